From an optimization exercise on the open Yosys and OpenROAD flow, aimed at small area and a short achievable clock period; shortcuts taken in it are not production practice.
The RTL was checked by simulation tests, not by an equivalence proof against the original design.
The runs stand in the order in which they began. Some may have run side by side, so a run need not build on the results above it, and the first need not be the original design.
Not every run is shown, and edits may drop behaviour that the tests do not exercise.
Power and IR drop assume default switching activity.

**flow/run.sh**
```bash
#!/bin/bash
# synth_recipe.tcl (not shown) runs the flow's synth.tcl, then flattens the netlist and writes it again
# the make line also repeats each setting of config.mk as NAME=value (left out here)
make -C /OpenROAD-flow-scripts/flow DESIGN_CONFIG=/design/flow/config.mk WORK_HOME=/design/flow/orfs CLKGATE_MAP_FILE= SYNTH_SCRIPT=/design/flow/synth_recipe.tcl finish
```
**flow/config.mk**
```make
export PLATFORM = sky130hd
export DESIGN_NAME = rvv_rt_xrf_wb_buffer
export DESIGN_NICKNAME = rvv_rt_xrf_wb_buffer
export VERILOG_FILES = /design/flow/design.v
export SDC_FILE = /design/flow/constraint.sdc
export NUM_CORES = 4
export LEC_CHECK = 0
export CAP_MARGIN = 20
export CORE_MARGIN = 2
export CORE_UTILIZATION = 40
export SLEW_MARGIN = 20
```
**flow/constraint.sdc**
```tcl
create_clock -name core_clock -period 5.5 [get_ports {clk}]
set_input_delay 1.1000 -clock core_clock [delete_from_list [all_inputs] [get_ports {clk}]]
set_output_delay 1.1000 -clock core_clock [all_outputs]
set_load 0.01 [all_outputs]
```
**flow/design.v**
```verilog
module rvv_rt_xrf_wb_buffer #(
   parameter int unsigned NUM_RT = 4,
   parameter int unsigned NUM_WP = 2,
   parameter int unsigned DEPTH  = 8,
   parameter int unsigned XLEN   = 32,
   parameter int unsigned AW     = 5
) (
   input  logic                   clk,
   input  logic                   rst,
   input  logic [NUM_RT-1:0]      rt_valid,
   input  logic [NUM_RT*AW-1:0]   rt_addr,
   input  logic [NUM_RT*XLEN-1:0] rt_data,
   output logic [NUM_RT-1:0]      rt_ready,
   output logic [NUM_WP-1:0]      wp_valid,
   output logic [NUM_WP*AW-1:0]   wp_addr,
   output logic [NUM_WP*XLEN-1:0] wp_data,
   input  logic [NUM_WP-1:0]      wp_ready,
   output logic                   buf_empty,
   output logic                   buf_full
   ,
   output logic [$clog2(DEPTH+1)-1:0] stat_max_occ,
   output logic [31:0]                stat_full_stall
);
   localparam int unsigned PW = (DEPTH > 1) ? $clog2(DEPTH) : 1;
   localparam int unsigned CW = $clog2(DEPTH + 1);
   typedef logic [PW-1:0] ptr_t;
   typedef logic [CW-1:0] cnt_t;
   function automatic logic [PW-1:0] ptr_add(input logic [PW-1:0] p, input logic [31:0] n);
      logic [31:0] s;
      s = 32'(p) + n;
      s = (s >= DEPTH) ? (s - DEPTH) : s;
      ptr_add = s[PW-1:0];
   endfunction
   logic [DEPTH-1:0][AW-1:0]   mem_addr_q;
   logic [DEPTH-1:0][AW-1:0]   mem_addr_d;
   logic [DEPTH-1:0][XLEN-1:0] mem_data_q;
   logic [DEPTH-1:0][XLEN-1:0] mem_data_d;
   ptr_t rd_ptr_q, rd_ptr_d;
   ptr_t wr_ptr_q, wr_ptr_d;
   cnt_t count_q, count_d;
   cnt_t space_d;
   cnt_t push_s, pop_s;
   logic [NUM_RT-1:0]      rt_ready_q, rt_ready_d;
   logic                   empty_q, empty_d;
   logic                   full_q, full_d;
   logic [NUM_WP-1:0]      wp_valid_s;
   logic [NUM_WP*AW-1:0]   wp_addr_s;
   logic [NUM_WP*XLEN-1:0] wp_data_s;
   logic [NUM_WP-1:0][AW-1:0] cand_addr_s;
   always_comb begin
      mem_addr_d = mem_addr_q;
      mem_data_d = mem_data_q;
      wr_ptr_d   = wr_ptr_q;
      push_s     = '0;
      for (int unsigned i = 0; i < NUM_RT; i++) begin
         logic store;
         store = rt_valid[i] & rt_ready_q[i] & (rt_addr[i*AW +: AW] != '0);
         if (store) begin
            mem_addr_d[wr_ptr_d] = rt_addr[i*AW +: AW];
            mem_data_d[wr_ptr_d] = rt_data[i*XLEN +: XLEN];
            wr_ptr_d             = ptr_add(wr_ptr_d, 32'd1);
            push_s               = push_s + cnt_t'(1);
         end else begin
            push_s = push_s;
         end
      end
   end
   always_comb begin
      logic stall;
      stall      = 1'b0;
      wp_valid_s = '0;
      wp_addr_s  = '0;
      wp_data_s  = '0;
      for (int unsigned j = 0; j < NUM_WP; j++) begin
         ptr_t cp;
         cp                          = ptr_add(rd_ptr_q, j);
         cand_addr_s[j]              = mem_addr_q[cp];
         wp_addr_s[j*AW +: AW]       = mem_addr_q[cp];
         wp_data_s[j*XLEN +: XLEN]   = mem_data_q[cp];
         for (int unsigned k = 0; k < j; k++) begin
            stall = stall | (cand_addr_s[k] == cand_addr_s[j]);
         end
         wp_valid_s[j] = (cnt_t'(j) < count_q) & ~stall;
      end
   end
   always_comb begin
      logic run;
      run   = 1'b1;
      pop_s = '0;
      for (int unsigned j = 0; j < NUM_WP; j++) begin
         run   = run & wp_valid_s[j] & wp_ready[j];
         pop_s = pop_s + (run ? cnt_t'(1) : cnt_t'(0));
      end
      rd_ptr_d = ptr_add(rd_ptr_q, 32'(pop_s));
      count_d  = count_q + push_s - pop_s;
      space_d  = cnt_t'(DEPTH) - count_d;
      for (int unsigned i = 0; i < NUM_RT; i++) begin
         rt_ready_d[i] = (space_d > cnt_t'(i));
      end
      empty_d = (count_d == '0);
      full_d  = (count_d == cnt_t'(DEPTH));
   end
   always_ff @(posedge clk) begin
      if (rst) begin
         rd_ptr_q   <= '0;
         wr_ptr_q   <= '0;
         count_q    <= '0;
         rt_ready_q <= '1;
         empty_q    <= 1'b1;
         full_q     <= 1'b0;
      end else begin
         rd_ptr_q   <= rd_ptr_d;
         wr_ptr_q   <= wr_ptr_d;
         count_q    <= count_d;
         rt_ready_q <= rt_ready_d;
         empty_q    <= empty_d;
         full_q     <= full_d;
      end
   end
   always_ff @(posedge clk) begin
      if (!rst) begin
         mem_addr_q <= mem_addr_d;
         mem_data_q <= mem_data_d;
      end
   end
   assign rt_ready     = rt_ready_q;
   assign wp_valid     = wp_valid_s;
   assign wp_addr      = wp_addr_s;
   assign wp_data      = wp_data_s;
   assign buf_empty    = empty_q;
   assign buf_full     = full_q;
   cnt_t        max_occ_q, max_occ_d;
   logic [31:0] full_stall_q, full_stall_d;
   always_comb begin
      max_occ_d    = (count_d > max_occ_q) ? count_d : max_occ_q;
      full_stall_d = (full_q && rt_valid[0] && (full_stall_q != '1)) ?
                     (full_stall_q + 32'd1) : full_stall_q;
   end
   always_ff @(posedge clk) begin
      if (rst) begin
         max_occ_q    <= '0;
         full_stall_q <= '0;
      end else begin
         max_occ_q    <= max_occ_d;
         full_stall_q <= full_stall_d;
      end
   end
   assign stat_max_occ    = max_occ_q;
   assign stat_full_stall = full_stall_q;
endmodule
```
==> impl_metrics.py, run 1 <==
metrics = {
    "drt": {
        "first_pass_iters": 9,
        "drc": 0,
        "antenna_left": 0,
        "vias_per_cell": 7.73,
        "avgRoutedWirePerCell_um": 36.5,
        "wl_um": 148000,
        "via_count": 31390,
        "dr.first_iter.drc_count": 5473,
    },
    "yosys": {
        "yosysWarnings": 1,
        "synth_top_cells_by_count": "340 x a22oi_1, 296 x edfxtp_1, 279 x clkbuf_1, 194 x a22o_1, 148 x mux4_2",
        "synth-edff-count": 296,
        "ys_ff_latch": 348,
        "synthArstFlopShare_pct": 0,
        "synth_area_per_cell_um2": 10.4,
        "syn_area_um2": 29300,
        "synth_top_cell_area_share_pct": 30.3,
        "yosys.area.top_type": "edfxtp_1",
        "yosysMostFrequentCell": "a22oi_1",
        "postSynthNetCount": 3026,
        "yosysUniqueCellTypes": 81,
        "synth.area.top_cells": "edfxtp_1 30%, mux4_2 11%, a22oi_1 8.7%",
        "synth_seq_area_share_pct": 33.9,
        "synthCells": 2822,
        "synthFlopType": "edfxtp_1",
    },
    "final_layout": {
        "n_fill_cell": 6417,
        "layout.nets": 3267,
        "antenna_cells": 0,
        "seqCellArea_um2": 9940,
        "utilization_pct": 50.1,
        "drive_gt1_share_pct": 23.5,
        "multi_input_area_um2": 17900,
        "syn2layout_area_growth_pct": 24.2,
    },
    "pwr": {
        "finalPower_mw": 22.8,
        "vdd_drop_max_v": 0.000441,
        "p_leak_nw": 13.0,
        "cellPowerDensity_nw_per_um2": 627,
    },
    "clock_network": {
        "clkTransAtPathRegs_ps": 60,
        "cts.sinks": 348,
        "clock_latency_ps": 620,
        "cts_root_buf": "clkbuf_16",
        "clockBufferDepth": 3,
        "cts_tree": "done",
        "htreeDepth": 2,
        "numCtsBuffers": 46,
        "ctsHoldBuffers": 0,
    },
    "run_status": {
        "status": "no timing/DRC/antenna violations",
    },
    "floorplan": {
        "io-pin-count": 274,
        "die_y_um": 275,
        "die_x_um": 275,
        "row_count": 99,
        "core-area_um2": 72700,
        "start_util_pct": 40.3,
        "die_area_um2": 75400,
    },
    "sta": {
        "fmaxAchievable_mhz": 188,
        "hold_viol": 0,
        "min_period_over_period_pct": 96.8,
        "slew_viol_final": 0,
        "tightestPinTransition_ps": 1170,
        "period_minus_slack_ps": 5320,
        "fin_skew_ps": 17.3,
        "setup_viol": 0,
        "slew_headroom_pct": 21.8,
    },
    "critical_path": {
        "cp_data_arrival_time_ps": 5830,
        "critPathSlowestCell": "fa_1",
        "cp-end-kind": "flop",
        "crit_top_cell": "ha_1",
        "cp-start-kind": "flop",
        "crit_family": "adder cells",
        "path_max_fanout": 7,
        "cp_num_buf_inv": 5,
        "critPathMaxStageDelay_ps": 560,
        "critPathKind": "reg -> reg",
        "crit_chain": "ha_4, buf_6, mux4_2, mux2_2, xor2_1, nor2_2, a21oi_1, and3_1, ha_1, ha_1, inv_1, ha_1, inv_1, fa_1, inv_1, ha_1, nor2b_1, o21ai_0, nand2b_1, a21oi_1, a41o_2, buf_4, a211oi_1",
        "cp.required_ps": 6010,
    },
    "placement": {
        "port_buffers": 273,
        "gp_congestion": 0.971,
        "post-dp-hpwl_um": 91200,
    },
    "global_route": {
        "antenna_found_initial": 2,
        "track_usage_pct": 38.0,
        "grt_pass1_wl_um": 213000,
        "grt-ovfl-total": 0,
        "grt_start_max_net_pins": 157,
        "grt_pass1_vias": 31391,
    },
    "flow_run": {
        "maxCapViolCount": 0,
    },
    "hold_path": {
        "hold_path_class": "reg -> reg",
    },
}
## logic make-up after synthesis
logic type / after synthesis / synth area share (%)
DFF: 348 / 33.9
muxes: 298 / 17.1
buffers and inverters: 460 / 6.21
xor gates and xnor gates: 45 / 1.39
AOI/OAI and AO/OA: 1176 / 31.0
adders and majority gates: 48 / 2.13
and+or+nand+nor: 447 / 8.29
## stage by stage
step	hold slack [ps]	setup slack, ps	std cells	TNS [ps]	instance area (um^2)
2_1_floorplan	501	-358	2822	-106440	29500
3_3_place_gp	481	-234	3966	-4870	34700
3_5_place_dp	492	-227	3966	-8700	34700
4_1_cts	503	91.3	4052	0	36300
5_1_grt	544	-10.4	4060	-17.9	36400
6_report	505	178	4060	0	36400
## layout make-up
cell class	count	area share, %
multi-input cells	2014	49.1
flip-flops and latches	348	27.3
repair buffers	570	15.0
clock buffers	61	3.67
well taps	959	3.30
inverters	83	0.873
clock inverters	25	0.753
## registers in the layout, summed over array words and instances, names as in the netlist
| register | cells |
|---|---|
| mem_addr_q | 40 |
| full_q | 1 |
| count_q | 4 |
| mem_data_q | 256 |
| empty_q | 1 |
| rt_ready_q | 4 |
| max_occ_q | 4 |
| full_stall_q | 32 |
| rd_ptr_q | 3 |
| wr_ptr_q | 3 |
## routing by layer
metal | global-route usage (%) | up-vias | routed length [um] | part of all wire (%)
li1 | - | 12150 | - | -
met2 | 56.8 | 3184 | 62800 | 42
met4 | 21.9 | 9 | 10800 | 7.3
met1 | 46.6 | 15174 | 51100 | 34
met5 | 0.940 | - | 95 | 0.064
met3 | 15.0 | 873 | 23600 | 16
## worst reg2reg max path, cell delays in order (launching register included)
cell and delay, ps:
dfxtp_4 350, ha_4 350, buf_6 180, mux4_2 510, mux2_2 300, xor2_1 150, nor2_2 210, a21oi_1 120
and3_1 200, ha_1 320, ha_1 280, inv_1 60, ha_1 150, inv_1 60, fa_1 560, inv_1 70
ha_1 280, nor2b_1 140, o21ai_0 100, nand2b_1 90, a21oi_1 80, a41o_2 280, buf_4 150, a211oi_1 240
## power by group
part           switching [mW]  internal, mW
clock                    1.33          1.99
combinational            7.51          6.79
sequential              0.864          4.36
total                    9.70          13.1
## layout by cell type (no fill, tap or decap), types with 14 or more instances in the layout
master / synthesis / final
nand2_1: 115 / 113
clkdlybuf4s50_1: 0 / 272
edfxtp_1: 296 / 296
o2bb2ai_1: 64 / 64
a32o_1: 115 / 115
a21oi_1: 25 / 25
dfxtp_1: 52 / 49
mux2i_1: 20 / 19
o21ai_1: 34 / 35
o22ai_1: 96 / 96
nor2_1: 95 / 82
a221o_1: 20 / 20
a32oi_1: 64 / 64
clkbuf_16: 0 / 52
xor2_1: 24 / 22
nor4b_1: 32 / 32
ha_1: 45 / 39
nor3_1: 29 / 24
buf_12: 0 / 40
mux2_2: 130 / 129
a2bb2oi_1: 32 / 32
buf_4: 6 / 254
a22oi_1: 340 / 340
mux4_2: 148 / 148
xnor2_1: 20 / 20
inv_1: 81 / 79
a22o_1: 194 / 194
o21ai_0: 146 / 143
nand4_1: 45 / 45
and2_1: 14 / 14
nand3_1: 34 / 33
## repair_timing
action | 4_1_cts | 5_1_grt
setup endpoints to repair | 0 | 4
setup buffers | 0 | 8
resized for setup | 0 | 6
## worst paths after layout
check | cells past startpoint | start | slack, ps | to
worst max-delay path | 23 | rd_ptr_q[0] | 180 | max_occ_q[1]
worst min-delay path | 2 | max_occ_q[3] | 500 | max_occ_q[3]
worst max register to register | 23 | rd_ptr_q[0] | 180 | max_occ_q[1]
worst min register to register | 2 | max_occ_q[3] | 500 | max_occ_q[3]
==> run 2, diff against run 1 <==
==> flow/design.v (replaced) <==
module rvv_rt_xrf_wb_buffer #(
   parameter int unsigned NUM_RT = 4,
   parameter int unsigned NUM_WP = 2,
   parameter int unsigned DEPTH  = 8,
   parameter int unsigned XLEN   = 32,
   parameter int unsigned AW     = 5
) (
   input  logic                   clk,
   input  logic                   rst,
   input  logic [NUM_RT-1:0]      rt_valid,
   input  logic [NUM_RT*AW-1:0]   rt_addr,
   input  logic [NUM_RT*XLEN-1:0] rt_data,
   output logic [NUM_RT-1:0]      rt_ready,
   output logic [NUM_WP-1:0]      wp_valid,
   output logic [NUM_WP*AW-1:0]   wp_addr,
   output logic [NUM_WP*XLEN-1:0] wp_data,
   input  logic [NUM_WP-1:0]      wp_ready,
   output logic                   buf_empty,
   output logic                   buf_full
   ,
   output logic [$clog2(DEPTH+1)-1:0] stat_max_occ,
   output logic [31:0]                stat_full_stall
);
   localparam int unsigned EW = AW + XLEN;    
   logic [7:0][EW-1:0] mem_q;
   logic [2:0]         rd_ptr_q, wr_ptr_q;
   logic [7:0]         occ_q;                 
   logic [3:0]          st;                   
   logic [3:0][EW-1:0]  ch;
   logic [3:0][1:0]     rank;                 
   logic [3:0]          npush;                
   always_comb begin
      for (int i = 0; i < 4; i++) begin
         st[i] = rt_valid[i] & ~occ_q[7-i] & (rt_addr[i*AW +: AW] != '0);
         ch[i] = {rt_addr[i*AW +: AW], rt_data[i*XLEN +: XLEN]};
      end
      rank[0] = 2'd0;
      rank[1] = {1'b0, st[0]};
      rank[2] = {st[0] & st[1], st[0] ^ st[1]};
      rank[3] = 2'(st[0]) + 2'(st[1]) + 2'(st[2]);
      npush[0] = |st;
      npush[1] = (st[0] & st[1]) | (st[0] & st[2]) | (st[0] & st[3]) |
                 (st[1] & st[2]) | (st[1] & st[3]) | (st[2] & st[3]);
      npush[2] = (st[0] & st[1] & st[2]) | (st[0] & st[1] & st[3]) |
                 (st[0] & st[2] & st[3]) | (st[1] & st[2] & st[3]);
      npush[3] = &st;
   end
   logic [3:0][EW-1:0] lane;
   always_comb begin
      for (int b = 0; b < 4; b++) begin
         lane[b] = '0;
         for (int i = 0; i < 4; i++) begin
            if (st[i] && (2'(wr_ptr_q[1:0] + rank[i]) == 2'(b)))
               lane[b] = lane[b] | ch[i];
         end
      end
   end
   logic [7:0] we;
   always_comb begin
      for (int e = 0; e < 8; e++) begin
         logic [2:0] dst;
         dst  = 3'(e) - wr_ptr_q;
         we[e] = ~dst[2] & npush[dst[1:0]];
      end
   end
   always_ff @(posedge clk) begin
      for (int e = 0; e < 8; e++)
         if (we[e]) mem_q[e] <= lane[e % 4];
   end
   logic [EW-1:0] ev, od, head0, head1;
   logic [1:0]    ev_idx;
   always_comb begin
      ev_idx = rd_ptr_q[2:1] + 2'(rd_ptr_q[0]);
      ev     = mem_q[{ev_idx, 1'b0}];
      od     = mem_q[{rd_ptr_q[2:1], 1'b1}];
      head0  = rd_ptr_q[0] ? od : ev;
      head1  = rd_ptr_q[0] ? ev : od;
   end
   logic       waw;
   logic [1:0] wpv;
   assign waw    = (head0[EW-1 -: AW] == head1[EW-1 -: AW]);
   assign wpv[0] = occ_q[0];
   assign wpv[1] = occ_q[1] & ~waw;
   logic pop1, pop2;
   assign pop1 = wpv[0] & wp_ready[0];
   assign pop2 = pop1 & wpv[1] & wp_ready[1];
   logic [7:0] occ_pop, occ_d;
   always_comb begin
      for (int i = 0; i < 8; i++) begin
         logic a1, a2;
         a1 = (i + 1 < 8) ? occ_q[(i + 1) % 8] : 1'b0;
         a2 = (i + 2 < 8) ? occ_q[(i + 2) % 8] : 1'b0;
         occ_pop[i] = pop2 ? a2 : (pop1 ? a1 : occ_q[i]);
      end
      for (int i = 0; i < 8; i++) begin
         logic v;
         v = occ_pop[i];
         for (int k = 0; k < 4; k++) begin
            if (npush[k]) v = (i - k - 1 >= 0) ? occ_pop[(i - k - 1 + 8) % 8] : 1'b1;
         end
         occ_d[i] = v;
      end
   end
   always_ff @(posedge clk) begin
      if (rst) begin
         rd_ptr_q <= '0;
         wr_ptr_q <= '0;
         occ_q    <= '0;
      end else begin
         rd_ptr_q <= rd_ptr_q + {1'b0, pop2, pop1 & ~pop2};
         wr_ptr_q <= wr_ptr_q + 3'(st[0]) + 3'(st[1]) + 3'(st[2]) + 3'(st[3]);
         occ_q    <= occ_d;
      end
   end
   always_comb begin
      for (int i = 0; i < 4; i++) rt_ready[i] = ~occ_q[7-i];
   end
   assign wp_valid  = wpv;
   assign wp_addr   = {head1[EW-1 -: AW], head0[EW-1 -: AW]};
   assign wp_data   = {head1[XLEN-1:0], head0[XLEN-1:0]};
   assign buf_empty = ~occ_q[0];
   assign buf_full  = occ_q[7];
   logic [7:0]  max_occ_q;                    
   logic [31:0] full_stall_q;
   always_ff @(posedge clk) begin
      if (rst) begin
         max_occ_q    <= '0;
         full_stall_q <= '0;
      end else begin
         max_occ_q    <= max_occ_q | occ_d;
         if (occ_q[7] && rt_valid[0] && (full_stall_q != '1))
            full_stall_q <= full_stall_q + 32'd1;
      end
   end
   assign stat_max_occ[3] = max_occ_q[7];
   assign stat_max_occ[2] = max_occ_q[3] & ~max_occ_q[7];
   assign stat_max_occ[1] = (max_occ_q[1] & ~max_occ_q[3]) | (max_occ_q[5] & ~max_occ_q[7]);
   assign stat_max_occ[0] = (max_occ_q[0] & ~max_occ_q[1]) | (max_occ_q[2] & ~max_occ_q[3]) |
                            (max_occ_q[4] & ~max_occ_q[5]) | (max_occ_q[6] & ~max_occ_q[7]);
   assign stat_full_stall = full_stall_q;
endmodule
==> impl_metrics.py, run 2 <==
metrics = {
    "run_status": {
        "status": "no timing/DRC/antenna violations",
    },
    "yosys": {
        "yosysMostFrequentCell": "edfxtp_1",
        "syn_area_um2": 17900,
        "synth_top_cell_area_share_pct": 49.7,
        "yosys.area.top_type": "edfxtp_1",
        "ys_ff_latch": 350,
        "synth.area.top_cells": "edfxtp_1 50%, a22oi_1 10%, mux4_2 9.6%",
        "synth-edff-count": 296,
        "synthFlopType": "edfxtp_1",
        "synthArstFlopShare_pct": 0,
        "synth_top_cells_by_count": "296 x edfxtp_1, 238 x a22oi_1, 166 x nand2_1, 79 x clkbuf_1, 76 x mux4_2",
        "postSynthNetCount": 1532,
        "synth_seq_area_share_pct": 55.7,
        "yosysUniqueCellTypes": 60,
        "yosysWarnings": 1,
        "synth_area_per_cell_um2": 13.2,
        "synthCells": 1359,
    },
    "floorplan": {
        "die_area_um2": 46400,
        "start_util_pct": 40.5,
        "io-pin-count": 274,
        "die_x_um": 215,
        "row_count": 77,
        "die_y_um": 215,
        "core-area_um2": 44200,
    },
    "sta": {
        "tns_ps": 0,
        "slew_viol_final": 0,
        "min_period_over_period_pct": 87.8,
        "tightestPinTransition_ps": 1170,
        "fmaxAchievable_mhz": 207,
        "fin_skew_ps": 19.2,
        "hold_viol": 0,
        "hold_slack_ps": 469,
        "rsz0062_at_grt": "false",
        "slew_headroom_pct": 22.0,
        "period_minus_slack_ps": 4830,
        "timing.final.ws_setup_ps": 669,
        "setup_viol": 0,
    },
    "final_layout": {
        "layout_commonest_cell": "edfxtp_1",
        "layout.nets": 1788,
        "final_cells": 2241,
        "final_area_um2": 22800,
        "top_register": "mem_q",
        "final_cell_mix": "296 x edfxtp_1, 272 x clkdlybuf4s50_1, 238 x a22oi_1, 166 x nand2_1, 76 x mux4_2",
        "syn2layout_area_growth_pct": 27.5,
        "utilization_pct": 51.6,
        "largest_reg_flops": 296,
        "top_regs": "mem_q: 296 flops, full_stall_q: 32 flops",
        "drive_gt1_share_pct": 17.3,
    },
    "critical_path": {
        "cp-start-kind": "flop",
        "reg2reg_depth": 9,
        "r2r_slack_ps": 1420,
        "critPathKind": "reg -> out",
        "rr_endpoint": "max_occ_q[7]",
        "cp-startpoint": "rd_ptr_q[1]",
        "cp-end-kind": "output port",
        "cp_data_arrival_time_ps": 3730,
        "cp.required_ps": 4400,
        "path_max_fanout": 25,
        "r2r-start": "rd_ptr_q[1]",
    },
    "clock_network": {
        "clock_latency_ps": 560,
        "cts_setup_buffers": 0,
        "ctsHoldBuffers": 0,
        "cts_root_buf": "clkbuf_16",
        "cts.repair.resized": 0,
        "clockBufferDepth": 3,
        "cts.sinks": 350,
        "cts_tree": "done",
        "clkTransAtPathRegs_ps": 60,
        "numCtsBuffers": 39,
        "htreeDepth": 2,
    },
    "drt": {
        "first_pass_iters": 6,
        "drc": 0,
        "vias_per_cell": 6.20,
        "avgRoutedWirePerCell_um": 26.7,
        "dr.first_iter.drc_count": 1427,
        "wl_um": 59900,
        "via_count": 13893,
        "antenna_left": 0,
    },
    "placement": {
        "post-place-ws_ps": 475,
        "port_buffers": 273,
        "place_inst": 2165,
        "gp_congestion": 0.869,
        "place_area_um2": 21500,
        "post-dp-hpwl_um": 38400,
    },
    "hold_path": {
        "hold_start": "max_occ_q[2]",
        "hold_end": "max_occ_q[2]",
        "hold_path_class": "reg -> reg",
        "hold_depth": 2,
    },
    "global_route": {
        "antenna_found_initial": 6,
        "grt_pass1_wl_um": 89300,
        "grt_start_max_net_pins": 76,
        "track_usage_pct": 25.6,
        "grt_pass1_vias": 14105,
        "grt-ovfl-total": 0,
    },
    "flow_run": {
        "maxCapViolCount": 0,
    },
    "pwr": {
        "finalPower_mw": 13.2,
        "cellPowerDensity_nw_per_um2": 578,
        "p_leak_nw": 7.92,
        "vdd_drop_max_v": 0.000372,
    },
}
run 2: area by class of cell:
cell class | count | area (um^2)
inverters | 22 | 82.6
diodes | 5 | 12.5
clock buffers | 45 | 1020
multi-input cells | 888 | 7590
repair buffers | 314 | 3180
clock inverters | 25 | 206
well taps | 592 | 741
flip-flops and latches | 350 | 9980
fillers | 3743 | 21400
run 2: critical path: stages (launching register included):
cell,delay (ps)
dfxtp_4,650
ha_4,620
mux4_2,650
xnor2_1,330
nand3_1,150
nor2_1,190
nor2b_1,80
clkdlybuf4s50_1,500
run 2: power breakdown:
part | total (mW) | switching, mW | internal (mW)
clock | 2.53 | 1.07 | 1.47
sequential | 4.73 | 0.279 | 4.45
combinational | 5.92 | 3.38 | 2.54
run 2: logic make-up (layout without fill, tap and decap cells):
logic type               Yosys count  after routing  share of synthesized area, %
multiplexers                     155            155                          14.5
AO/OA/AOI/OAI                    356            356                          15.5
buffers and inverters            121            406                          2.64
adder cells (fa/ha/maj)           17             17                          1.40
other                              0              5                             0
AND/OR/NAND/NOR                  313            313                          7.79
XOR/XNOR                          47             47                          2.41
flip-flops                       350            350                          55.7
run 2: routing by layer:
| layer | vias to the layer above | GRT usage [%] | share of wire, % |
|---|---|---|---|
| li1 | 5955 | - | - |
| met1 | 6915 | 33.5 | 40 |
| met2 | 861 | 41.7 | 47 |
| met3 | 160 | 4.82 | 9.5 |
| met4 | 2 | 10.8 | 4.0 |
| met5 | - | 0 | 0.022 |
run 2: worst max path at each step:
| stage | endpoint | slack (ps) | cells after the start |
|---|---|---|---|
| global placement | mem_q[116] | 320 | 11 |
| CTS | wp_valid[1] | 560 | 7 |
| finish | wp_valid[1] | 670 | 7 |
| detailed placement | mem_q[70] | 470 | 11 |
| floorplan | mem_q[37] | 80 | 8 |
| global route | wp_valid[1] | 410 | 7 |
==> run 3, diff against run 2 <==
--- a/flow/design.v
+++ b/flow/design.v
@@ -23,15 +23,27 @@
 );
-   localparam int unsigned EW = AW + XLEN;    
+   localparam int unsigned EW = 1 + AW + XLEN;    
    logic [7:0][EW-1:0] mem_q;
-   logic [2:0]         rd_ptr_q, wr_ptr_q;
-   logic [7:0]         occ_q;                 
-   logic [3:0]          st;                   
+   logic [7:0]         rd_oh_q, wr_oh_q;          
+   logic [7:0]         occ_q;                     
+   logic [AW-1:0]      last_q;                    
+   logic [3:0]          st;                       
+   logic [3:0][AW-1:0]  ad;
+   logic [3:0]          same;                     
    logic [3:0][EW-1:0]  ch;
-   logic [3:0][1:0]     rank;                 
-   logic [3:0]          npush;                
+   logic [3:0][1:0]     rank;                     
+   logic [3:0]          npush;                    
+   logic [AW-1:0]       last_d;
    always_comb begin
       for (int i = 0; i < 4; i++) begin
-         st[i] = rt_valid[i] & ~occ_q[7-i] & (rt_addr[i*AW +: AW] != '0);
-         ch[i] = {rt_addr[i*AW +: AW], rt_data[i*XLEN +: XLEN]};
+         ad[i] = rt_addr[i*AW +: AW];
+         st[i] = rt_valid[i] & ~occ_q[7-i] & (ad[i] != '0);
       end
+      same[0] = (ad[0] == last_q);
+      same[1] = st[0] ? (ad[1] == ad[0]) : (ad[1] == last_q);
+      same[2] = st[1] ? (ad[2] == ad[1]) : st[0] ? (ad[2] == ad[0]) : (ad[2] == last_q);
+      same[3] = st[2] ? (ad[3] == ad[2]) : st[1] ? (ad[3] == ad[1]) :
+                st[0] ? (ad[3] == ad[0]) : (ad[3] == last_q);
+      last_d  = st[3] ? ad[3] : st[2] ? ad[2] : st[1] ? ad[1] : st[0] ? ad[0] : last_q;
+      for (int i = 0; i < 4; i++)
+         ch[i] = {same[i], ad[i], rt_data[i*XLEN +: XLEN]};
       rank[0] = 2'd0;
@@ -47,4 +59,6 @@
    end
+   logic [3:0]         wr4;                       
    logic [3:0][EW-1:0] lane;
    always_comb begin
+      for (int b = 0; b < 4; b++) wr4[b] = wr_oh_q[b] | wr_oh_q[b+4];
       for (int b = 0; b < 4; b++) begin
@@ -52,4 +66,7 @@
          for (int i = 0; i < 4; i++) begin
-            if (st[i] && (2'(wr_ptr_q[1:0] + rank[i]) == 2'(b)))
-               lane[b] = lane[b] | ch[i];
+            logic hit;
+            hit = 1'b0;
+            for (int r = 0; r <= i; r++)
+               hit = hit | ((rank[i] == 2'(r)) & wr4[(b - r + 4) % 4]);
+            if (st[i] && hit) lane[b] = lane[b] | ch[i];
          end
@@ -60,5 +77,5 @@
       for (int e = 0; e < 8; e++) begin
-         logic [2:0] dst;
-         dst  = 3'(e) - wr_ptr_q;
-         we[e] = ~dst[2] & npush[dst[1:0]];
+         we[e] = 1'b0;
+         for (int k = 0; k < 4; k++)
+            we[e] = we[e] | (wr_oh_q[(e - k + 8) % 8] & npush[k]);
       end
@@ -69,16 +86,14 @@
    end
-   logic [EW-1:0] ev, od, head0, head1;
-   logic [1:0]    ev_idx;
+   logic [EW-1:0] head0, head1;
    always_comb begin
-      ev_idx = rd_ptr_q[2:1] + 2'(rd_ptr_q[0]);
-      ev     = mem_q[{ev_idx, 1'b0}];
-      od     = mem_q[{rd_ptr_q[2:1], 1'b1}];
-      head0  = rd_ptr_q[0] ? od : ev;
-      head1  = rd_ptr_q[0] ? ev : od;
+      head0 = '0;
+      head1 = '0;
+      for (int e = 0; e < 8; e++) begin
+         head0 = head0 | ({EW{rd_oh_q[e]}} & mem_q[e]);
+         head1 = head1 | ({EW{rd_oh_q[e]}} & mem_q[(e + 1) % 8]);
+      end
    end
-   logic       waw;
    logic [1:0] wpv;
-   assign waw    = (head0[EW-1 -: AW] == head1[EW-1 -: AW]);
    assign wpv[0] = occ_q[0];
-   assign wpv[1] = occ_q[1] & ~waw;
+   assign wpv[1] = occ_q[1] & ~head1[EW-1];
    logic pop1, pop2;
@@ -86,3 +101,3 @@
    assign pop2 = pop1 & wpv[1] & wp_ready[1];
-   logic [7:0] occ_pop, occ_d;
+   logic [7:0] occ_pop, occ_d, rd_oh_d, wr_oh_d;
    always_comb begin
@@ -93,10 +108,16 @@
          occ_pop[i] = pop2 ? a2 : (pop1 ? a1 : occ_q[i]);
+         rd_oh_d[i] = pop2 ? rd_oh_q[(i + 6) % 8] : (pop1 ? rd_oh_q[(i + 7) % 8] : rd_oh_q[i]);
       end
       for (int i = 0; i < 8; i++) begin
-         logic v;
+         logic v, w;
          v = occ_pop[i];
+         w = wr_oh_q[i];
          for (int k = 0; k < 4; k++) begin
-            if (npush[k]) v = (i - k - 1 >= 0) ? occ_pop[(i - k - 1 + 8) % 8] : 1'b1;
+            if (npush[k]) begin
+               v = (i - k - 1 >= 0) ? occ_pop[(i - k - 1 + 8) % 8] : 1'b1;
+               w = wr_oh_q[(i - k - 1 + 8) % 8];
+            end
          end
-         occ_d[i] = v;
+         occ_d[i]   = v;
+         wr_oh_d[i] = w;
       end
@@ -105,10 +126,13 @@
       if (rst) begin
-         rd_ptr_q <= '0;
-         wr_ptr_q <= '0;
-         occ_q    <= '0;
+         rd_oh_q <= 8'd1;
+         wr_oh_q <= 8'd1;
+         occ_q   <= '0;
       end else begin
-         rd_ptr_q <= rd_ptr_q + {1'b0, pop2, pop1 & ~pop2};
-         wr_ptr_q <= wr_ptr_q + 3'(st[0]) + 3'(st[1]) + 3'(st[2]) + 3'(st[3]);
-         occ_q    <= occ_d;
+         rd_oh_q <= rd_oh_d;
+         wr_oh_q <= wr_oh_d;
+         occ_q   <= occ_d;
       end
+   end
+   always_ff @(posedge clk) begin
+      last_q <= last_d;
    end
@@ -118,3 +142,3 @@
    assign wp_valid  = wpv;
-   assign wp_addr   = {head1[EW-1 -: AW], head0[EW-1 -: AW]};
+   assign wp_addr   = {head1[XLEN +: AW], head0[XLEN +: AW]};
    assign wp_data   = {head1[XLEN-1:0], head0[XLEN-1:0]};
@@ -122,3 +146,3 @@
    assign buf_full  = occ_q[7];
-   logic [7:0]  max_occ_q;                    
+   logic [7:0]  max_occ_q;                        
    logic [31:0] full_stall_q;
==> impl_metrics.py, run 3 <==
metrics = {
    "sta": {
        "tightestPinTransition_ps": 1090,
        "slew_viol_final": 0,
        "rsz0062_at_grt": "false",
        "period_minus_slack_ps": 4510,
        "hold_viol": 0,
        "slew_headroom_pct": 27.4,
        "setup_viol": 0,
        "timing.final.ws_setup_ps": 989,
        "tns_ps": 0,
        "min_period_over_period_pct": 82.0,
        "fmaxAchievable_mhz": 222,
        "hold_slack_ps": 482,
        "fin_skew_ps": 9.63,
    },
    "final_layout": {
        "n_fill_cell": 4260,
        "largest_reg_flops": 304,
        "top_regs": "mem_q: 304 flops, full_stall_q: 32 flops",
        "final_cell_mix": "358 x nand2_1, 311 x a22oi_1, 309 x edfxtp_1, 272 x clkdlybuf4s50_1, 143 x a222oi_1",
        "syn2layout_area_growth_pct": 25.5,
        "layout_commonest_cell": "nand2_1",
        "top_register": "mem_q",
        "drive_gt1_share_pct": 8.08,
        "antenna_cells": 0,
        "layout.nets": 2283,
    },
    "drt": {
        "wl_met2_um": 37300,
        "wl_um": 80000,
        "antenna_left": 0,
        "via_count": 19338,
        "vias_per_cell": 6.86,
        "met1_length_um": 29200,
        "highest-signal-layer": "met5",
        "drc": 0,
        "met3_length_um": 10200,
        "first_pass_iters": 12,
        "dr.first_iter.drc_count": 3290,
        "avgRoutedWirePerCell_um": 28.4,
    },
    "clock_network": {
        "cts_root_buf": "clkbuf_16",
        "cts_setup_buffers": 0,
        "clockBufferDepth": 3,
        "ctsHoldBuffers": 0,
        "htreeDepth": 2,
        "cts.repair.resized": 0,
        "cts.sinks": 373,
        "cts_tree": "done",
        "clkTransAtPathRegs_ps": 60,
        "clock_latency_ps": 570,
        "numCtsBuffers": 41,
    },
    "placement": {
        "post-dp-hpwl_um": 50000,
        "port_buffers": 273,
        "gp_congestion": 0.943,
        "post-place-ws_ps": 484,
    },
    "yosys": {
        "synth_top_cell_area_share_pct": 46.7,
        "synthArstFlopShare_pct": 0,
        "syn_area_um2": 19900,
        "synth_top_cells_by_count": "366 x nand2_1, 311 x a22oi_1, 309 x edfxtp_1, 156 x clkbuf_1, 143 x a222oi_1",
        "yosysUniqueCellTypes": 61,
        "synthFlopType": "edfxtp_1",
        "yosysMostFrequentCell": "nand2_1",
        "synth-edff-count": 309,
        "synth_area_per_cell_um2": 10.3,
        "yosysWarnings": 1,
        "yosys.area.top_type": "edfxtp_1",
        "synth_seq_area_share_pct": 53.1,
        "synth.area.top_cells": "edfxtp_1 47%, a22oi_1 12%, a222oi_1 7.2%",
        "postSynthNetCount": 2084,
        "ys_ff_latch": 373,
        "synthCells": 1922,
    },
    "global_route": {
        "track_usage_pct": 30.1,
        "grt-ovfl-total": 0,
        "grt_pass1_vias": 18663,
        "grt_start_max_net_pins": 78,
        "grt_pass1_wl_um": 116000,
        "antenna_found_initial": 1,
    },
    "floorplan": {
        "start_util_pct": 40.6,
        "row_count": 81,
        "die_area_um2": 51500,
        "die_x_um": 227,
        "io-pin-count": 274,
        "die_y_um": 227,
        "core-area_um2": 49000,
    },
    "pwr": {
        "cellPowerDensity_nw_per_um2": 565,
        "p_leak_nw": 8.52,
        "finalPower_mw": 14.1,
        "vdd_drop_max_v": 0.000326,
    },
    "critical_path": {
        "critPathMaxStageDelay_ps": 810,
        "critPathSlowestCell": "nor3_2",
        "rr_endpoint": "occ_q[6]",
        "cp-start-kind": "primary input",
        "crit_chain": "clkdlybuf4s50_1, nor3_2, a21o_1, inv_2, ha_1, a222oi_1, nor2_4, buf_4, a222oi_1, nand2_1",
        "cp_data_arrival_time_ps": 4800,
        "critPathKind": "in -> reg",
        "reg2reg_depth": 8,
        "cp.required_ps": 5790,
        "r2r_slack_ps": 2080,
        "path_max_fanout": 17,
        "crit_top_cell": "a222oi_1",
        "cp-end-kind": "flop",
        "r2r-start": "rd_oh_q[2]",
    },
    "run_status": {
        "status": "no timing/DRC/antenna violations",
    },
    "hold_path": {
        "hold_start": "max_occ_q[0]",
        "hold_depth": 2,
        "hold_path_class": "reg -> reg",
        "hold_end": "max_occ_q[0]",
    },
    "flow_run": {
        "maxCapViolCount": 0,
    },
}
## run 3: cell types whose count changed in the layout (fill, tap and decap cells not counted), sizes merged, moves of 29 or more
| cell | change |
|---|---|
| nand2 | +200 |
| a222oi | +143 |
| nand4 | +77 |
| mux4 | -76 |
| mux2 | -74 |
| a22oi | +73 |
| a221o | -30 |
| nor2 | +29 |
## run 3: worst max path at each step
stage,start,endpoint,slack [ps],depth (start not counted)
after floorplan,rt_addr[10],mem_q[266],910,11
after global placement,rt_addr[3],mem_q[3],690,10
after detailed placement,rt_addr[3],mem_q[158],480,10
after CTS,rt_addr[3],mem_q[158],1070,10
after global routing,rt_addr[3],mem_q[158],840,10
final,rt_addr[3],mem_q[184],990,10
## run 3: final cells by class
type                            count  area, um^2  share of cell area (%)
Tap cell                          664         831                    3.33
Inverter                           16        60.1                   0.241
Timing Repair Buffer              340        3460                    13.9
Sequential cell                   373       10600                    42.4
Multi-Input combinational cell   1349        8700                    34.9
Clock inverter                     18         159                   0.637
Clock buffer                       57        1150                    4.61
## run 3: cells by family after synthesis
family	Yosys count	share of synthesized area, %
fa+ha+maj	6	0.416
simple gates	651	14.7
buf+inv	200	3.87
compound gates	638	25.4
mux	6	0.302
xor+xnor	48	2.12
flops	373	53.1
## run 3: routing by layer
layer | vias up | track usage, %
met2 | 1600 | 48.6
met5 | - | 0
met3 | 280 | 7.10
met1 | 9301 | 38.7
li1 | 8155 | -
met4 | 2 | 12.8
## run 3: report_power, final
| group | internal, mW | total [mW] | switching (mW) | leakage [nW] |
|---|---|---|---|---|
| clock | 1.60 | 2.74 | 1.14 | 0.641 |
| sequential | 4.83 | 5.60 | 0.772 | 3.51 |
| combinational | 2.13 | 5.74 | 3.62 | 4.36 |
## run 3: worst max-delay path, delay by kind of cell
family                     cells  cell delay [ps]
AOI/OAI and AO/OA              3             1230
adders and majority gates      1              250
buffers and inverters          3             1000
and+or+nand+nor                3             1200
## run 3: through the flow
step / util [%] / area (um^2) / instances
floorplan: - / 19900 / 1922
global placement: 48.2 / 23600 / 2742
detailed placement: 48.2 / 23600 / 2742
CTS: 50.9 / 24900 / 2817
global route: 50.9 / 24900 / 2817
finish: 50.9 / 24900 / 2817
==> run 4, diff against run 3 <==
--- a/flow/config.mk
+++ b/flow/config.mk
@@ -9,3 +9,4 @@
 export CORE_MARGIN = 2
-export CORE_UTILIZATION = 40
+export CORE_UTILIZATION = 60
+export SETUP_SLACK_MARGIN = 2.0
 export SLEW_MARGIN = 20
==> impl_metrics.py, run 4 <==
metrics = {
    "run_status": {
        "status": "no timing/DRC/antenna violations",
    },
    "yosys": {
        "synth_top_cells_by_count": "366 x nand2_1, 311 x a22oi_1, 309 x edfxtp_1, 156 x clkbuf_1, 143 x a222oi_1",
        "synth_top_cell_area_share_pct": 46.7,
        "synthCells": 1922,
        "synthArstFlopShare_pct": 0,
        "yosysWarnings": 1,
        "yosys.area.top_type": "edfxtp_1",
        "synth-edff-count": 309,
        "synthFlopType": "edfxtp_1",
        "ys_ff_latch": 373,
        "synth_area_per_cell_um2": 10.3,
        "postSynthNetCount": 2084,
        "yosysMostFrequentCell": "nand2_1",
        "yosysUniqueCellTypes": 61,
        "synth.area.top_cells": "edfxtp_1 47%, a22oi_1 12%, a222oi_1 7.2%",
        "syn_area_um2": 19900,
        "synth_seq_area_share_pct": 53.1,
    },
    "sta": {
        "slew_headroom_pct": 44.8,
        "tns_ps": 0,
        "rsz0062_at_grt": "true",
        "setup_viol": 0,
        "tightestPinTransition_ps": 828,
        "min_period_over_period_pct": 64.9,
        "fin_skew_ps": 17.7,
        "fmaxAchievable_mhz": 280,
        "period_minus_slack_ps": 3570,
        "slew_viol_final": 0,
        "hold_viol": 0,
    },
    "floorplan": {
        "row_count": 66,
        "die_x_um": 186,
        "die_area_um2": 34600,
        "io-pin-count": 274,
        "start_util_pct": 61.1,
        "core-area_um2": 32500,
        "die_y_um": 186,
    },
    "final_layout": {
        "top_regs": "mem_q: 304 flops, full_stall_q: 32 flops",
        "largest_reg_flops": 304,
        "layout.nets": 2364,
        "drive_gt1_share_pct": 13.0,
        "n_fill_cell": 2040,
        "layout_commonest_cell": "nand2_1",
        "top_register": "mem_q",
        "syn2layout_area_growth_pct": 30.7,
        "utilization_pct": 79.8,
        "final_cell_mix": "358 x nand2_1, 311 x a22oi_1, 309 x edfxtp_1, 251 x clkdlybuf4s50_1, 143 x a222oi_1",
        "final_cells": 2673,
    },
    "pwr": {
        "vdd_drop_max_v": 0.000473,
        "finalPower_mw": 14.8,
        "cellPowerDensity_nw_per_um2": 571,
        "p_leak_nw": 9.18,
    },
    "drt": {
        "dr.first_iter.drc_count": 4676,
        "first_pass_iters": 14,
        "wl_um": 80700,
        "avgRoutedWirePerCell_um": 30.2,
        "antenna_left": 0,
        "drc": 0,
        "vias_per_cell": 7.68,
        "via_count": 20535,
    },
    "clock_network": {
        "clkTransAtPathRegs_ps": 60,
        "cts_root_buf": "clkbuf_16",
        "cts_tree": "done",
        "clockBufferDepth": 3,
        "ctsHoldBuffers": 0,
        "clock_latency_ps": 540,
        "htreeDepth": 2,
        "cts.sinks": 373,
        "numCtsBuffers": 38,
    },
    "critical_path": {
        "r2r_slack_ps": 2460,
        "critPathKind": "in -> reg",
        "reg2reg_depth": 11,
        "r2r-start": "occ_q[6]",
        "path_max_fanout": 10,
        "cp-start-kind": "primary input",
        "cp.required_ps": 5760,
        "cp_data_arrival_time_ps": 3830,
        "cp-end-kind": "flop",
        "rr_endpoint": "mem_q[77]",
    },
    "global_route": {
        "grt_start_max_net_pins": 78,
        "track_usage_pct": 44.7,
        "grt_pass1_vias": 19946,
        "grt_pass1_wl_um": 115000,
        "grt-ovfl-total": 0,
        "antenna_found_initial": 1,
    },
    "placement": {
        "gp_congestion": 0.975,
        "place_inst": 2515,
        "port_buffers": 273,
        "post-dp-hpwl_um": 44500,
    },
    "hold_path": {
        "hold_depth": 2,
        "hold_path_class": "reg -> reg",
        "hold_start": "max_occ_q[0]",
        "hold_end": "max_occ_q[0]",
    },
    "flow_run": {
        "maxCapViolCount": 0,
    },
}
-- run 4: cell counts after synthesis --
No cell type changed its count.
-- run 4: where the power goes --
part | total (mW) | switching, mW | internal, mW | leakage, nW
clock network | 2.54 | 1.09 | 1.45 | 0.584
logic | 6.70 | 4.04 | 2.66 | 5.08
registers | 5.59 | 0.770 | 4.82 | 3.51
total | 14.8 | 5.90 | 8.93 | 9.18
-- run 4: worst max path at each step --
stage	from	end	slack [ps]	depth (start not counted)
after global routing	rt_addr[10]	mem_q[217]	1890	13
after floorplan	rt_addr[11]	mem_q[101]	1560	12
final	rt_valid[2]	mem_q[77]	1930	13
after global placement	rt_addr[11]	mem_q[61]	820	10
after detailed placement	rt_addr[11]	mem_q[52]	730	11
after CTS	rt_addr[15]	mem_q[265]	2000	10
-- run 4: area by class of cell --
type	count	area (um^2)	share of cell area, %
inverter	16	81.3	0.313
multi-input combinational	1352	8970	34.6
clock inverter	16	140	0.540
antenna	1	2.50	0.00964
sequential	373	10600	40.8
timing repair buffer	420	4560	17.6
clock buffer	52	1060	4.08
timing repair inverter	1	6.26	0.0241
tap	442	553	2.13
-- run 4: repair_timing --
item,CTS,global route
gates resized for setup,112,49
endpoints found under the hold margin,0,0
endpoints found under the setup margin,707,610
gates cloned,8,8
setup buffers,39,34
pin swaps,40,51
-- run 4: cells by family (layout without fill, tap and decap cells) --
family | Yosys count | count (layout) | share of synthesized area, %
and+or+nand+nor | 651 | 654 | 14.7
AOI/OAI and AO/OA | 638 | 638 | 25.4
DFF | 373 | 373 | 53.1
buffers and inverters | 200 | 505 | 3.87
xor gates and xnor gates | 48 | 48 | 2.12
adders and majority gates | 6 | 6 | 0.416
muxes | 6 | 6 | 0.302
other | 0 | 1 | 0
-- run 4: per-layer routing --
| layer | wire length, um | share of wire [%] | GRT usage (%) |
|---|---|---|---|
| met5 | 0 | 0 | 0 |
| met4 | 6440 | 8.0 | 27.5 |
| met3 | 14400 | 18 | 14.8 |
| met2 | 34400 | 43 | 68.1 |
| met1 | 25500 | 32 | 55.3 |
-- run 4: stage by stage --
stage               setup WS, ps  hold slack [ps]  cell area (um^2)
floorplan                   1560              440             20100
global placement             825              466             23300
detailed placement           729              482             23300
CTS                         2000              493             25400
global route                1890              516             26000
finish                      1930              495             26000
-- run 4: worst max-delay path: stages --
cell and delay (ps):
clkdlybuf4s50_1 470, nor2b_4 140, buf_6 120, o21ai_4 60
buf_6 130, fa_2 440, buf_4 190, o21ai_4 180
mux2i_2 130, and2_4 250, buf_8 170, a222oi_1 300
nand2_1 130
==> run 5, diff against run 4 <==
==> flow/flow/run.sh (new file) <==
#!/bin/bash
# Own layout flow: the standard ORFS flow, with the I/O port buffers made from a
# plain buffer cell instead of the one buffer_ports picks by default (a delay cell).
set -euo pipefail
export BUFFER_PORTS_ARGS="-buffer_cell sky130_fd_sc_hd__buf_2"
bash standard.sh "BUFFER_PORTS_ARGS=-buffer_cell sky130_fd_sc_hd__buf_2" finish > flow_standard.log 2>&1
==> flow/standard.sh (new file) <==
#!/bin/bash
# synth_recipe.tcl (not shown) runs the flow's synth.tcl, then flattens the netlist and writes it again
# the make line also repeats each setting of config.mk as NAME=value (left out here)
make -C /OpenROAD-flow-scripts/flow DESIGN_CONFIG=/design/flow/config.mk WORK_HOME=/design/flow/orfs CLKGATE_MAP_FILE= SYNTH_SCRIPT=/design/flow/synth_recipe.tcl "${@:-finish}"
removed: flow/run.sh
==> impl_metrics.py, run 5 <==
metrics = {
    "run_status": {
        "status": "no timing/DRC/antenna violations",
    },
    "final_layout": {
        "final_cells": 2604,
        "top_register": "mem_q",
        "utilization_pct": 72.6,
        "layout_commonest_cell": "nand2_1",
        "final_cell_mix": "358 x nand2_1, 311 x a22oi_1, 309 x edfxtp_1, 270 x buf_2, 143 x a222oi_1",
        "drive_gt1_share_pct": 22.4,
        "largest_reg_flops": 304,
        "layout.nets": 2293,
        "top_regs": "mem_q: 304 flops, full_stall_q: 32 flops",
        "syn2layout_area_growth_pct": 18.9,
    },
    "yosys": {
        "syn_area_um2": 19900,
        "yosysWarnings": 1,
        "synthCells": 1922,
        "postSynthNetCount": 2084,
        "synth_seq_area_share_pct": 53.1,
        "synthArstFlopShare_pct": 0,
        "yosysMostFrequentCell": "nand2_1",
        "yosysUniqueCellTypes": 61,
        "synth_top_cell_area_share_pct": 46.7,
        "synth.area.top_cells": "edfxtp_1 47%, a22oi_1 12%, a222oi_1 7.2%",
        "synth_top_cells_by_count": "366 x nand2_1, 311 x a22oi_1, 309 x edfxtp_1, 156 x clkbuf_1, 143 x a222oi_1",
        "synthFlopType": "edfxtp_1",
        "ys_ff_latch": 373,
        "synth-edff-count": 309,
        "yosys.area.top_type": "edfxtp_1",
        "synth_area_per_cell_um2": 10.3,
    },
    "sta": {
        "setup_viol": 0,
        "fmaxAchievable_mhz": 285,
        "hold_viol": 0,
        "tns_ps": 0,
        "tightestPinTransition_ps": 1070,
        "slew_viol_final": 0,
        "min_period_over_period_pct": 63.8,
        "fin_skew_ps": 21.0,
        "slew_headroom_pct": 28.8,
        "hold_slack_ps": 491,
        "period_minus_slack_ps": 3510,
        "timing.final.ws_setup_ps": 1990,
        "rsz0062_at_grt": "true",
    },
    "drt": {
        "vias_per_cell": 7.59,
        "avgRoutedWirePerCell_um": 29.6,
        "dr.first_iter.drc_count": 4276,
        "drc": 0,
        "antenna_left": 0,
        "first_pass_iters": 14,
        "via_count": 19753,
        "wl_um": 77000,
    },
    "critical_path": {
        "crit_chain": "buf_4, a22oi_1, nand4_1, buf_2",
        "cp_data_arrival_time_ps": 2410,
        "cp-end-kind": "output port",
        "r2r_slack_ps": 2300,
        "cp-start-kind": "flop",
        "path_max_fanout": 77,
        "cp.required_ps": 4400,
        "cp_num_buf_inv": 2,
        "critPathSlowestCell": "buf_4",
        "critPathMaxStageDelay_ps": 800,
        "critPathKind": "reg -> out",
        "crit_family": "buffers and inverters",
    },
    "floorplan": {
        "die_x_um": 186,
        "row_count": 66,
        "start_util_pct": 61.1,
        "die_y_um": 186,
        "core-area_um2": 32500,
        "io-pin-count": 274,
        "die_area_um2": 34600,
    },
    "clock_network": {
        "ctsHoldBuffers": 0,
        "clkTransAtPathRegs_ps": 60,
        "cts_root_buf": "clkbuf_16",
        "clockBufferDepth": 3,
        "numCtsBuffers": 39,
        "clock_latency_ps": 540,
        "htreeDepth": 2,
        "cts.sinks": 373,
        "cts_tree": "done",
    },
    "global_route": {
        "antenna_found_initial": 4,
        "grt_start_max_net_pins": 78,
        "grt_pass1_wl_um": 110000,
        "grt-ovfl-total": 0,
        "use_met1_pct": 56.3,
        "grt-busiest-layer": "met2",
        "grt_pass1_vias": 18794,
        "gr-usage-met3_pct": 11.0,
        "use_met2_pct": 66.4,
        "track_usage_pct": 43.0,
    },
    "placement": {
        "port_buffers": 273,
        "post-place-ws_ps": 925,
        "gp_congestion": 0.995,
        "post-dp-hpwl_um": 43200,
        "place_inst": 2491,
    },
    "pwr": {
        "p_leak_nw": 8.69,
        "vdd_drop_max_v": 0.000321,
        "cellPowerDensity_nw_per_um2": 595,
    },
    "hold_path": {
        "hold_path_class": "reg -> reg",
    },
    "flow_run": {
        "maxCapViolCount": 0,
    },
}
run 5: cell count changes in the layout (fill, tap and decap cells not counted), sizes merged:
cell,before,now
diode,1,2
inv,18,17
nand2,366,371
dlymetal6s2s,9,0
clkinvlp,1,0
nor2,96,94
dlygate4sd2,7,0
clkbuf,57,50
buf,148,343
clkinv,11,14
clkdlybuf4s50,251,0
bufinv,3,8
run 5: worst reg2reg max path: cells and delay by family, from the launching register on:
| kind | cells | cell delay [ps] |
|---|---|---|
| AOI/OAI and AO/OA | 3 | 710 |
| adders and majority gates | 1 | 450 |
| buffers and inverters | 3 | 580 |
| DFF | 1 | 410 |
| muxes | 1 | 160 |
| and+or+nand+nor | 3 | 610 |
run 5: power breakdown:
part           switching [mW]  total [mW]  leakage, nW  internal (mW)
registers               0.759        5.59         3.51           4.83
logic                    3.82        5.64         4.49           1.81
clock network            1.12        2.85        0.681           1.73
total                    5.70        14.1         8.69           8.37
run 5: per-layer routing:
layer / vias up / wire length, um
li1: 8200 / -
met1: 9184 / 25700
met2: 1980 / 33900
met3: 385 / 12800
met4: 4 / 4470
met5: - / 30
run 5: final timing paths:
| kind | from | end | depth (start not counted) |
|---|---|---|---|
| worst max-delay path | rd_oh_q[3] | wp_data[39] | 4 |
| worst min-delay path | max_occ_q[0] | max_occ_q[0] | 2 |
| worst max register to register | occ_q[6] | mem_q[85] | 11 |
| worst min register to register | max_occ_q[0] | max_occ_q[0] | 2 |
run 5: cell families after synthesis:
group / count (synthesis) / share of synthesized area (%)
buf+inv: 200 / 3.87
compound gates: 638 / 25.4
flops: 373 / 53.1
mux: 6 / 0.302
xor+xnor: 48 / 2.12
fa+ha+maj: 6 / 0.416
simple gates: 651 / 14.7
run 5: area by class of cell:
cell class,instances,area [um^2]
Timing Repair Buffer,346,2110
Sequential cell,373,10600
Fill cell,2418,8910
Tap cell,442,553
Antenna cell,2,5.00
Inverter,16,66.3
Multi-Input combinational cell,1355,8960
Clock inverter,23,320
Clock buffer,47,1040
run 5: metrics by stage:
step	instance area, um^2	power [mW]
floorplan	20100	8.38
global placement	21700	10.3
detailed placement	21700	10.5
CTS	23300	13.6
global route	23600	14.5
finish	23600	14.1
run 5: repair_timing:
action,CTS,global route
setup buffers,21,13
endpoints found under the setup margin,673,543
gates cloned,6,1
pin swaps,16,11
gates resized for setup,24,28
==> run 6, diff against run 5 <==
--- a/flow/design.v
+++ b/flow/design.v
@@ -26,2 +26,3 @@
    logic [7:0]         rd_oh_q, wr_oh_q;          
+   logic [7:0]         rd1_oh_q;                  
    logic [7:0]         occ_q;                     
@@ -32,3 +33,3 @@
    logic [3:0][EW-1:0]  ch;
-   logic [3:0][1:0]     rank;                     
+   logic [3:0][3:0]     rk;                       
    logic [3:0]          npush;                    
@@ -48,6 +49,9 @@
          ch[i] = {same[i], ad[i], rt_data[i*XLEN +: XLEN]};
-      rank[0] = 2'd0;
-      rank[1] = {1'b0, st[0]};
-      rank[2] = {st[0] & st[1], st[0] ^ st[1]};
-      rank[3] = 2'(st[0]) + 2'(st[1]) + 2'(st[2]);
+      rk[0] = 4'b0001;
+      rk[1] = {2'b00, st[0], ~st[0]};
+      rk[2] = {1'b0, st[0] & st[1], st[0] ^ st[1], ~st[0] & ~st[1]};
+      rk[3] = {st[0] & st[1] & st[2],
+               (st[0] & st[1] & ~st[2]) | (st[0] & ~st[1] & st[2]) | (~st[0] & st[1] & st[2]),
+               (st[0] & ~st[1] & ~st[2]) | (~st[0] & st[1] & ~st[2]) | (~st[0] & ~st[1] & st[2]),
+               ~st[0] & ~st[1] & ~st[2]};
       npush[0] = |st;
@@ -69,3 +73,3 @@
             for (int r = 0; r <= i; r++)
-               hit = hit | ((rank[i] == 2'(r)) & wr4[(b - r + 4) % 4]);
+               hit = hit | (rk[i][r] & wr4[(b - r + 4) % 4]);
             if (st[i] && hit) lane[b] = lane[b] | ch[i];
@@ -92,3 +96,3 @@
          head0 = head0 | ({EW{rd_oh_q[e]}} & mem_q[e]);
-         head1 = head1 | ({EW{rd_oh_q[e]}} & mem_q[(e + 1) % 8]);
+         head1 = head1 | ({EW{rd1_oh_q[e]}} & mem_q[e]);
       end
@@ -126,8 +130,10 @@
       if (rst) begin
-         rd_oh_q <= 8'd1;
-         wr_oh_q <= 8'd1;
+         rd_oh_q  <= 8'd1;
+         rd1_oh_q <= 8'd2;
+         wr_oh_q  <= 8'd1;
          occ_q   <= '0;
       end else begin
-         rd_oh_q <= rd_oh_d;
-         wr_oh_q <= wr_oh_d;
+         rd_oh_q  <= rd_oh_d;
+         rd1_oh_q <= {rd_oh_d[6:0], rd_oh_d[7]};
+         wr_oh_q  <= wr_oh_d;
          occ_q   <= occ_d;
==> flow/flow/run.sh (replaced) <==
#!/bin/bash
# Own layout flow: the standard ORFS flow, with the I/O port buffers made from a
# plain buffer cell instead of the one buffer_ports picks by default (a delay cell).
set -euo pipefail
export BUFFER_PORTS_ARGS="-buffer_cell sky130_fd_sc_hd__buf_1"
bash standard.sh "BUFFER_PORTS_ARGS=-buffer_cell sky130_fd_sc_hd__buf_1" finish > flow_standard.log 2>&1
--- a/flow/config.mk
+++ b/flow/config.mk
@@ -9,3 +9,5 @@
 export CORE_MARGIN = 2
-export CORE_UTILIZATION = 60
+export CORE_UTILIZATION = 45
+export CTS_CLUSTER_DIAMETER = 80
+export CTS_CLUSTER_SIZE = 25
 export SETUP_SLACK_MARGIN = 2.0
==> impl_metrics.py, run 6 <==
metrics = {
    "run_status": {
        "status": "no timing/DRC/antenna violations",
    },
    "drt": {
        "vias_per_cell": 7.11,
        "dr.first_iter.drc_count": 3795,
        "wl_um": 79100,
        "avgRoutedWirePerCell_um": 29.2,
        "via_count": 19266,
        "drc": 0,
        "met1_length_um": 29700,
        "antenna_left": 0,
        "first_pass_iters": 10,
        "highest-signal-layer": "met4",
        "met3_length_um": 9940,
        "wl_met2_um": 35600,
    },
    "final_layout": {
        "largest_reg_flops": 304,
        "layout_commonest_cell": "a22oi_1",
        "drive_gt1_share_pct": 11.2,
        "top_register": "mem_q",
        "top_regs": "mem_q: 304 flops, full_stall_q: 32 flops",
        "final_cell_mix": "318 x a22oi_1, 309 x edfxtp_1, 266 x buf_1, 195 x nand2_1, 149 x a222oi_1",
        "layout.nets": 2269,
        "syn2layout_area_growth_pct": 17.6,
        "utilization_pct": 53.9,
    },
    "clock_network": {
        "numCtsBuffers": 22,
        "htreeDepth": 1,
        "clkTransAtPathRegs_ps": 90,
        "cts_tree": "done",
        "cts.sinks": 373,
        "cts_root_buf": "clkbuf_16",
        "ctsHoldBuffers": 0,
        "clock_latency_ps": 580,
        "clockBufferDepth": 3,
    },
    "yosys": {
        "yosys.area.top_type": "edfxtp_1",
        "yosysUniqueCellTypes": 62,
        "synth_top_cell_area_share_pct": 46.8,
        "postSynthNetCount": 2044,
        "synthArstFlopShare_pct": 0,
        "synth_seq_area_share_pct": 53.2,
        "synth.area.top_cells": "edfxtp_1 47%, a22oi_1 12%, a222oi_1 7.5%",
        "ys_ff_latch": 373,
        "yosysMostFrequentCell": "a22oi_1",
        "synthCells": 1883,
        "synth_area_per_cell_um2": 10.5,
        "yosysWarnings": 1,
        "synth-edff-count": 309,
        "synth_top_cells_by_count": "318 x a22oi_1, 309 x edfxtp_1, 205 x nand2_1, 151 x clkbuf_1, 149 x a222oi_1",
        "syn_area_um2": 19800,
        "synthFlopType": "edfxtp_1",
    },
    "critical_path": {
        "path_max_fanout": 6,
        "cp-end-kind": "flop",
        "crit_chain": "buf_6, buf_6, or4_4, o21ai_4, buf_6, ha_4, a222oi_1, nor2_4, buf_12, a222oi_1, o21ai_1",
        "cp-startpoint": "rt_addr[4]",
        "r2r-start": "occ_q[7]",
        "cp_data_arrival_time_ps": 3810,
        "crit_top_cell": "buf_6",
        "critPathKind": "in -> reg",
        "critPathSlowestCell": "or4_4",
        "cp-start-kind": "primary input",
        "critPathMaxStageDelay_ps": 550,
        "cp.required_ps": 5760,
    },
    "placement": {
        "post-place-ws_ps": 769,
        "gp_congestion": 0.903,
        "post-dp-hpwl_um": 46400,
        "port_buffers": 273,
    },
    "pwr": {
        "vdd_drop_max_v": 0.000490,
        "cellPowerDensity_nw_per_um2": 600,
        "p_leak_nw": 7.73,
        "finalPower_mw": 14.0,
    },
    "sta": {
        "tightestPinTransition_ps": 1050,
        "tns_ps": 0,
        "hold_slack_ps": 483,
        "slew_viol_final": 0,
        "setup_viol": 0,
        "fin_skew_ps": 38.8,
        "timing.final.ws_setup_ps": 1950,
        "hold_viol": 0,
        "period_minus_slack_ps": 3550,
        "fmaxAchievable_mhz": 282,
        "rsz0062_at_grt": "true",
        "min_period_over_period_pct": 64.5,
        "slew_headroom_pct": 29.7,
    },
    "global_route": {
        "track_usage_pct": 32.0,
        "grt-ovfl-total": 0,
        "antenna_found_initial": 3,
        "grt_pass1_vias": 18294,
        "grt_pass1_wl_um": 112000,
        "grt_start_max_net_pins": 78,
    },
    "floorplan": {
        "row_count": 76,
        "core-area_um2": 43300,
        "io-pin-count": 274,
        "die_area_um2": 45800,
        "die_x_um": 214,
        "die_y_um": 214,
        "start_util_pct": 45.9,
    },
    "hold_path": {
        "hold_path_class": "reg -> reg",
        "hold_start": "max_occ_q[0]",
    },
    "flow_run": {
        "maxCapViolCount": 0,
    },
}
==> run 6: changes by cell type after synthesis, sizes merged, moves of 7 or more <==
cell / change
o21ai: +106
o211ai: -8
nand2: -160
or3: +9
inv: +42
buf: +8
nor2: -15
a22oi: +7
xnor2: -9
a211o: +7
mux2i: +8
a211oi: -8
==> run 6: layout make-up <==
class | instances | area (um^2)
inverter | 57 | 216
antenna | 3 | 7.51
tap | 585 | 732
fill | 3813 | 19900
multi-input combinational | 1270 | 8780
clock buffer | 26 | 587
sequential | 373 | 10600
timing repair buffer | 384 | 2260
clock inverter | 12 | 158
==> run 6: metal layers <==
metal	GRT usage, %	vias to the layer above
met4	15.2	0
met3	7.28	246
met5	0	-
met1	42.0	9317
met2	50.2	1550
li1	-	8153
==> run 6: timing repair <==
action / in CTS / in global routing
cloned: 5 / 4
gates resized for setup: 63 / 88
endpoints found under the hold margin: 0 / 0
setup endpoints to repair: 675 / 598
setup buffers: 21 / 30
pin swaps: 24 / 28
==> run 6: kinds of logic after synthesis <==
logic type / Yosys count / synth area share (%)
compound gates: 731 / 27.7
xor+xnor: 40 / 1.77
fa+ha+maj: 5 / 0.315
buf+inv: 244 / 4.77
flops: 373 / 53.2
mux: 16 / 0.820
simple gates: 474 / 11.4
==> run 6: path summary, 6_finish.rpt <==
kind | slack (ps) | cells past startpoint | end
hold reg to reg | 480 | 2 | max_occ_q[0]
setup reg to reg | 2280 | 7 | mem_q[189]
hold / removal | 480 | 2 | max_occ_q[0]
setup / recovery | 1950 | 11 | mem_q[184]
==> run 6: where the power goes <==
| group | leakage [nW] | internal, mW | switching, mW |
|---|---|---|---|
| sequential | 3.53 | 5.04 | 0.807 |
| clock | 0.360 | 0.855 | 1.02 |
| combinational | 3.83 | 1.99 | 4.28 |
| total | 7.73 | 7.89 | 6.11 |
==> run 6: per-stage QoR <==
step	instance area, um^2	cells
floorplan	20000	1883
global placement	21600	2609
detailed placement	21600	2609
CTS	22700	2673
global route	23300	2710
finish	23300	2710
==> run 6: worst max-delay path: cells and delay by family <==
kind,cells,cell delay [ps]
and+or+nand+nor,2,730
adders and majority gates,1,200
AOI/OAI and AO/OA,4,1210
buffers and inverters,4,550
==> run 7, diff against run 6 <==
--- a/flow/design.v
+++ b/flow/design.v
@@ -26,3 +26,4 @@
    logic [7:0]         rd_oh_q, wr_oh_q;          
-   logic [7:0]         rd1_oh_q;                  
+   logic [3:0]         ev_sel_q, od_sel_q;        
+   logic               swap_q;                    
    logic [7:0]         occ_q;                     
@@ -90,10 +91,12 @@
    end
-   logic [EW-1:0] head0, head1;
+   logic [EW-1:0] ev, od, head0, head1;
    always_comb begin
-      head0 = '0;
-      head1 = '0;
-      for (int e = 0; e < 8; e++) begin
-         head0 = head0 | ({EW{rd_oh_q[e]}} & mem_q[e]);
-         head1 = head1 | ({EW{rd1_oh_q[e]}} & mem_q[e]);
+      ev = '0;
+      od = '0;
+      for (int k = 0; k < 4; k++) begin
+         ev = ev | ({EW{ev_sel_q[k]}} & mem_q[2*k]);
+         od = od | ({EW{od_sel_q[k]}} & mem_q[2*k+1]);
       end
+      head0 = swap_q ? od : ev;
+      head1 = swap_q ? ev : od;
    end
@@ -131,3 +134,5 @@
          rd_oh_q  <= 8'd1;
-         rd1_oh_q <= 8'd2;
+         ev_sel_q <= 4'd1;
+         od_sel_q <= 4'd1;
+         swap_q   <= 1'b0;
          wr_oh_q  <= 8'd1;
@@ -136,3 +141,7 @@
          rd_oh_q  <= rd_oh_d;
-         rd1_oh_q <= {rd_oh_d[6:0], rd_oh_d[7]};
+         for (int k = 0; k < 4; k++) begin
+            ev_sel_q[k] <= rd_oh_d[2*k] | rd_oh_d[(2*k + 7) % 8];
+            od_sel_q[k] <= rd_oh_d[2*k+1] | rd_oh_d[2*k];
+         end
+         swap_q   <= rd_oh_d[1] | rd_oh_d[3] | rd_oh_d[5] | rd_oh_d[7];
          wr_oh_q  <= wr_oh_d;
==> impl_metrics.py, run 7 <==
metrics = {
    "placement": {
        "port_buffers": 273,
        "post-dp-hpwl_um": 43300,
        "gp_congestion": 0.908,
    },
    "floorplan": {
        "start_util_pct": 45.8,
        "row_count": 75,
        "die_area_um2": 44700,
        "core-area_um2": 42200,
        "die_x_um": 211,
        "die_y_um": 211,
        "io-pin-count": 274,
    },
    "yosys": {
        "yosysWarnings": 1,
        "synthFlopType": "edfxtp_1",
        "yosysMostFrequentCell": "edfxtp_1",
        "synth_top_cells_by_count": "309 x edfxtp_1, 172 x nand2_1, 168 x o21ai_0, 166 x a22oi_1, 154 x nor2_1",
        "syn_area_um2": 19400,
        "synth_top_cell_area_share_pct": 47.9,
        "synthCells": 1815,
        "yosysUniqueCellTypes": 74,
        "synth_area_per_cell_um2": 10.7,
        "yosys.area.top_type": "edfxtp_1",
        "synth_seq_area_share_pct": 55.5,
        "synth.area.top_cells": "edfxtp_1 48%, dfxtp_1 7.5%, a222oi_1 7.4%",
        "synthArstFlopShare_pct": 0,
        "synth-edff-count": 309,
        "ys_ff_latch": 382,
        "postSynthNetCount": 1976,
    },
    "final_layout": {
        "largest_reg_flops": 304,
        "top_register": "mem_q",
        "top_regs": "mem_q: 304 flops, full_stall_q: 32 flops",
        "final_cell_mix": "309 x edfxtp_1, 271 x buf_1, 166 x a22oi_1, 164 x nand2_1, 143 x a222oi_1",
        "layout_commonest_cell": "edfxtp_1",
        "layout.nets": 2197,
        "drive_gt1_share_pct": 10.5,
        "syn2layout_area_growth_pct": 17.2,
    },
    "pwr": {
        "seq_power_share_pct": 41.8,
        "pwr-share-comb_pct": 42.2,
        "vdd_drop_max_v": 0.000280,
        "intPower_mw": 7.03,
        "p_leak_nw": 7.58,
        "switching_power_mw": 4.89,
        "cellPowerDensity_nw_per_um2": 525,
        "swShare_pct": 41.0,
        "power_frac_clock_pct": 16.0,
    },
    "clock_network": {
        "cts_root_buf": "clkbuf_16",
        "ctsHoldBuffers": 0,
        "clkTransAtPathRegs_ps": 100,
        "clockBufferDepth": 3,
        "numCtsBuffers": 22,
        "cts_tree": "done",
        "cts.sinks": 382,
        "clock_latency_ps": 560,
        "htreeDepth": 1,
    },
    "drt": {
        "antenna_left": 0,
        "first_pass_iters": 12,
        "dr.first_iter.drc_count": 3235,
        "wl_um": 74900,
        "via_count": 17987,
        "drc": 0,
        "avgRoutedWirePerCell_um": 28.9,
        "vias_per_cell": 6.93,
    },
    "global_route": {
        "grt_start_max_net_pins": 65,
        "grt_pass1_wl_um": 108000,
        "grt-ovfl-total": 0,
        "track_usage_pct": 32.2,
        "antenna_found_initial": 4,
        "grt_pass1_vias": 16932,
    },
    "sta": {
        "setup_viol": 0,
        "slew_headroom_pct": 40.7,
        "tns_ps": 0,
        "fin_skew_ps": 27.0,
        "rsz0062_at_grt": "true",
        "hold_viol": 0,
        "min_period_over_period_pct": 63.4,
        "tightestPinTransition_ps": 886,
        "hold_slack_ps": 470,
        "fmaxAchievable_mhz": 287,
        "period_minus_slack_ps": 3490,
        "slew_viol_final": 0,
    },
    "critical_path": {
        "r2r_slack_ps": 2330,
        "cp-end-kind": "flop",
        "path_max_fanout": 9,
        "critPathKind": "in -> reg",
        "cp_data_arrival_time_ps": 3790,
        "cp.required_ps": 5800,
        "cp-start-kind": "primary input",
    },
    "flow_run": {
        "maxCapViolCount": 0,
    },
    "run_status": {
        "status": "no timing/DRC/antenna violations",
    },
    "hold_path": {
        "hold_path_class": "reg -> reg",
    },
}
## run 7: changes by cell type after synthesis, moves of 19 or more
cell      change
buf_2        +19
nand4_1      -77
o21ai_0      +30
nand2_1      -33
clkbuf_1     -41
nor2_1       +76
a22oi_1     -152
a31oi_1      +70
## run 7: kinds of logic (layout without fill, tap and decap cells)
| kind of cell | after synthesis | count (layout) | synth area share [%] |
|---|---|---|---|
| and+or+nand+nor | 439 | 449 | 10.2 |
| other | 0 | 3 | 0 |
| muxes | 12 | 12 | 0.633 |
| adders and majority gates | 5 | 5 | 0.323 |
| AOI/OAI and AO/OA | 712 | 713 | 26.8 |
| buffers and inverters | 219 | 445 | 4.53 |
| DFF | 382 | 382 | 55.5 |
| xor gates and xnor gates | 46 | 46 | 2.08 |
## run 7: per-stage QoR
stage / cells / total power, mW / cell area, um^2 / setup slack [ps] / utilization [%]
final: 2594 / 11.9 / 22700 / 2010 / 53.7
after global routing: 2591 / 12.4 / 22700 / 1970 / 53.7
after global placement: 2505 / 9.27 / 21000 / 1050 / 49.7
after detailed placement: 2505 / 9.37 / 21000 / 1060 / 49.7
after floorplan: 1815 / 7.74 / 19700 / 1210 / -
after CTS: 2582 / 11.6 / 22300 / 1880 / 52.8
## run 7: layout make-up
| cell class | instances | area (um^2) |
|---|---|---|
| Antenna cell | 3 | 7.51 |
| Timing Repair Buffer | 344 | 1890 |
| Multi-Input combinational cell | 1225 | 8350 |
| Clock buffer | 28 | 616 |
| Tap cell | 539 | 674 |
| Inverter | 61 | 236 |
| Sequential cell | 382 | 10800 |
| Clock inverter | 12 | 141 |
| Fill cell | 3774 | 19500 |
## run 7: worst max-delay path: stages
cell	delay (ps)
buf_1	90
buf_6	140
or4_4	540
o21ai_4	280
inv_4	90
ha_4	170
or2_4	270
mux2i_4	200
o22ai_4	110
o21ai_4	340
buf_12	160
clkbuf_16	180
o21ai_0	100
## run 7: what timing repair did
action / CTS / global route
endpoints found under the setup margin: 644 / 592
cloned: 13 / 2
pin swaps: 22 / 7
setup buffers: 24 / 7
resized for setup: 54 / 86
## run 7: power groups by stage
stage	logic (mW)	clock network, mW	registers, mW
after global placement	4.23	0	5.04
after floorplan	2.93	0	4.81
after CTS	4.70	1.92	4.97
final	5.02	1.91	4.98
after global routing	5.32	2.01	5.07
after detailed placement	4.31	0	5.07
## run 7: worst paths after layout
check / start / endpoint / depth (start not counted)
max: rt_addr[4] / mem_q[197] / 13
min: max_occ_q[0] / max_occ_q[0] / 1
max reg2reg: od_sel_q[2] / occ_q[4] / 8
min reg2reg: max_occ_q[0] / max_occ_q[0] / 1
## run 7: metal layers
| metal | track usage, % | share of wire (%) |
|---|---|---|
| met3 | 6.20 | 13 |
| met1 | 43.3 | 37 |
| met2 | 52.4 | 46 |
| met5 | 0 | 0.044 |
| met4 | 11.2 | 3.3 |
==> run 8, diff against run 7 <==
--- a/flow/config.mk
+++ b/flow/config.mk
@@ -12,3 +12,3 @@
 export CTS_CLUSTER_SIZE = 25
-export SETUP_SLACK_MARGIN = 2.0
+export SETUP_SLACK_MARGIN = 2.1
 export SLEW_MARGIN = 20
==> impl_metrics.py, run 8 <==
metrics = {
    "drt": {
        "vias_per_cell": 6.96,
        "dr.first_iter.drc_count": 3754,
        "antenna_left": 0,
        "via_count": 18331,
        "drc": 0,
        "wl_um": 76700,
        "avgRoutedWirePerCell_um": 29.1,
        "first_pass_iters": 13,
    },
    "placement": {
        "place_inst": 2505,
        "post-place-ws_ps": 780,
        "port_buffers": 273,
        "gp_congestion": 0.879,
        "place_area_um2": 21000,
        "post-dp-hpwl_um": 43900,
    },
    "clock_network": {
        "cts.sinks": 382,
        "clockBufferDepth": 3,
        "cts_tree": "done",
        "numCtsBuffers": 24,
        "clkTransAtPathRegs_ps": 90,
        "htreeDepth": 1,
        "clock_latency_ps": 590,
        "cts_root_buf": "clkbuf_16",
        "ctsHoldBuffers": 0,
    },
    "critical_path": {
        "critPathMaxStageDelay_ps": 530,
        "cp-end-kind": "flop",
        "critPathKind": "in -> reg",
        "critPathSlowestCell": "or4_4",
        "cp-start-kind": "primary input",
        "cp.required_ps": 5800,
        "crit_chain": "buf_1, buf_6, or4_4, o21ai_4, buf_6, buf_12, ha_4, nor2_1, a21oi_2, a21oi_4, buf_12, buf_4, a222oi_1, o21ai_1",
        "cp_data_arrival_time_ps": 3720,
        "path_max_fanout": 8,
    },
    "sta": {
        "setup_viol": 0,
        "hold_slack_ps": 472,
        "tns_ps": 0,
        "hold_viol": 0,
        "min_period_over_period_pct": 62.3,
        "slew_viol_final": 0,
        "tightestPinTransition_ps": 1050,
        "fin_skew_ps": 28.5,
        "rsz0062_at_grt": "false",
        "slew_headroom_pct": 29.7,
        "fmaxAchievable_mhz": 292,
        "period_minus_slack_ps": 3430,
        "timing.final.ws_setup_ps": 2070,
    },
    "final_layout": {
        "utilization_pct": 55.1,
        "drive_gt1_share_pct": 14.1,
        "final_cells": 2633,
        "syn2layout_area_growth_pct": 20.3,
        "largest_reg_flops": 304,
        "layout.nets": 2236,
        "final_cell_mix": "309 x edfxtp_1, 270 x buf_1, 166 x a22oi_1, 161 x nand2_1, 143 x a222oi_1",
        "top_register": "mem_q",
        "final_area_um2": 23300,
        "layout_commonest_cell": "edfxtp_1",
        "n_fill_cell": 3718,
        "top_regs": "mem_q: 304 flops, full_stall_q: 32 flops",
    },
    "yosys": {
        "syn_area_um2": 19400,
        "ys_ff_latch": 382,
        "synthArstFlopShare_pct": 0,
        "synth_area_per_cell_um2": 10.7,
        "synth_top_cell_area_share_pct": 47.9,
        "synthFlopType": "edfxtp_1",
        "yosys.area.top_type": "edfxtp_1",
        "synth-edff-count": 309,
        "postSynthNetCount": 1976,
        "synthCells": 1815,
        "yosysUniqueCellTypes": 74,
        "synth.area.top_cells": "edfxtp_1 48%, dfxtp_1 7.5%, a222oi_1 7.4%",
        "yosysMostFrequentCell": "edfxtp_1",
        "yosysWarnings": 1,
        "synth_seq_area_share_pct": 55.5,
        "synth_top_cells_by_count": "309 x edfxtp_1, 172 x nand2_1, 168 x o21ai_0, 166 x a22oi_1, 154 x nor2_1",
    },
    "global_route": {
        "grt_start_max_net_pins": 105,
        "grt_pass1_vias": 17160,
        "grt_pass1_wl_um": 108000,
        "antenna_found_initial": 5,
        "track_usage_pct": 32.4,
        "grt-ovfl-total": 0,
    },
    "flow_run": {
        "maxCapViolCount": 0,
    },
    "floorplan": {
        "die_area_um2": 44700,
        "io-pin-count": 274,
        "start_util_pct": 45.8,
        "core-area_um2": 42200,
        "row_count": 75,
        "die_x_um": 211,
        "die_y_um": 211,
    },
    "run_status": {
        "status": "no timing/DRC/antenna violations",
    },
    "pwr": {
        "finalPower_mw": 12.2,
        "vdd_drop_max_v": 0.000319,
        "p_leak_nw": 7.89,
        "cellPowerDensity_nw_per_um2": 526,
    },
    "hold_path": {
        "hold_path_class": "reg -> reg",
    },
}
-- run 8: cell counts after synthesis --
No cell type changed its count.
-- run 8: timing repair --
item                       4_1_cts  5_1_grt
pin swaps                       24       13
resized for setup               66      119
setup buffers                   28       35
hold endpoints to repair         0        0
cloned                          12        8
setup endpoints to repair      694      611
-- run 8: logic make-up (layout without fill, tap and decap cells) --
family | Yosys count | after routing | share of synthesized area (%)
compound gates | 712 | 714 | 26.8
xor+xnor | 46 | 46 | 2.08
fa+ha+maj | 5 | 5 | 0.323
buf+inv | 219 | 481 | 4.53
flops | 382 | 382 | 55.5
mux | 12 | 12 | 0.633
other cells | 0 | 4 | 0
simple gates | 439 | 450 | 10.2
-- run 8: layout make-up --
cell class                 instances  area (um^2)  share of cell area (%)
sequential                       382        10800                    46.3
multi-input combinational       1227         8460                    36.3
timing repair buffer             379         2280                    9.81
tap                              539          674                    2.90
clock buffer                      26          629                    2.70
inverter                          61          253                    1.09
clock inverter                    15          200                   0.860
antenna                            4         10.0                  0.0430
-- run 8: critical path, delay by kind of cell --
kind	cells	cell delay (ps)
AOI/OAI and AO/OA	5	1090
buffers and inverters	6	780
and+or+nand+nor	2	590
adders and majority gates	1	160
-- run 8: final timing paths --
kind,slack (ps),cells after the start,to,start
worst min register to register,470,1,max_occ_q[0],max_occ_q[0]
worst max-delay path,2070,14,mem_q[71],rt_addr[4]
worst max register to register,2440,7,mem_q[59],occ_q[5]
worst min-delay path,470,1,max_occ_q[0],max_occ_q[0]
-- run 8: routing by layer --
layer	wire length [um]	global-route usage (%)
met5	27	0
met4	2820	11.9
met3	9500	6.72
met2	35600	52.4
met1	28800	43.0
-- run 8: power by group --
part           leakage, nW  switching, mW  total (mW)  internal (mW)
clock network        0.407           1.11        2.05          0.933
logic                 3.91           3.54        5.25           1.71
registers             3.58          0.394        4.95           4.56
==> run 9, diff against run 8 <==
--- a/flow/config.mk
+++ b/flow/config.mk
@@ -12,3 +12,3 @@
 export CTS_CLUSTER_SIZE = 25
-export SETUP_SLACK_MARGIN = 2.1
+export SETUP_SLACK_MARGIN = 2.2
 export SLEW_MARGIN = 20
==> impl_metrics.py, run 9 <==
metrics = {
    "hold_path": {
        "hold_start": "max_occ_q[0]",
        "hold_path_class": "reg -> reg",
        "hold_end": "max_occ_q[0]",
        "hold_depth": 1,
    },
    "floorplan": {
        "row_count": 75,
        "die_x_um": 211,
        "io-pin-count": 274,
        "start_util_pct": 45.8,
        "core-area_um2": 42200,
        "die_area_um2": 44700,
        "die_y_um": 211,
    },
    "drt": {
        "avgRoutedWirePerCell_um": 30.1,
        "vias_per_cell": 6.99,
        "dr.first_iter.drc_count": 3323,
        "first_pass_iters": 15,
        "antenna_left": 0,
        "via_count": 18539,
        "drc": 0,
        "wl_um": 79800,
    },
    "critical_path": {
        "cp.required_ps": 5820,
        "path_max_fanout": 15,
        "cp-start-kind": "primary input",
        "cp-end-kind": "flop",
        "critPathSlowestCell": "or4_4",
        "critPathMaxStageDelay_ps": 530,
        "cp_num_buf_inv": 5,
        "r2r_slack_ps": 2480,
        "crit_family": "compound AO/OA/AOI/OAI gates",
        "crit_chain": "buf_6, buf_6, or4_4, o21ai_4, inv_4, ha_4, a22o_4, a222oi_1, buf_4, buf_4, nand2_4",
        "cp.depth": 11,
        "rr_endpoint": "max_occ_q[1]",
        "reg2reg_depth": 8,
        "cp_data_arrival_time_ps": 3720,
        "r2r-start": "ev_sel_q[1]",
        "critPathKind": "in -> reg",
    },
    "sta": {
        "rsz0062_at_grt": "true",
        "tightestPinTransition_ps": 927,
        "fin_skew_ps": 41.1,
        "slew_headroom_pct": 38.2,
        "setup_viol": 0,
        "hold_viol": 0,
        "fmaxAchievable_mhz": 294,
        "period_minus_slack_ps": 3410,
        "tns_ps": 0,
        "slew_viol_final": 0,
        "min_period_over_period_pct": 61.9,
        "hold_slack_ps": 463,
    },
    "yosys": {
        "syn_area_um2": 19400,
        "synth.area.top_cells": "edfxtp_1 48%, dfxtp_1 7.5%, a222oi_1 7.4%",
        "synth_comb_area_leader": "compound AO/OA/AOI/OAI gates",
        "synth_compound_area_share_pct": 26.8,
        "yosysUniqueCellTypes": 74,
        "postSynthNetCount": 1976,
        "synthCells": 1815,
        "synthFlopType": "edfxtp_1",
        "yosysWarnings": 1,
        "synth_top_cell_area_share_pct": 47.9,
        "ys_ff_latch": 382,
        "yosys.area.top_type": "edfxtp_1",
        "synth_area_per_cell_um2": 10.7,
        "synth_seq_area_share_pct": 55.5,
        "synth-simple-area-share_pct": 10.2,
        "synth-adder-area-share_pct": 0.323,
        "synth-edff-count": 309,
        "synth.mux.area_fraction_pct": 0.633,
        "synth_top_cells_by_count": "309 x edfxtp_1, 172 x nand2_1, 168 x o21ai_0, 166 x a22oi_1, 154 x nor2_1",
        "synthXorXnorAreaFrac_pct": 2.08,
        "synthArstFlopShare_pct": 0,
        "yosysMostFrequentCell": "edfxtp_1",
    },
    "clock_network": {
        "clkTransAtPathRegs_ps": 100,
        "numCtsBuffers": 22,
        "cts.sinks": 382,
        "clockBufferDepth": 3,
        "ctsHoldBuffers": 0,
        "cts_tree": "done",
        "cts_root_buf": "clkbuf_16",
        "clock_latency_ps": 570,
        "htreeDepth": 1,
    },
    "final_layout": {
        "final_cell_mix": "309 x edfxtp_1, 266 x buf_1, 166 x a22oi_1, 154 x nand2_1, 143 x a222oi_1",
        "layout.nets": 2263,
        "syn2layout_area_growth_pct": 24.0,
        "layout_commonest_cell": "edfxtp_1",
        "top_register": "mem_q",
        "largest_reg_flops": 304,
        "top_regs": "mem_q: 304 flops, full_stall_q: 32 flops",
        "drive_gt1_share_pct": 16.9,
    },
    "placement": {
        "post-dp-hpwl_um": 43900,
        "gp_congestion": 0.888,
        "port_buffers": 273,
    },
    "pwr": {
        "p_leak_nw": 8.12,
        "vdd_drop_max_v": 0.000288,
        "cellPowerDensity_nw_per_um2": 524,
    },
    "global_route": {
        "grt-ovfl-total": 0,
        "grt_pass1_wl_um": 110000,
        "track_usage_pct": 33.2,
        "antenna_found_initial": 4,
        "grt_pass1_vias": 17306,
        "grt_start_max_net_pins": 68,
    },
    "run_status": {
        "status": "no timing/DRC/antenna violations",
    },
    "flow_run": {
        "maxCapViolCount": 0,
    },
}
[run 9: cell counts after synthesis]
Identical to the previous run, type by type.
[run 9: cell type report]
| cell class | instances | area, um^2 |
|---|---|---|
| multi-input combinational | 1234 | 9010 |
| timing repair inverter | 3 | 43.8 |
| clock buffer | 24 | 558 |
| timing repair buffer | 398 | 2540 |
| clock inverter | 11 | 131 |
| antenna | 2 | 5.00 |
| fill | 3606 | 18200 |
| inverter | 61 | 268 |
| tap | 539 | 674 |
| sequential | 382 | 10800 |
[run 9: kinds of logic after synthesis]
| logic type | count (synthesis) |
|---|---|
| AOI/OAI and AO/OA | 712 |
| xor gates and xnor gates | 46 |
| adders and majority gates | 5 |
| buffers and inverters | 219 |
| DFF | 382 |
| muxes | 12 |
| and+or+nand+nor | 439 |
[run 9: per-layer routing]
layer | track usage, % | vias to the layer above | part of all wire (%)
met5 | 0 | - | 0.018
met4 | 14.6 | 2 | 5.3
met3 | 7.62 | 275 | 14
met2 | 53.5 | 1523 | 45
met1 | 43.0 | 8857 | 36
li1 | - | 7882 | -
[run 9: worst max-delay path by stage]
stage	end	startpoint	slack [ps]
after floorplan	mem_q[0]	rt_addr[0]	1210
after global placement	mem_q[189]	rt_addr[0]	1040
after detailed placement	mem_q[164]	rt_addr[1]	930
after CTS	mem_q[110]	rt_valid[0]	2130
after global routing	mem_q[208]	rt_addr[0]	2070
final	mem_q[204]	rt_addr[0]	2090
[run 9: what timing repair did]
action | CTS | global route
gates cloned | 17 | 13
setup endpoints to repair | 681 | 596
pin swaps | 26 | 26
setup buffers | 46 | 34
resized for setup | 168 | 141
[run 9: metrics by stage]
| stage | instances | cell area, um^2 | worst slack (ps) | util [%] | total power [mW] |
|---|---|---|---|---|---|
| 3_3_place_gp | 2505 | 21000 | 1040 | 49.7 | 9.29 |
| 6_report | 2654 | 24000 | 2090 | 56.8 | 12.6 |
| 2_1_floorplan | 1815 | 19700 | 1210 | - | 7.74 |
| 5_1_grt | 2652 | 24000 | 2070 | 56.8 | 13.0 |
| 4_1_cts | 2605 | 23000 | 2130 | 54.3 | 11.9 |
| 3_5_place_dp | 2507 | 21000 | 927 | 49.8 | 9.39 |
[run 9: report_power, final]
| part | internal [mW] | leakage [nW] | switching (mW) |
|---|---|---|---|
| clock | 0.777 | 0.329 | 1.02 |
| combinational | 1.94 | 4.21 | 3.86 |
| sequential | 4.56 | 3.58 | 0.412 |
[run 9: worst register-to-register path: cells and delay by family, from the launching register on]
family,cells,cell delay [ps]
AOI/OAI and AO/OA,4,920
buffers and inverters,1,360
DFF,1,330
muxes,1,360
and+or+nand+nor,2,910

## what the ideal ports hide
Ports are ideal in the flow. The routed layouts listed here were re-timed in OpenROAD. Step 1 sets driving cells, clkbuf_16 on the clock port and buf_2 on the other inputs (assumed; they add their load-dependent delay and slew). Step 2 times the ports against the registers' clock, not the clock port: input delays grow and output delays shrink by t, the midpoint of the rising clock arrivals with the driver on. Three values: no drivers, after step 1, after step 2; two values: the first two.
run | t, ns | setup slack, ns | hold slack, ns
run 1 | 0.674 | 0.178 / 0.178 / -0.298 | 0.505 / 0.505 / 0.505
run 2 | 0.603 | 0.669 / 0.613 / 0.330 | 0.469 / 0.469 / 0.469
run 3 | 0.624 | 0.989 / 1.022 / 0.398 | 0.482 / 0.482 / 0.482
run 4 | 0.585 | 1.928 / 1.908 / 1.378 | 0.495 / 0.495 / 0.495
run 5 | 0.583 | 1.990 / 1.937 / 1.457 | 0.491 / 0.491 / 0.491
run 6 | 0.623 | 1.952 / 1.978 / 1.355 | 0.483 / 0.483 / 0.483
run 7 | 0.607 | 2.013 / 2.012 / 1.442 | 0.470 / 0.470 / 0.470
run 8 | 0.630 | 2.071 / 2.057 / 1.474 | 0.472 / 0.472 / 0.472
run 9 | 0.607 | 2.094 / 2.116 / 1.510 | 0.463 / 0.463 / 0.463
Met with ideal ports but missed after step 2: setup timing in run 1.
